What follows belongs to an exercise in optimizing a design on an open flow for small area and a short achievable clock period; a production flow would make more cautious choices.
RTL that was checked went through simulation tests only; none was proved equivalent to the original.
Order is by start time. A run may have started before the one above it ended, and the first run may already hold edits.
Some runs may be left out. An edit can pass the tests and still lose a function that they never use.
Only the layout flow was run in run 2; the RTL was not checked for function there.
Power figures rest on the tool's default switching activity, not on a simulated workload.

$ cat config.mk
export PLATFORM = sky130hd
export DESIGN_NAME = cpuCore
export DESIGN_NICKNAME = cpuCore
export VERILOG_FILES = /design/flow/design.v
export SDC_FILE = /design/flow/constraint.sdc
export NUM_CORES = 4
export LEC_CHECK = 0
export CAP_MARGIN = 20
export CORE_MARGIN = 2
export CORE_UTILIZATION = 40
export SLEW_MARGIN = 20
$ cat constraint.sdc
create_clock -name core_clock -period 3.5 [get_ports {aluClk}]
set_input_delay 0.7000 -clock core_clock [delete_from_list [all_inputs] [get_ports {aluClk}]]
set_output_delay 0.7000 -clock core_clock [all_outputs]
set_load 0.01 [all_outputs]
$ cat design.v
package corePkg;
	localparam int INSTR_W = 16;
	localparam int OP_W = 6;
	localparam int PC_W = 10;
	localparam int OFFS_W = 6;
	localparam int WORD_W = 8;
	localparam int MEM_SIZE = 256;
	localparam int ADDR_W = $clog2(256);
	typedef enum logic [OP_W-1:0] {
		NOP, LDA, LDB, LDCA, LDCB, STA, STB,
		ADDA, ADDB, ADDCA, ADDCB, SUBA, SUBB, SUBCA, SUBCB,
		ANDA, ANDB, ANDCA, ANDCB, ORA, ORB, ORCA, ORCB,
		ASLA, ASRA, JMP,
		BAEQ, BANE, BACS, BACC, BAMI, BAPL,
		BBEQ, BBNE, BBCS, BBCC, BBMI, BBPL
	} opcode_t;
	typedef enum logic [2:0] {
		NO_LOAD, LOAD_CONST_A, LOAD_CONST_B, LOAD_MEM_A, LOAD_MEM_B,
		LOAD_ALU_A, LOAD_ALU_B
	} accCtrl_t;
	typedef enum logic [1:0] {
		MEM_NONE, MEM_READ, MEM_WRITE_A, MEM_WRITE_B
	} memCtrl_t;
	typedef enum logic [1:0] {
		SEL_CONSTANTS = 2'b00,
		SEL_ACUM_A_CONST_B = 2'b01,
		SEL_CONST_A_ACUM_B = 2'b10,
		SEL_ACUM_AB = 2'b11
	} opSel_t;
endpackage
module alu (
	input  logic [corePkg::WORD_W-1:0] aluOper1,
	input  logic [corePkg::WORD_W-1:0] aluOper2,
	input  logic              aluCarryIn,
	input  corePkg::opcode_t           aluOp,
	output logic [corePkg::WORD_W-1:0] aluData,
	output logic              aluCarryOut,
	output logic              aluBranch
);
	logic [corePkg::WORD_W:0] sum;
	logic [corePkg::WORD_W:0] diff;
	logic [corePkg::WORD_W-1:0] subM;
	logic [corePkg::WORD_W-1:0] subS;
	assign subM = (aluOp == corePkg::SUBCB) ? aluOper2 : aluOper1;
	assign subS = (aluOp == corePkg::SUBCB) ? aluOper1 : aluOper2;
	assign sum = {1'b0, aluOper1} + {1'b0, aluOper2};
	assign diff = {1'b0, subM} - {1'b0, subS};
	always_comb begin
		aluData = '0;
		aluCarryOut = aluCarryIn;
		case (aluOp)
			corePkg::ADDA, corePkg::ADDB, corePkg::ADDCA, corePkg::ADDCB: {aluCarryOut, aluData} = sum;
			corePkg::SUBA, corePkg::SUBB, corePkg::SUBCA, corePkg::SUBCB: {aluCarryOut, aluData} = diff;
			corePkg::ANDA, corePkg::ANDB, corePkg::ANDCA, corePkg::ANDCB: aluData = aluOper1 & aluOper2;
			corePkg::ORA, corePkg::ORB, corePkg::ORCA, corePkg::ORCB: aluData = aluOper1 | aluOper2;
			corePkg::ASLA: {aluCarryOut, aluData} = {aluOper1, 1'b0};
			corePkg::ASRA: {aluData, aluCarryOut} = {1'b0, aluOper1};
			default: aluData = '0;
		endcase
	end
	always_comb begin
		case (aluOp)
			corePkg::JMP: aluBranch = 1'b1;
			corePkg::BAEQ: aluBranch = (aluOper1 == '0);
			corePkg::BANE: aluBranch = (aluOper1 != '0);
			corePkg::BAMI: aluBranch = aluOper1[corePkg::WORD_W-1];
			corePkg::BAPL: aluBranch = !aluOper1[corePkg::WORD_W-1];
			corePkg::BBEQ: aluBranch = (aluOper2 == '0);
			corePkg::BBNE: aluBranch = (aluOper2 != '0);
			corePkg::BBMI: aluBranch = aluOper2[corePkg::WORD_W-1];
			corePkg::BBPL: aluBranch = !aluOper2[corePkg::WORD_W-1];
			corePkg::BACS, corePkg::BBCS: aluBranch = aluCarryIn;
			corePkg::BACC, corePkg::BBCC: aluBranch = !aluCarryIn;
			default: aluBranch = 1'b0;
		endcase
	end
endmodule
module idDecoder (
	input  logic               aluClk,
	input  logic               rst,
	input  logic [corePkg::INSTR_W-1:0] instr,
	input  logic [corePkg::PC_W-1:0]    instrPc,
	output corePkg::opcode_t            aluOp,
	output corePkg::opSel_t             outSelMux,
	output corePkg::accCtrl_t           controlAcum,
	output corePkg::memCtrl_t           memControl,
	output logic [corePkg::WORD_W-1:0]  constant,
	output logic [corePkg::PC_W-1:0]    branchDirId
);
	logic [corePkg::OP_W-1:0] rawOp;
	logic opValid;
	corePkg::opcode_t opNext;
	corePkg::opSel_t selNext;
	corePkg::accCtrl_t acumNext;
	corePkg::memCtrl_t memNext;
	logic [corePkg::PC_W-1:0] offsExt;
	logic [corePkg::PC_W-1:0] targetNext;
	assign rawOp = instr[corePkg::INSTR_W-1 -: corePkg::OP_W];
	assign offsExt = {{(corePkg::PC_W-corePkg::OFFS_W){instr[corePkg::OFFS_W-1]}}, instr[corePkg::OFFS_W-1:0]};
	assign targetNext = (rawOp == corePkg::JMP) ? instr[corePkg::PC_W-1:0] : instrPc + offsExt;
	always_comb begin
		opValid = 1'b1;
		selNext = corePkg::SEL_CONSTANTS;
		acumNext = corePkg::NO_LOAD;
		memNext = corePkg::MEM_NONE;
		case (rawOp)
			corePkg::NOP, corePkg::JMP: begin
				selNext = corePkg::SEL_CONSTANTS;
			end
			corePkg::LDA: begin
				acumNext = corePkg::LOAD_MEM_A;
				memNext = corePkg::MEM_READ;
			end
			corePkg::LDB: begin
				acumNext = corePkg::LOAD_MEM_B;
				memNext = corePkg::MEM_READ;
			end
			corePkg::LDCA: acumNext = corePkg::LOAD_CONST_A;
			corePkg::LDCB: acumNext = corePkg::LOAD_CONST_B;
			corePkg::STA: begin
				memNext = corePkg::MEM_WRITE_A;
				selNext = corePkg::SEL_ACUM_A_CONST_B;
			end
			corePkg::STB: begin
				memNext = corePkg::MEM_WRITE_B;
				selNext = corePkg::SEL_CONST_A_ACUM_B;
			end
			corePkg::ADDA, corePkg::SUBA, corePkg::ANDA, corePkg::ORA: begin
				acumNext = corePkg::LOAD_ALU_A;
				selNext = corePkg::SEL_ACUM_AB;
			end
			corePkg::ADDB, corePkg::SUBB, corePkg::ANDB, corePkg::ORB: begin
				acumNext = corePkg::LOAD_ALU_B;
				selNext = corePkg::SEL_ACUM_AB;
			end
			corePkg::ADDCA, corePkg::SUBCA, corePkg::ANDCA, corePkg::ORCA, corePkg::ASLA, corePkg::ASRA: begin
				acumNext = corePkg::LOAD_ALU_A;
				selNext = corePkg::SEL_ACUM_A_CONST_B;
			end
			corePkg::ADDCB, corePkg::SUBCB, corePkg::ANDCB, corePkg::ORCB: begin
				acumNext = corePkg::LOAD_ALU_B;
				selNext = corePkg::SEL_CONST_A_ACUM_B;
			end
			corePkg::BAEQ, corePkg::BANE, corePkg::BACS, corePkg::BACC, corePkg::BAMI, corePkg::BAPL: selNext = corePkg::SEL_ACUM_A_CONST_B;
			corePkg::BBEQ, corePkg::BBNE, corePkg::BBCS, corePkg::BBCC, corePkg::BBMI, corePkg::BBPL: selNext = corePkg::SEL_CONST_A_ACUM_B;
			default: opValid = 1'b0;
		endcase
		opNext = opValid ? corePkg::opcode_t'(rawOp) : corePkg::NOP;
	end
	always_ff @(posedge aluClk) begin
		if (rst) begin
			aluOp <= corePkg::NOP;
			outSelMux <= corePkg::SEL_CONSTANTS;
			controlAcum <= corePkg::NO_LOAD;
			memControl <= corePkg::MEM_NONE;
		end else begin
			aluOp <= opNext;
			outSelMux <= selNext;
			controlAcum <= acumNext;
			memControl <= memNext;
		end
	end
	always_ff @(posedge aluClk) begin
		constant <= instr[corePkg::WORD_W-1:0];
		branchDirId <= targetNext;
	end
endmodule
module exStage (
	input  logic              aluClk,
	input  logic              rst,
	input  corePkg::opcode_t           aluOp,
	input  corePkg::opSel_t            outSelMux,
	input  corePkg::accCtrl_t          controlAcum,
	input  corePkg::memCtrl_t          memControl,
	input  logic [corePkg::WORD_W-1:0] constant,
	input  logic [corePkg::PC_W-1:0]   branchDirId,
	input  logic [corePkg::WORD_W-1:0] accA,
	input  logic [corePkg::WORD_W-1:0] accB,
	input  logic              carry,
	input  logic [corePkg::WORD_W-1:0] memRdData,
	output corePkg::accCtrl_t          wbCtrl,
	output logic [corePkg::WORD_W-1:0] wbData,
	output logic              wbCarry,
	output logic [corePkg::ADDR_W-1:0] memAddr,
	output logic [corePkg::WORD_W-1:0] memWrData,
	output logic              memWe,
	output logic              branchTaken,
	output logic [corePkg::PC_W-1:0]   branchDir
);
	logic [corePkg::WORD_W-1:0] resultReg;
	logic carryChg;
	logic prevCarryChg;
	logic hazardA;
	logic hazardB;
	logic [corePkg::WORD_W-1:0] realA;
	logic [corePkg::WORD_W-1:0] realB;
	logic realCarry;
	logic [corePkg::WORD_W-1:0] aluOper1;
	logic [corePkg::WORD_W-1:0] aluOper2;
	logic [corePkg::WORD_W-1:0] aluData;
	logic aluCarryOut;
	logic aluBranch;
	assign wbData = (wbCtrl == corePkg::LOAD_MEM_A || wbCtrl == corePkg::LOAD_MEM_B) ? memRdData : resultReg;
	assign hazardA = (wbCtrl == corePkg::LOAD_CONST_A) ||
		(wbCtrl == corePkg::LOAD_MEM_A) ||
		(wbCtrl == corePkg::LOAD_ALU_A);
	assign hazardB = (wbCtrl == corePkg::LOAD_CONST_B) ||
		(wbCtrl == corePkg::LOAD_MEM_B) ||
		(wbCtrl == corePkg::LOAD_ALU_B);
	assign carryChg = (aluOp == corePkg::ADDA) ||
		(aluOp == corePkg::ADDB) ||
		(aluOp == corePkg::ADDCA) ||
		(aluOp == corePkg::ADDCB) ||
		(aluOp == corePkg::SUBA) ||
		(aluOp == corePkg::SUBB) ||
		(aluOp == corePkg::SUBCA) ||
		(aluOp == corePkg::SUBCB) ||
		(aluOp == corePkg::ASLA) ||
		(aluOp == corePkg::ASRA);
	assign realA = hazardA ? wbData : accA;
	assign realB = hazardB ? wbData : accB;
	assign realCarry = prevCarryChg ? wbCarry : carry;
	assign aluOper1 = outSelMux[0] ? realA : constant;
	assign aluOper2 = outSelMux[1] ? realB : constant;
	assign memAddr = constant[corePkg::ADDR_W-1:0];
	assign memWrData = (memControl == corePkg::MEM_WRITE_B) ? realB : realA;
	assign memWe = (memControl == corePkg::MEM_WRITE_A) || (memControl == corePkg::MEM_WRITE_B);
	alu aluEx (
		.aluOper1(aluOper1),
		.aluOper2(aluOper2),
		.aluCarryIn(realCarry),
		.aluOp(aluOp),
		.aluData(aluData),
		.aluCarryOut(aluCarryOut),
		.aluBranch(aluBranch)
	);
	always_ff @(posedge aluClk) begin
		if (rst) begin
			wbCtrl <= corePkg::NO_LOAD;
			prevCarryChg <= 1'b0;
			branchTaken <= 1'b0;
		end else begin
			wbCtrl <= controlAcum;
			prevCarryChg <= carryChg;
			branchTaken <= aluBranch;
		end
	end
	always_ff @(posedge aluClk) begin
		resultReg <= (controlAcum == corePkg::LOAD_CONST_A || controlAcum == corePkg::LOAD_CONST_B) ?
			constant : aluData;
		wbCarry <= aluCarryOut;
		branchDir <= branchDirId;
	end
endmodule
module accumulators (
	input  logic              aluClk,
	input  logic              rst,
	input  corePkg::accCtrl_t          wbCtrl,
	input  logic [corePkg::WORD_W-1:0] wbData,
	input  logic              wbCarry,
	output logic [corePkg::WORD_W-1:0] accA,
	output logic [corePkg::WORD_W-1:0] accB,
	output logic              carry
);
	logic loadA;
	logic loadB;
	logic carryWe;
	assign loadA = (wbCtrl == corePkg::LOAD_CONST_A) ||
		(wbCtrl == corePkg::LOAD_MEM_A) ||
		(wbCtrl == corePkg::LOAD_ALU_A);
	assign loadB = (wbCtrl == corePkg::LOAD_CONST_B) ||
		(wbCtrl == corePkg::LOAD_MEM_B) ||
		(wbCtrl == corePkg::LOAD_ALU_B);
	assign carryWe = (wbCtrl == corePkg::LOAD_ALU_A) || (wbCtrl == corePkg::LOAD_ALU_B);
	always_ff @(posedge aluClk) begin
		if (rst) begin
			accA <= '0;
			accB <= '0;
			carry <= 1'b0;
		end else begin
			if (loadA) begin
				accA <= wbData;
			end
			if (loadB) begin
				accB <= wbData;
			end
			if (carryWe) begin
				carry <= wbCarry;
			end
		end
	end
endmodule
module dataMem (
	input  logic              aluClk,
	input  logic [corePkg::ADDR_W-1:0] memAddr,
	input  logic [corePkg::WORD_W-1:0] memWrData,
	input  logic              memWe,
	output logic [corePkg::WORD_W-1:0] memRdData
);
	logic [corePkg::WORD_W-1:0] mem [corePkg::MEM_SIZE];
	always_ff @(posedge aluClk) begin
		if (memWe) begin
			mem[memAddr] <= memWrData;
		end
	end
	always_ff @(posedge aluClk) begin
		memRdData <= mem[memAddr];
	end
endmodule
module cpuCore (
	input  logic               aluClk,
	input  logic               rst,
	input  logic [corePkg::INSTR_W-1:0] instr,
	input  logic [corePkg::PC_W-1:0]    instrPc,
	output logic [corePkg::WORD_W-1:0]  accA,
	output logic [corePkg::WORD_W-1:0]  accB,
	output logic               carry,
	output logic               branchTaken,
	output logic [corePkg::PC_W-1:0]    branchDir
);
	corePkg::opcode_t aluOp;
	corePkg::opSel_t outSelMux;
	corePkg::accCtrl_t controlAcum;
	corePkg::memCtrl_t memControl;
	logic [corePkg::WORD_W-1:0] constant;
	logic [corePkg::PC_W-1:0] branchDirId;
	corePkg::accCtrl_t wbCtrl;
	logic [corePkg::WORD_W-1:0] wbData;
	logic wbCarry;
	logic [corePkg::ADDR_W-1:0] memAddr;
	logic [corePkg::WORD_W-1:0] memWrData;
	logic memWe;
	logic [corePkg::WORD_W-1:0] memRdData;
	idDecoder decoder (
		.aluClk(aluClk),
		.rst(rst),
		.instr(instr),
		.instrPc(instrPc),
		.aluOp(aluOp),
		.outSelMux(outSelMux),
		.controlAcum(controlAcum),
		.memControl(memControl),
		.constant(constant),
		.branchDirId(branchDirId)
	);
	exStage ex (
		.aluClk(aluClk),
		.rst(rst),
		.aluOp(aluOp),
		.outSelMux(outSelMux),
		.controlAcum(controlAcum),
		.memControl(memControl),
		.constant(constant),
		.branchDirId(branchDirId),
		.accA(accA),
		.accB(accB),
		.carry(carry),
		.memRdData(memRdData),
		.wbCtrl(wbCtrl),
		.wbData(wbData),
		.wbCarry(wbCarry),
		.memAddr(memAddr),
		.memWrData(memWrData),
		.memWe(memWe),
		.branchTaken(branchTaken),
		.branchDir(branchDir)
	);
	accumulators acum (
		.aluClk(aluClk),
		.rst(rst),
		.wbCtrl(wbCtrl),
		.wbData(wbData),
		.wbCarry(wbCarry),
		.accA(accA),
		.accB(accB),
		.carry(carry)
	);
	dataMem dmem (
		.aluClk(aluClk),
		.memAddr(memAddr),
		.memWrData(memWrData),
		.memWe(memWe),
		.memRdData(memRdData)
	);
endmodule
$ cat run.sh
#!/bin/bash
# synth_recipe.tcl (not shown) runs the flow's synth.tcl, then flattens the netlist and writes it again
# the make line also repeats each setting of config.mk as NAME=value (left out here)
make -C /OpenROAD-flow-scripts/flow DESIGN_CONFIG=/design/flow/config.mk WORK_HOME=/design/flow/orfs CLKGATE_MAP_FILE= SYNTH_SCRIPT=/design/flow/synth_recipe.tcl finish
==> results of run 1 <==
[through the flow]
stage / setup slack (ps) / utilization / area, µm²
global placement: -199.8 / 0.4433 / 91980
global route: -5.490 / 0.4763 / 98840
detailed placement: -274.5 / 0.4433 / 91980
finish: 117.5 / 0.4764 / 98850
floorplan: -559.8 / - / 83890
CTS: 4.167 / 0.4749 / 98530
[cells by family (layout without fill, tap and decap cells)]
group,count (synthesis),in the layout,share of synthesized area
buffers and inverters,256,1042,0.01331
XOR/XNOR,23,23,0.002406
other,0,4,0
AO/OA/AOI/OAI,217,217,0.01717
multiplexers,678,678,0.1792
flip-flops,2128,2128,0.7536
adder cells (fa/ha/maj),33,33,0.005110
AND/OR/NAND/NOR,563,563,0.02923
[worst max-delay path, delay by kind of cell, from the launching register on]
family,cells,cell delay [ps]
buf+inv,3,630
simple gates,3,740
compound gates,1,360
mux,2,1050
flops,1,430
[synth_stat cells (8+ instances only)]
master    count
nand2b_1     11
inv_1        35
xnor2_1      16
a22oi_1      18
nand4_1       8
buf_4        15
buf_2        60
o221ai_1      9
o21ai_0      58
mux4_2      656
buf_1        13
nor2b_1      41
dfxtp_1      80
nor2_1      326
a31oi_1      17
a21oi_1      40
mux2i_1      14
mux2_2        8
nand3_1      32
clkbuf_1    129
nor3_1       10
nor3b_1       8
ha_1         31
edfxtp_1   2048
nand2_1      97
[per-layer routing]
| metal | GRT usage | up-vias | wire (µm) |
|---|---|---|---|
| met5 | 0 | - | 0 |
| met4 | 0.05254 | 0 | 5191 |
| met3 | 0.03202 | 290 | 15520 |
| met2 | 0.3161 | 1718 | 101400 |
| met1 | 0.2869 | 22610 | 89260 |
| li1 | - | 17500 | - |
[cell usage in the layout (no fill, tap or decap), types with 29 or more instances in the layout]
cell	instances
a21oi_1	29
clkdlybuf4s50_1	55
nor2_1	324
clkinv_1	50
clkbuf_1	63
mux4_2	656
dfxtp_1	72
clkbuf_16	214
ha_1	30
buf_12	62
o21ai_0	42
edfxtp_1	2048
nor2b_1	40
inv_1	34
buf_4	499
nand2_1	85
[final cells by class]
class	count	area (µm²)
Multi-Input combinational cell	1514	19850
Timing Repair Buffer	624	5724
Tap cell	2788	3488
Fill cell	16850	108600
Sequential cell	2128	63120
Antenna cell	4	10.01
Clock inverter	105	952.2
Clock buffer	277	5569
Inverter	36	135.1
[state kept, by name, summed over array words and instances (netlist names), 8 cells and up]
signal,flops
ex.branchDir,10
dmem.mem,2048
decoder.branchDirId,10
dmem.memRdData,8
acum.accB,8
decoder.constant,8
ex.resultReg,8
acum.accA,8
[how the worst max path moves through the flow]
stage                                            to  slack, ps  depth (start not counted)
final                     dmem.memRdData[6]$_DFF_P_        120                          9
after detailed placement  dmem.memRdData[2]$_DFF_P_       -270                          9
after CTS                   ex.resultReg[5]$_DFF_P_          4                         16
after global placement    dmem.memRdData[2]$_DFF_P_       -200                          9
after floorplan            dmem.mem[0][3]$_DFFE_PP_       -560                          6
after global routing        ex.resultReg[6]$_DFF_P_         -5                         18
[power breakdown]
part	switching (mW)	total (mW)	internal [mW]
combinational	1.86	3.27	1.41
sequential	0.109	28.1	28.0
clock	9.56	21.6	12.0
total	11.5	53.0	41.5
[what timing repair did]
action | CTS | global route
gates resized for setup | 7 | 39
cloned | 0 | 2
pin swaps | 0 | 4
setup buffers | 0 | 12
setup endpoints to repair | 5 | 11
==> out/results.tsv, run 1 <==
metric	value	unit
slew_violations	0	
min_to	ex.branchDir[4]$_DFF_P_	
finalClockSkew	41.91	ps
arrival	4110	ps
critPathLaunch	decoder.constant[0]$_DFF_P_	
grt_use_total	0.1987	
final_cells	7476	
hold_start	decoder.branchDirId[4]$_DFF_P_	
worstReg2RegEnd	dmem.memRdData[6]$_DFF_P_	
vias	42130	
max_cap_violations	0	
drtAntennaViolNets	0	
design_power_total	52.98	mW
path_cells	buf_12, buf_12, buf_12, mux4_2, mux4_2, nor2b_1, a31oi_1, nand2_1, or4_1	
r2r_cells	9	
clk_pin_slew	60	ps
slew-limit-headroom	0.3910	
worst_slew_pin_slew	910.1	ps
worst_ep_required_time	4230	ps
worst_skew_pair.late_latency	860	ps
gp_congestion	0.8695	
cts_buffer_depth	3	
cellPowerDensity	536.0	nW/µm²
yosysTopAreaCellShare	0.7345	
clock-root-buffer	clkbuf_16	
drt_first_pass_iters	6	
routed_wl	211.4	mm
setup_viol	0	
critical_path.startpoint_type	flop	
crit_path_max_fanout	19	
hold-path-cell-count	0	
drc_errors	0	
dieHeight	461.5	µm
cts_tree	done	
die-area	213000	µm²
synth_warnings	5	
p_leak	32.02	nW
yosysUniqueCellTypes	69	
synth_nets	3959	
cp-end-kind	flop	
grt_max_degree	129	
grt_overflow	0	
chipWidth	461.5	µm
synth_area_leader_cell	edfxtp_1	
first_global_vias	42010	
fin_hold_ws	324.3	ps
wl_per_cell	28.27	µm
dp_hpwl	135.6	mm
syn_inst	3898	
drive_gt1_frac	0.3358	
cts_hold_buffers	0	
port-buffer-count	55	
cts-buffers-inserted	209	
grt_pass1_wl	306.0	mm
async_reset_ff_frac	0	
ys_top_cells_by_area	edfxtp_1 73%, mux4_2 18%, dfxtp_1 1.9%	
start_util	0.4036	
drt_iter0_drc	5382	
coreArea	207500	µm²
yosysSeqAreaShare	0.7536	
synth_flop_cell	edfxtp_1	
cts.sinks	2128	
fmax	295.6	MHz
hold_viol	0	
r2r_start	decoder.constant[0]$_DFF_P_	
hold_path.class	flop to flop	
dp.cells	7076	
cpMaxStageDelayCell	mux4_2	
r2r_slack	120	ps
fin_setup_tns	0	ps
vdd_ir_drop_max	0.5348	mV
crit_top_cell	buf_12	
syn2layout_area_growth	18.05	%
layout.nets	4574	
ios	56	
fin_crit_sh	0.9664	
max_stage_delay	530	ps
timing_worst_setup_path_type	flop to flop	
min_period	3383	ps
synth_edf_count	2048	
row_count	167	
synth_area	83730	µm²
synth-seq-cells	2128	
outcome	complete, no violations	
vias_per_cell	5.635	
antenna_found_initial	5	
avgSynthCellArea	21.48	µm²
cts.htree.levels	4	
==> run 2: changes to the inputs <==
==> design.v (replaced) <==
package corePkg;
	localparam int INSTR_W = 16;
	localparam int OP_W = 6;
	localparam int PC_W = 10;
	localparam int OFFS_W = 6;
	localparam int WORD_W = 8;
	localparam int MEM_SIZE = 256;
	localparam int ADDR_W = $clog2(256);
	typedef enum logic [OP_W-1:0] {
		NOP, LDA, LDB, LDCA, LDCB, STA, STB,
		ADDA, ADDB, ADDCA, ADDCB, SUBA, SUBB, SUBCA, SUBCB,
		ANDA, ANDB, ANDCA, ANDCB, ORA, ORB, ORCA, ORCB,
		ASLA, ASRA, JMP,
		BAEQ, BANE, BACS, BACC, BAMI, BAPL,
		BBEQ, BBNE, BBCS, BBCC, BBMI, BBPL
	} opcode_t;
	typedef enum logic [2:0] {
		NO_LOAD, LOAD_CONST_A, LOAD_CONST_B, LOAD_MEM_A, LOAD_MEM_B,
		LOAD_ALU_A, LOAD_ALU_B
	} accCtrl_t;
	typedef enum logic [1:0] {
		MEM_NONE, MEM_READ, MEM_WRITE_A, MEM_WRITE_B
	} memCtrl_t;
	typedef enum logic [1:0] {
		SEL_CONSTANTS = 2'b00,
		SEL_ACUM_A_CONST_B = 2'b01,
		SEL_CONST_A_ACUM_B = 2'b10,
		SEL_ACUM_AB = 2'b11
	} opSel_t;
endpackage
module cpuCore (
	input  logic        aluClk,
	input  logic        rst,
	input  logic [15:0] instr,
	input  logic [9:0]  instrPc,
	output logic [7:0]  accA,
	output logic [7:0]  accB,
	output logic        carry,
	output logic        branchTaken,
	output logic [9:0]  branchDir
);
	logic [5:0] op;
	assign op = instr[15:10];
	logic dEnA, dEnB, dEnC, dSt, dStB;
	logic dXB, dYK, dSub;
	logic dSelAr, dSelAnd, dSelOr, dSelShl, dSelShr, dSelK, dSelMem;
	logic dBzA, dBnA, dBzB, dBnB, dBc, dBone, dBinv;
	logic [9:0] dTgt;
	always_comb begin
		dEnA = 1'b0; dEnB = 1'b0; dEnC = 1'b0; dSt = 1'b0; dStB = 1'b0;
		dXB = 1'b0; dYK = 1'b0; dSub = 1'b0;
		dSelAr = 1'b0; dSelAnd = 1'b0; dSelOr = 1'b0; dSelShl = 1'b0;
		dSelShr = 1'b0; dSelK = 1'b0; dSelMem = 1'b0;
		dBzA = 1'b0; dBnA = 1'b0; dBzB = 1'b0; dBnB = 1'b0; dBc = 1'b0;
		dBone = 1'b0; dBinv = 1'b0;
		case (op)
			6'd1:  begin dEnA = 1'b1; dSelMem = 1'b1; end             
			6'd2:  begin dEnB = 1'b1; dSelMem = 1'b1; end             
			6'd3:  begin dEnA = 1'b1; dSelK = 1'b1; end               
			6'd4:  begin dEnB = 1'b1; dSelK = 1'b1; end               
			6'd5:  begin dSt = 1'b1; end                              
			6'd6:  begin dSt = 1'b1; dStB = 1'b1; end                 
			6'd7:  begin dEnA = 1'b1; dEnC = 1'b1; dSelAr = 1'b1; end                      
			6'd8:  begin dEnB = 1'b1; dEnC = 1'b1; dSelAr = 1'b1; end                      
			6'd9:  begin dEnA = 1'b1; dEnC = 1'b1; dSelAr = 1'b1; dYK = 1'b1; end          
			6'd10: begin dEnB = 1'b1; dEnC = 1'b1; dSelAr = 1'b1; dYK = 1'b1; dXB = 1'b1; end  
			6'd11: begin dEnA = 1'b1; dEnC = 1'b1; dSelAr = 1'b1; dSub = 1'b1; end         
			6'd12: begin dEnB = 1'b1; dEnC = 1'b1; dSelAr = 1'b1; dSub = 1'b1; end         
			6'd13: begin dEnA = 1'b1; dEnC = 1'b1; dSelAr = 1'b1; dSub = 1'b1; dYK = 1'b1; end  
			6'd14: begin dEnB = 1'b1; dEnC = 1'b1; dSelAr = 1'b1; dSub = 1'b1; dYK = 1'b1; dXB = 1'b1; end  
			6'd15: begin dEnA = 1'b1; dSelAnd = 1'b1; end             
			6'd16: begin dEnB = 1'b1; dSelAnd = 1'b1; end             
			6'd17: begin dEnA = 1'b1; dSelAnd = 1'b1; dYK = 1'b1; end  
			6'd18: begin dEnB = 1'b1; dSelAnd = 1'b1; dYK = 1'b1; dXB = 1'b1; end  
			6'd19: begin dEnA = 1'b1; dSelOr = 1'b1; end              
			6'd20: begin dEnB = 1'b1; dSelOr = 1'b1; end              
			6'd21: begin dEnA = 1'b1; dSelOr = 1'b1; dYK = 1'b1; end   
			6'd22: begin dEnB = 1'b1; dSelOr = 1'b1; dYK = 1'b1; dXB = 1'b1; end  
			6'd23: begin dEnA = 1'b1; dEnC = 1'b1; dSelShl = 1'b1; end  
			6'd24: begin dEnA = 1'b1; dEnC = 1'b1; dSelShr = 1'b1; end  
			6'd25: dBone = 1'b1;                                      
			6'd26: dBzA = 1'b1;                                       
			6'd27: begin dBzA = 1'b1; dBinv = 1'b1; end               
			6'd28, 6'd34: dBc = 1'b1;                                 
			6'd29, 6'd35: begin dBc = 1'b1; dBinv = 1'b1; end         
			6'd30: dBnA = 1'b1;                                       
			6'd31: begin dBnA = 1'b1; dBinv = 1'b1; end               
			6'd32: dBzB = 1'b1;                                       
			6'd33: begin dBzB = 1'b1; dBinv = 1'b1; end               
			6'd36: dBnB = 1'b1;                                       
			6'd37: begin dBnB = 1'b1; dBinv = 1'b1; end               
			default: ;
		endcase
	end
	assign dTgt = (op == 6'd25) ? instr[9:0] : instrPc + {{4{instr[5]}}, instr[5:0]};
	logic qEnA, qEnB, qEnC, qSt, qStB;
	logic qXB, qYK, qSub;
	logic qSelAr, qSelAnd, qSelOr, qSelShl, qSelShr, qSelK, qSelMem;
	logic qBzA, qBnA, qBzB, qBnB, qBc, qBone, qBinv;
	logic [7:0] qK;
	logic [9:0] qTgt;
	always_ff @(posedge aluClk) begin
		if (rst) begin
			qEnA <= 1'b0; qEnB <= 1'b0; qEnC <= 1'b0; qSt <= 1'b0;
			qBzA <= 1'b0; qBnA <= 1'b0; qBzB <= 1'b0; qBnB <= 1'b0;
			qBc <= 1'b0; qBone <= 1'b0; qBinv <= 1'b0;
		end else begin
			qEnA <= dEnA; qEnB <= dEnB; qEnC <= dEnC; qSt <= dSt;
			qBzA <= dBzA; qBnA <= dBnA; qBzB <= dBzB; qBnB <= dBnB;
			qBc <= dBc; qBone <= dBone; qBinv <= dBinv;
		end
	end
	always_ff @(posedge aluClk) begin
		qStB <= dStB; qXB <= dXB; qYK <= dYK; qSub <= dSub;
		qSelAr <= dSelAr; qSelAnd <= dSelAnd; qSelOr <= dSelOr;
		qSelShl <= dSelShl; qSelShr <= dSelShr; qSelK <= dSelK; qSelMem <= dSelMem;
		qK <= instr[7:0];
		qTgt <= dTgt;
	end
	logic [7:0] rA, rB;
	logic rC;
	logic [7:0] mem [256];
	logic [7:0] wd;
	logic [15:0] wLo, wHi;
	assign wd = qStB ? rB : rA;
	assign wLo = 16'd1 << qK[3:0];
	assign wHi = 16'd1 << qK[7:4];
	genvar gi;
	generate
		for (gi = 0; gi < 256; gi = gi + 1) begin : row
			always_ff @(posedge aluClk) begin
				if (qSt && wHi[gi / 16] && wLo[gi % 16]) begin
					mem[gi] <= wd;
				end
			end
		end
	endgenerate
	logic [7:0] rLo, rHi;
	logic [63:0] rSel;
	logic [7:0] part [4];
	assign rLo = 8'd1 << instr[2:0];
	assign rHi = 8'd1 << instr[5:3];
	always_comb begin
		for (int i = 0; i < 64; i++) rSel[i] = rHi[i / 8] & rLo[i % 8];
	end
	always_comb begin
		for (int q = 0; q < 4; q++) begin
			part[q] = 8'd0;
			for (int i = 0; i < 64; i++) begin
				part[q] = part[q] | ({8{rSel[i]}} & mem[q * 64 + i]);
			end
		end
	end
	logic [7:0] qPart [4];
	logic qByp, qBypB;
	always_ff @(posedge aluClk) begin
		for (int q = 0; q < 4; q++) qPart[q] <= part[q];
		qByp <= qSt && (qK == instr[7:0]);
		qBypB <= qStB;
	end
	logic [7:0] rd;
	always_comb begin
		if (qByp) rd = qBypB ? rB : rA;
		else rd = qPart[qK[7:6]];
	end
	logic [7:0] x, y, ys, res;
	logic [8:0] s;
	logic cNext;
	assign x = qXB ? rB : rA;
	assign y = qYK ? qK : rB;
	assign ys = y ^ {8{qSub}};
	assign s = {1'b0, x} + {1'b0, ys} + {8'd0, qSub};
	assign res = ({8{qSelAr}} & s[7:0]) |
		({8{qSelAnd}} & (x & y)) |
		({8{qSelOr}} & (x | y)) |
		({8{qSelShl}} & {rA[6:0], 1'b0}) |
		({8{qSelShr}} & {1'b0, rA[7:1]}) |
		({8{qSelK}} & qK) |
		({8{qSelMem}} & rd);
	assign cNext = (qSelAr & (s[8] ^ qSub)) | (qSelShl & rA[7]) | (qSelShr & rA[0]);
	logic taken;
	assign taken = ((qBzA & (rA == 8'd0)) | (qBnA & rA[7]) |
		(qBzB & (rB == 8'd0)) | (qBnB & rB[7]) | (qBc & rC) | qBone) ^ qBinv;
	always_ff @(posedge aluClk) begin
		if (rst) begin
			rA <= 8'd0;
			rB <= 8'd0;
			rC <= 1'b0;
			branchTaken <= 1'b0;
		end else begin
			if (qEnA) rA <= res;
			if (qEnB) rB <= res;
			if (qEnC) rC <= cNext;
			branchTaken <= taken;
		end
	end
	always_ff @(posedge aluClk) begin
		branchDir <= qTgt;
	end
	always_ff @(posedge aluClk) begin
		if (rst) begin
			accA <= 8'd0;
			accB <= 8'd0;
			carry <= 1'b0;
		end else begin
			accA <= rA;
			accB <= rB;
			carry <= rC;
		end
	end
endmodule
--- a/config.mk
+++ b/config.mk
@@ -8,4 +8,5 @@
 export CAP_MARGIN = 20
 export CORE_MARGIN = 2
-export CORE_UTILIZATION = 40
+export CORE_UTILIZATION = 65
+export SETUP_SLACK_MARGIN = 1.0
 export SLEW_MARGIN = 20
==> out/results.tsv, run 2 <==
metric	value	unit
largestRegisters	mem (2048), qPart (32)	
vias	55140	
crit_cells	10	
synth_area	79980	µm²
critical_path.startpoint_type	flop	
dp_hpwl	202.5	mm
cts-buffers-inserted	205	
critical-path-top-delay-family	compound AO/OA/AOI/OAI gates	
largest-register	mem	
cts_tree	done	
seq_power_share	0.547	
largest_reg_flops	2048	
fillers	6854	
grt_setup_unrepaired	true	
crit_path_end	rB[7]$_SDFFE_PP0P_	
grt_overflow	0	
drc_errors	0	
drt_iter0_drc	12080	
cp-end-kind	flop	
chipWidth	354.8	µm
worst_slew_pin_slew	1072	ps
final_cell_mix	2048 x edfxtp_1, 1005 x a22oi_1, 576 x buf_4	
sw_frac_of_total	0.2145	
syn_inst	4791	
ios	56	
vias_per_cell	7.547	
row_count	128	
finalClockSkew	25.65	ps
clock-root-buffer	clkbuf_16	
port-buffer-count	55	
synth-seq-cells	2167	
routed_wl	314.3	mm
slew-limit-headroom	0.2851	
grt_pass1_wl	419.3	mm
fin_area	95910	µm²
r2r_slack	790	ps
grt_max_degree	152	
r2r_cells	10	
cts_buffer_depth	3	
max_cap_violations	0	
fin_hold_ws	251.8	ps
antenna_found_initial	16	
first_global_vias	51170	
power.internal	41.26	mW
gp_congestion	1.027	
synth.cells.most_frequent	2048 x edfxtp_1, 1020 x a22oi_1, 355 x nand2_1, 341 x nor2_1, 151 x buf_2	
max_stage_delay	400	ps
hold_path.class	primary input to flop	
wl_per_cell	43.03	µm
drt_first_pass_iters	11	
power.share.clock	0.415	
avgSynthCellArea	16.69	µm²
dp_slack	-228.8	ps
fin_ws	794.0	ps
synth_flop_cell	edfxtp_1	
arrival	3420	ps
timing_worst_setup_path_type	flop to flop	
syn2layout_area_growth	19.92	%
cts_hold_buffers	0	
min_period	2706	ps
outcome	complete, no violations	
crit_path_max_fanout	4	
cts.sinks	2167	
async_reset_ff_frac	0	
post_dp_cell_area	88040	µm²
layout.nets	5542	
grt_use_total	0.5001	
hold_viol	0	
cts.htree.levels	4	
synth_nets	4841	
worst_ep_required_time	4210	ps
coreArea	121900	µm²
ys_top_cells_by_area	edfxtp_1 77%, a22oi_1 9.6%, dfxtp_1 3.0%	
fin_crit_sh	0.7732	
start_util	0.6562	
vdd_ir_drop_max	0.6156	mV
layout_commonest_cell	edfxtp_1	
worst_skew_pair.late_latency	860	ps
yosysTopAreaCellShare	0.7689	
dieHeight	354.8	µm
synth.most_common_cell	edfxtp_1	
clk_pin_slew	70	ps
drive_gt1_frac	0.2216	
pwr-share-comb	0.039	
critPathBufInv	0	
cellPowerDensity	547.7	nW/µm²
yosysSeqAreaShare	0.7987	
slew_violations	0	
fmax	369.5	MHz
yosysUniqueCellTypes	68	
power_switching	11.27	mW
worstReg2RegEnd	rB[7]$_SDFFE_PP0P_	
die-area	125900	µm²
synth_area_leader_cell	edfxtp_1	
drtAntennaViolNets	0	
synth_warnings	4	
synth_edf_count	2048	
cpMaxStageDelayCell	dfxtp_4	
r2r_start	qYK$_SDFF_PP0_	
p_leak	32.58	nW
critPathLaunch	qYK$_SDFF_PP0_	
setup_viol	0	
path_cells	mux2_4, xor2_2, ha_4, or2_4, a311oi_4, a211o_1, a31oi_2, or3_4, a31oi_4, a211oi_1	
-- run 2: changes by cell type after synthesis, sizes merged, moves of 17 or more --
| cell | delta |
|---|---|
| inv | -17 |
| a22oi | +1002 |
| nor4 | +48 |
| nand2 | +258 |
| mux4 | -648 |
| o21ai | -39 |
| nor3 | +58 |
| nand4 | +118 |
| dfxtp | +39 |
| buf | +81 |
| nor2 | +63 |
| clkbuf | -26 |
-- run 2: what timing repair did --
| item | in CTS | in global routing |
|---|---|---|
| endpoints found under the setup margin | 368 | 181 |
| pin swaps | 21 | 38 |
| cloned | 1 | 2 |
| resized for setup | 104 | 84 |
| setup buffers | 36 | 26 |
-- run 2: cell type report --
type | instances | area, µm² | area share
clock inverters | 110 | 873.3 | 0.009106
flip-flops and latches | 2167 | 63900 | 0.6662
repair buffers | 767 | 7448 | 0.07766
well taps | 1625 | 2033 | 0.02120
diodes | 14 | 35.03 | 0.0003653
clock buffers | 272 | 5613 | 0.05852
multi-input cells | 2333 | 15940 | 0.1662
inverters | 18 | 67.56 | 0.0007044
-- run 2: stage by stage --
step | total power [mW] | setup TNS, ps | std cells | utilization
floorplan | 29.89 | 0 | 4791 | -
global placement | 31.01 | -1414 | 6841 | 0.7215
detailed placement | 31.04 | -1544 | 6845 | 0.7224
CTS | 52.14 | 0 | 7264 | 0.7816
global route | 53.37 | 0 | 7293 | 0.7867
finish | 52.53 | 0 | 7306 | 0.7870
-- run 2: metal layers --
metal | wire [µm] | global-route usage
met5 | 88 | 0
met4 | 26820 | 0.3193
met3 | 60350 | 0.2226
met2 | 129400 | 0.6934
met1 | 97650 | 0.6478
-- run 2: how the worst min path moves through the flow --
| stage | slack, ps | cells after the start | endpoint | start |
|---|---|---|---|---|
| global route | 260 | 2 | qK[1]$_DFF_P_ | instr[1] |
| CTS | 320 | 0 | branchDir[7]$_DFF_P_ | qTgt[7]$_DFF_P_ |
| detailed placement | 310 | 0 | branchDir[0]$_DFF_P_ | qTgt[0]$_DFF_P_ |
| finish | 250 | 2 | qK[1]$_DFF_P_ | instr[1] |
| floorplan | 310 | 0 | branchDir[0]$_DFF_P_ | qTgt[0]$_DFF_P_ |
| global placement | 310 | 0 | branchDir[3]$_DFF_P_ | qTgt[3]$_DFF_P_ |
-- run 2: cells by family (layout without fill, tap and decap cells) --
kind of cell	Yosys count	after routing	share of synthesized area
adder cells (fa/ha/maj)	22	22	0.003630
AO/OA/AOI/OAI	1128	1128	0.1053
flip-flops	2167	2167	0.7987
multiplexers	45	45	0.007228
buffers and inverters	293	1167	0.01705
XOR/XNOR	26	26	0.002847
AND/OR/NAND/NOR	1110	1112	0.06524
other	0	14	0
-- run 2: power groups by stage --
| stage | combinational [mW] | clock, mW | sequential (mW) |
|---|---|---|---|
| global placement | 1.79 | 0 | 29.2 |
| global route | 2.07 | 22.6 | 28.7 |
| floorplan | 0.798 | 0 | 29.1 |
| CTS | 1.89 | 21.6 | 28.7 |
| detailed placement | 1.82 | 0 | 29.2 |
| finish | 2.04 | 21.8 | 28.7 |
==> run 3: changes to the inputs <==
==> design.v (replaced) <==
package corePkg;
	localparam int INSTR_W = 16;
	localparam int OP_W = 6;
	localparam int PC_W = 10;
	localparam int OFFS_W = 6;
	localparam int WORD_W = 8;
	localparam int MEM_SIZE = 256;
	localparam int ADDR_W = $clog2(256);
	typedef enum logic [OP_W-1:0] {
		NOP, LDA, LDB, LDCA, LDCB, STA, STB,
		ADDA, ADDB, ADDCA, ADDCB, SUBA, SUBB, SUBCA, SUBCB,
		ANDA, ANDB, ANDCA, ANDCB, ORA, ORB, ORCA, ORCB,
		ASLA, ASRA, JMP,
		BAEQ, BANE, BACS, BACC, BAMI, BAPL,
		BBEQ, BBNE, BBCS, BBCC, BBMI, BBPL
	} opcode_t;
	typedef enum logic [2:0] {
		NO_LOAD, LOAD_CONST_A, LOAD_CONST_B, LOAD_MEM_A, LOAD_MEM_B,
		LOAD_ALU_A, LOAD_ALU_B
	} accCtrl_t;
	typedef enum logic [1:0] {
		MEM_NONE, MEM_READ, MEM_WRITE_A, MEM_WRITE_B
	} memCtrl_t;
	typedef enum logic [1:0] {
		SEL_CONSTANTS = 2'b00,
		SEL_ACUM_A_CONST_B = 2'b01,
		SEL_CONST_A_ACUM_B = 2'b10,
		SEL_ACUM_AB = 2'b11
	} opSel_t;
endpackage
module cpuCore (
	input  logic        aluClk,
	input  logic        rst,
	input  logic [15:0] instr,
	input  logic [9:0]  instrPc,
	output logic [7:0]  accA,
	output logic [7:0]  accB,
	output logic        carry,
	output logic        branchTaken,
	output logic [9:0]  branchDir
);
	logic [5:0] op;
	assign op = instr[15:10];
	logic dEnA, dEnB, dEnC, dSt, dStB, dSub, dAbSub;
	logic dAbAr, dKAr, dAndAB, dAndK, dOrAB, dOrK, dShl, dShr, dLdK, dLdM;
	logic dBzA, dBnA, dBzB, dBnB, dBc, dBone, dBinv;
	logic [9:0] dTgt;
	always_comb begin
		dEnA = 1'b0; dEnB = 1'b0; dEnC = 1'b0; dSt = 1'b0; dStB = 1'b0; dSub = 1'b0; dAbSub = 1'b0;
		dAbAr = 1'b0; dKAr = 1'b0; dAndAB = 1'b0; dAndK = 1'b0; dOrAB = 1'b0; dOrK = 1'b0;
		dShl = 1'b0; dShr = 1'b0; dLdK = 1'b0; dLdM = 1'b0;
		dBzA = 1'b0; dBnA = 1'b0; dBzB = 1'b0; dBnB = 1'b0; dBc = 1'b0;
		dBone = 1'b0; dBinv = 1'b0;
		case (op)
			6'd1:  begin dEnA = 1'b1; dLdM = 1'b1; end               
			6'd2:  begin dEnB = 1'b1; dLdM = 1'b1; end               
			6'd3:  begin dEnA = 1'b1; dLdK = 1'b1; end               
			6'd4:  begin dEnB = 1'b1; dLdK = 1'b1; end               
			6'd5:  begin dSt = 1'b1; end                             
			6'd6:  begin dSt = 1'b1; dStB = 1'b1; end                
			6'd7:  begin dEnA = 1'b1; dEnC = 1'b1; dAbAr = 1'b1; end               
			6'd8:  begin dEnB = 1'b1; dEnC = 1'b1; dAbAr = 1'b1; end               
			6'd9:  begin dEnA = 1'b1; dEnC = 1'b1; dKAr = 1'b1; end                
			6'd10: begin dEnB = 1'b1; dEnC = 1'b1; dKAr = 1'b1; end                
			6'd11: begin dEnA = 1'b1; dEnC = 1'b1; dAbSub = 1'b1; dSub = 1'b1; end  
			6'd12: begin dEnB = 1'b1; dEnC = 1'b1; dAbSub = 1'b1; dSub = 1'b1; end  
			6'd13: begin dEnA = 1'b1; dEnC = 1'b1; dKAr = 1'b1; dSub = 1'b1; end   
			6'd14: begin dEnB = 1'b1; dEnC = 1'b1; dKAr = 1'b1; dSub = 1'b1; end   
			6'd15: begin dEnA = 1'b1; dAndAB = 1'b1; end             
			6'd16: begin dEnB = 1'b1; dAndAB = 1'b1; end             
			6'd17: begin dEnA = 1'b1; dAndK = 1'b1; end              
			6'd18: begin dEnB = 1'b1; dAndK = 1'b1; end              
			6'd19: begin dEnA = 1'b1; dOrAB = 1'b1; end              
			6'd20: begin dEnB = 1'b1; dOrAB = 1'b1; end              
			6'd21: begin dEnA = 1'b1; dOrK = 1'b1; end               
			6'd22: begin dEnB = 1'b1; dOrK = 1'b1; end               
			6'd23: begin dEnA = 1'b1; dEnC = 1'b1; dShl = 1'b1; end  
			6'd24: begin dEnA = 1'b1; dEnC = 1'b1; dShr = 1'b1; end  
			6'd25: dBone = 1'b1;                                     
			6'd26: dBzA = 1'b1;                                      
			6'd27: begin dBzA = 1'b1; dBinv = 1'b1; end              
			6'd28, 6'd34: dBc = 1'b1;                                
			6'd29, 6'd35: begin dBc = 1'b1; dBinv = 1'b1; end        
			6'd30: dBnA = 1'b1;                                      
			6'd31: begin dBnA = 1'b1; dBinv = 1'b1; end              
			6'd32: dBzB = 1'b1;                                      
			6'd33: begin dBzB = 1'b1; dBinv = 1'b1; end              
			6'd36: dBnB = 1'b1;                                      
			6'd37: begin dBnB = 1'b1; dBinv = 1'b1; end              
			default: ;
		endcase
	end
	assign dTgt = (op == 6'd25) ? instr[9:0] : instrPc + {{4{instr[5]}}, instr[5:0]};
	logic qEnA, qEnB, qEnC, qSt, qStB, qSub, qAbSub;
	logic qAbAr, qKAr, qAndAB, qAndK, qOrAB, qOrK, qShl, qShr, qLdK, qLdM;
	logic qBzA, qBnA, qBzB, qBnB, qBc, qBone, qBinv;
	logic [7:0] qK, qKx;
	logic [9:0] qTgt;
	always_ff @(posedge aluClk) begin
		if (rst) begin
			qEnA <= 1'b0; qEnB <= 1'b0; qEnC <= 1'b0; qSt <= 1'b0;
			qBzA <= 1'b0; qBnA <= 1'b0; qBzB <= 1'b0; qBnB <= 1'b0;
			qBc <= 1'b0; qBone <= 1'b0; qBinv <= 1'b0;
		end else begin
			qEnA <= dEnA; qEnB <= dEnB; qEnC <= dEnC; qSt <= dSt;
			qBzA <= dBzA; qBnA <= dBnA; qBzB <= dBzB; qBnB <= dBnB;
			qBc <= dBc; qBone <= dBone; qBinv <= dBinv;
		end
	end
	always_ff @(posedge aluClk) begin
		qStB <= dStB; qSub <= dSub; qAbSub <= dAbSub;
		qAbAr <= dAbAr; qKAr <= dKAr; qAndAB <= dAndAB; qAndK <= dAndK;
		qOrAB <= dOrAB; qOrK <= dOrK; qShl <= dShl; qShr <= dShr;
		qLdK <= dLdK; qLdM <= dLdM;
		qK <= instr[7:0];
		qKx <= instr[7:0] ^ {8{dSub}};
		qTgt <= dTgt;
	end
	logic [7:0] rA, rB;
	logic rC;
	logic [7:0] mem [256];
	logic [7:0] wd;
	logic [15:0] wLo, wHi;
	assign wd = qStB ? rB : rA;
	assign wLo = 16'd1 << qK[3:0];
	assign wHi = 16'd1 << qK[7:4];
	genvar gi;
	generate
		for (gi = 0; gi < 256; gi = gi + 1) begin : row
			always_ff @(posedge aluClk) begin
				if (qSt && wHi[gi / 16] && wLo[gi % 16]) begin
					mem[gi] <= wd;
				end
			end
		end
	endgenerate
	logic [7:0] rLo, rHi;
	logic [63:0] rSel;
	logic [7:0] part [4];
	assign rLo = 8'd1 << instr[2:0];
	assign rHi = 8'd1 << instr[5:3];
	always_comb begin
		for (int i = 0; i < 64; i++) rSel[i] = rHi[i / 8] & rLo[i % 8];
	end
	always_comb begin
		for (int q = 0; q < 4; q++) begin
			part[q] = 8'd0;
			for (int i = 0; i < 64; i++) begin
				part[q] = part[q] | ({8{rSel[i]}} & mem[q * 64 + i]);
			end
		end
	end
	logic [7:0] qPart [4];
	logic qByp, qBypB;
	always_ff @(posedge aluClk) begin
		for (int q = 0; q < 4; q++) qPart[q] <= part[q];
		qByp <= qSt && (qK == instr[7:0]);
		qBypB <= qStB;
	end
	logic [7:0] rd;
	always_comb begin
		if (qByp) rd = qBypB ? rB : rA;
		else rd = qPart[qK[7:6]];
	end
	function automatic logic [8:0] addc(input logic [7:0] x, input logic [7:0] y, input logic ci);
		logic [7:0] g, p, gg, pp, tg, tp;
		logic [8:0] c;
		g = x & y;
		p = x ^ y;
		gg = g;
		pp = p;
		for (int d = 1; d < 8; d = d * 2) begin
			tg = gg;
			tp = pp;
			for (int i = d; i < 8; i++) begin
				tg[i] = gg[i] | (pp[i] & gg[i - d]);
				tp[i] = pp[i] & pp[i - d];
			end
			gg = tg;
			pp = tp;
		end
		c[0] = ci;
		for (int i = 0; i < 8; i++) c[i + 1] = gg[i] | (pp[i] & ci);
		addc = {c[8], p ^ c[7:0]};
	endfunction
	logic [8:0] sAB, dAB, sAK, sBK;
	logic [7:0] resA, resB;
	logic cNext;
	assign sAB = addc(rA, rB, 1'b0);
	assign dAB = addc(rA, ~rB, 1'b1);
	assign sAK = addc(rA, qKx, qSub);
	assign sBK = addc(rB, qKx, qSub);
	assign resA = ({8{qAbAr}} & sAB[7:0]) |
		({8{qAbSub}} & dAB[7:0]) |
		({8{qKAr}} & sAK[7:0]) |
		({8{qAndAB}} & (rA & rB)) |
		({8{qAndK}} & (rA & qK)) |
		({8{qOrAB}} & (rA | rB)) |
		({8{qOrK}} & (rA | qK)) |
		({8{qShl}} & {rA[6:0], 1'b0}) |
		({8{qShr}} & {1'b0, rA[7:1]}) |
		({8{qLdK}} & qK) |
		({8{qLdM}} & rd);
	assign resB = ({8{qAbAr}} & sAB[7:0]) |
		({8{qAbSub}} & dAB[7:0]) |
		({8{qKAr}} & sBK[7:0]) |
		({8{qAndAB}} & (rA & rB)) |
		({8{qAndK}} & (rB & qK)) |
		({8{qOrAB}} & (rA | rB)) |
		({8{qOrK}} & (rB | qK)) |
		({8{qLdK}} & qK) |
		({8{qLdM}} & rd);
	assign cNext = (qAbAr & sAB[8]) | (qAbSub & ~dAB[8]) |
		(qKAr & qEnA & (sAK[8] ^ qSub)) |
		(qKAr & qEnB & (sBK[8] ^ qSub)) |
		(qShl & rA[7]) | (qShr & rA[0]);
	logic taken;
	assign taken = ((qBzA & (rA == 8'd0)) | (qBnA & rA[7]) |
		(qBzB & (rB == 8'd0)) | (qBnB & rB[7]) | (qBc & rC) | qBone) ^ qBinv;
	always_ff @(posedge aluClk) begin
		if (rst) begin
			rA <= 8'd0;
			rB <= 8'd0;
			rC <= 1'b0;
			branchTaken <= 1'b0;
		end else begin
			if (qEnA) rA <= resA;
			if (qEnB) rB <= resB;
			if (qEnC) rC <= cNext;
			branchTaken <= taken;
		end
	end
	always_ff @(posedge aluClk) begin
		branchDir <= qTgt;
	end
	always_ff @(posedge aluClk) begin
		if (rst) begin
			accA <= 8'd0;
			accB <= 8'd0;
			carry <= 1'b0;
		end else begin
			accA <= rA;
			accB <= rB;
			carry <= rC;
		end
	end
endmodule
--- a/config.mk
+++ b/config.mk
@@ -8,5 +8,5 @@
 export CAP_MARGIN = 20
 export CORE_MARGIN = 2
-export CORE_UTILIZATION = 65
-export SETUP_SLACK_MARGIN = 1.0
+export CORE_UTILIZATION = 50
+export SETUP_SLACK_MARGIN = 1.3
 export SLEW_MARGIN = 20
==> out/results.tsv, run 3 <==
metric	value	unit
crit_path_end	rA[7]$_SDFFE_PP0P_	
syn2layout_area_growth	23.43	%
worst_ep_required_time	4250	ps
synth_flop_cell	edfxtp_1	
finalClockSkew	67.64	ps
drive_gt1_frac	0.2421	
slew_violations	0	
dp.cells	7587	
worst_skew_pair.late_latency	930	ps
max_stage_delay	360	ps
synth.most_common_cell	edfxtp_1	
largestRegisters	mem (2048), qPart (32)	
row_count	147	
design_power_total	54.08	mW
outcome	complete, no violations	
grt_util_met3	0.1241	
largest_reg_flops	2048	
grt_overflow	0	
drtAntennaViolNets	0	
start_util	0.5041	
synth_edf_count	2048	
r2r_start	rB[0]$_SDFFE_PP0P_	
hold_viol	0	
power.share.clock	0.424	
synth_area_leader_cell	edfxtp_1	
ys_top_cells_by_area	edfxtp_1 76%, a22oi_1 9.4%, dfxtp_1 3.2%	
syn_inst	4970	
async_reset_ff_frac	0	
synth-seq-cells	2177	
worst_slew_pin_slew	967.7	ps
slew-limit-headroom	0.3549	
pwr-share-comb	0.042	
cts.htree.levels	4	
cp-end-kind	flop	
synth_nets	5056	
sw_frac_of_total	0.2235	
drc_errors	0	
path_cells	inv_4, ha_4, nand2b_4, a221oi_4, o21ai_1, o211ai_1, mux2_4, a2111oi_4, buf_4, a221oi_1	
setup_viol	0	
critical_path.startpoint_type	flop	
gp_congestion	0.9878	
hold_path.class	primary input to flop	
avgSynthCellArea	16.31	µm²
power.internal	42.00	mW
yosysTopAreaCellShare	0.7589	
power_switching	12.09	mW
groute.layer.met1.usage	0.5350	
yosysUniqueCellTypes	73	
coreArea	160800	µm²
clock-root-buffer	clkbuf_16	
final_cell_mix	2048 x edfxtp_1, 989 x a22oi_1, 611 x buf_4	
cts_tree	done	
critPathLaunch	rB[0]$_SDFFE_PP0P_	
cts-buffers-inserted	214	
cts.sinks	2177	
grt_max_degree	139	
clk_pin_slew	70	ps
yosysSeqAreaShare	0.7907	
largest-register	mem	
worstReg2RegEnd	rA[7]$_SDFFE_PP0P_	
cts_buffer_depth	3	
dieHeight	406.6	µm
use_met2	0.5706	
r2r_slack	1030	ps
grt_use_total	0.3989	
drt_first_pass_iters	8	
antenna_found_initial	18	
synth.cells.most_frequent	2048 x edfxtp_1, 1020 x a22oi_1, 409 x nor2_1, 355 x nand2_1, 156 x clkbuf_1	
post_dp_cell_area	90330	µm²
seq_power_share	0.534	
first_global_vias	52170	
synth_warnings	4	
vdd_ir_drop_max	0.5264	mV
top_usage_layer	met2	
dp_hpwl	217.1	mm
chipWidth	406.6	µm
fin_hold_ws	213.4	ps
cpMaxStageDelayCell	dfxtp_2	
timing_worst_setup_path_type	flop to flop	
die-area	165300	µm²
max_cap_violations	0	
fin_setup_tns	0	ps
arrival	3220	ps
hold_start	instr[4]	
drt_iter0_drc	11130	
layout.nets	5849	
fmax	405.0	MHz
grt_setup_unrepaired	true	
min_period	2469	ps
routed_wl	332.2	mm
fin_area	100000	µm²
vias	55910	
cellPowerDensity	540.7	nW/µm²
wl_per_cell	40.93	µm
crit_path_max_fanout	5	
grt_pass1_wl	442.2	mm
port-buffer-count	55	
vias_per_cell	6.888	
synth_area	81040	µm²
hold-path-cell-count	2	
layout_commonest_cell	edfxtp_1	
final_cells	8117	
fin_crit_sh	0.7055	
r2r_cells	10	
ios	56	
p_leak	33.98	nW
run 3: changes by cell type after synthesis, sizes merged, moves of 14 or more:
cell    delta
clkbuf    +53
buf       -49
ha        +34
inv       +28
nor2      +26
a21oi     +24
mux2      -19
o211ai    +14
xnor2     +14
run 3: area by class of cell:
cell class | count | area (µm²)
Clock inverter | 127 | 1336
Fill cell | 11810 | 60730
Timing Repair Buffer | 856 | 8603
Multi-Input combinational cell | 2468 | 17430
Clock buffer | 271 | 5619
Tap cell | 2160 | 2703
Inverter | 46 | 181.4
Sequential cell | 2177 | 64130
Antenna cell | 12 | 30.03
run 3: worst max-delay path, delay by kind of cell, from the launching register on:
kind | cells | cell delay (ps)
buffers and inverters | 2 | 260
muxes | 1 | 350
DFF | 1 | 360
adders and majority gates | 1 | 280
and+or+nand+nor | 1 | 80
AOI/OAI and AO/OA | 5 | 950
run 3: worst min path at each step:
stage / to / slack (ps)
2_1_floorplan: branchDir[0]$_DFF_P_ / 310
3_3_place_gp: branchDir[7]$_DFF_P_ / 310
3_5_place_dp: branchDir[6]$_DFF_P_ / 310
4_1_cts: qK[4]$_DFF_P_ / 180
5_1_grt: qK[4]$_DFF_P_ / 200
6_report: qK[4]$_DFF_P_ / 210
run 3: metal layers:
layer	vias up	part of all wire
met4	24	0.072
met1	27970	0.35
met5	-	0.00047
met2	5176	0.43
met3	1145	0.16
li1	21600	-
run 3: power by group through the flow:
stage	logic, mW	clock network, mW	registers (mW)
2_1_floorplan	0.890	0	29.3
3_3_place_gp	1.99	0	29.4
3_5_place_dp	2.01	0	29.4
4_1_cts	2.14	22.9	28.9
5_1_grt	2.35	23.8	28.9
6_report	2.29	22.9	28.9
run 3: per-stage QoR:
step / util / setup WS (ps)
finish: 0.6222 / 1031
global placement: 0.5613 / -811.4
detailed placement: 0.5619 / -592.0
CTS: 0.6161 / 1041
global route: 0.6221 / 978.4
floorplan: - / 18.90
run 3: kinds of logic after synthesis:
family	Yosys count	share of synthesized area
AOI/OAI and AO/OA	1215	0.1116
xor gates and xnor gates	41	0.004431
adders and majority gates	58	0.009325
buffers and inverters	325	0.01728
DFF	2177	0.7907
muxes	17	0.003427
and+or+nand+nor	1137	0.06322
run 3: what timing repair did:
action                      CTS  global route
cloned                        1             5
gates resized for setup     316           147
setup buffers                77            37
setup endpoints to repair  1963           550
pin swaps                    52            51
hold buffers                  0             0
==> run 4: changes to the inputs <==
--- a/config.mk
+++ b/config.mk
@@ -9,4 +9,4 @@
 export CORE_MARGIN = 2
 export CORE_UTILIZATION = 50
-export SETUP_SLACK_MARGIN = 1.3
+export SETUP_SLACK_MARGIN = 1.1
 export SLEW_MARGIN = 20
==> out/results.tsv, run 4 <==
metric	value	unit
min_to	qK[0]$_DFF_P_	
max_stage_delay	410	ps
final_cell_mix	2048 x edfxtp_1, 1006 x a22oi_1, 583 x buf_4	
arrival	3070	ps
syn2layout_area_growth	21.61	%
max_cap_violations	0	
yosysTopAreaCellShare	0.7589	
vias_per_cell	6.924	
slew-limit-headroom	0.3305	
layout_commonest_cell	edfxtp_1	
drtAntennaViolNets	0	
r2r_start	qK[1]$_DFF_P_	
vias	55700	
coreArea	160800	µm²
layout.nets	5777	
dp_hpwl	217.1	mm
cts_tree	done	
antenna_found_initial	19	
largest-register	mem	
synth_nets	5056	
worst_ep_required_time	4070	ps
pwr-share-comb	0.040	
hold_path.class	primary input to flop	
grt_max_degree	139	
r2r_slack	1000	ps
wl_per_cell	40.82	µm
power_switching	12.01	mW
cp-end-kind	flop	
post_dp_cell_area	90330	µm²
cts_buffer_depth	3	
worstReg2RegEnd	mem[172][3]$_DFFE_PP_	
cts.htree.levels	4	
path_cells	nor2_1, nand3_1, buf_4, buf_4, nor2_2, buf_4	
timing_worst_setup_path_type	flop to flop	
synth.cells.most_frequent	2048 x edfxtp_1, 1020 x a22oi_1, 409 x nor2_1, 355 x nand2_1, 156 x clkbuf_1	
fin_area	98550	µm²
crit_path_max_fanout	11	
outcome	complete, no violations	
grt_util_met3	0.1197	
first_global_vias	51740	
chipWidth	406.6	µm
drive_gt1_frac	0.2196	
drt_first_pass_iters	6	
top_usage_layer	met2	
avgSynthCellArea	16.31	µm²
r2r_cells	6	
seq_power_share	0.535	
synth_flop_cell	edfxtp_1	
sw_frac_of_total	0.2226	
cpMaxStageDelayCell	dfxtp_2	
critical_path.startpoint_type	flop	
grt_overflow	0	
setup_viol	0	
ys_top_cells_by_area	edfxtp_1 76%, a22oi_1 9.4%, dfxtp_1 3.2%	
largestRegisters	mem (2048), qPart (32)	
grt_setup_unrepaired	true	
power.internal	41.94	mW
die-area	165300	µm²
finalClockSkew	54.56	ps
synth_area_leader_cell	edfxtp_1	
synth_area	81040	µm²
crit_top_cell	buf_4	
async_reset_ff_frac	0	
worst_slew_pin_slew	1000	ps
grt_pass1_wl	439.9	mm
clk_pin_slew	60	ps
fin_crit_sh	0.7156	
synth_edf_count	2048	
row_count	147	
yosysUniqueCellTypes	73	
largest_reg_flops	2048	
gp_congestion	0.9878	
syn_inst	4970	
slew_violations	0	
groute.layer.met1.usage	0.5361	
drc_errors	0	
hold_start	instr[0]	
cts-buffers-inserted	214	
p_leak	33.46	nW
synth.most_common_cell	edfxtp_1	
drt_iter0_drc	10550	
grt_use_total	0.3966	
cts_hold_buffers	0	
clock-root-buffer	clkbuf_16	
fillers	12030	
hold-path-cell-count	2	
yosysSeqAreaShare	0.7907	
fmax	399.3	MHz
fin_setup_tns	0	ps
min_period	2504	ps
port-buffer-count	55	
cts.sinks	2177	
routed_wl	328.4	mm
hold_viol	0	
synth-seq-cells	2177	
worst_skew_pair.late_latency	910	ps
power.share.clock	0.424	
cellPowerDensity	547.3	nW/µm²
use_met2	0.5698	
vdd_ir_drop_max	0.5126	mV
ios	56	
synth_warnings	4	
dieHeight	406.6	µm
start_util	0.5041	
==> run 4: cell counts after synthesis <==
Identical to the previous run, type by type.
==> run 4: worst max-delay path: cells and delay by family (launching register included) <==
family                 cells  cell delay, ps
buffers and inverters      3             790
DFF                        1             410
and+or+nand+nor            3             960
==> run 4: power by group through the flow <==
stage                     clock network, mW  logic, mW  registers [mW]
after CTS                              22.9       2.08            28.9
after detailed placement                  0       2.01            29.4
final                                  22.9       2.18            28.9
after global placement                    0       1.99            29.4
after global routing                   23.8       2.24            28.9
after floorplan                           0      0.890            29.3
==> run 4: cell families (layout without fill, tap and decap cells) <==
kind of cell / Yosys count / in the layout / synth area share
fa+ha+maj: 58 / 58 / 0.009325
compound gates: 1215 / 1215 / 0.1116
buf+inv: 325 / 1228 / 0.01728
xor+xnor: 41 / 41 / 0.004431
simple gates: 1137 / 1137 / 0.06322
flops: 2177 / 2177 / 0.7907
mux: 17 / 17 / 0.003427
other cells: 0 / 11 / 0
==> run 4: worst max-delay path by stage <==
stage | start | endpoint | slack, ps | cells past startpoint
floorplan | qStB$_SDFF_PP0_ | mem[0][0]$_DFFE_PP_ | 20 | 2
global placement | instr[4] | qPart[3][0]$_DFF_P_ | -810 | 10
detailed placement | instr[4] | qPart[3][0]$_DFF_P_ | -590 | 10
CTS | instr[5] | qPart[3][0]$_DFF_P_ | 970 | 11
global route | rA[2]$_SDFFE_PP0P_ | rA[7]$_SDFFE_PP0P_ | 950 | 9
finish | qK[1]$_DFF_P_ | mem[172][3]$_DFFE_PP_ | 1000 | 6
==> run 4: stage by stage <==
step	hold WS [ps]	setup WS (ps)	cells	util	total power, mW
CTS	210.3	966.1	8020	0.6110	53.79
global placement	310.1	-811.4	7583	0.5613	31.39
finish	243.3	995.5	8044	0.6131	53.94
floorplan	309.6	18.90	4970	-	30.16
global route	244.7	954.2	8033	0.6129	54.93
detailed placement	312.8	-592.0	7587	0.5619	31.41
==> run 4: routing by layer <==
layer,vias to the layer above,routed length (µm)
li1,21450,-
met1,28040,115000
met2,5117,140500
met3,1075,49860
met4,20,22890
met5,-,165
==> run 4: timing repair <==
action,4_1_cts,5_1_grt
pin swaps,32,27
gates resized for setup,188,60
endpoints found under the setup margin,766,207
setup buffers,35,13
==> run 4: cell type report <==
cell class | instances | area [µm²] | area share
Inverter | 46 | 186.4 | 0.001892
Tap cell | 2160 | 2703 | 0.02742
Clock inverter | 127 | 1336 | 0.01356
Antenna cell | 11 | 27.53 | 0.0002793
Multi-Input combinational cell | 2468 | 16910 | 0.1716
Timing Repair Buffer | 784 | 7669 | 0.07781
Clock buffer | 271 | 5619 | 0.05702
Sequential cell | 2177 | 64100 | 0.6505
==> run 5: changes to the inputs <==
--- a/config.mk
+++ b/config.mk
@@ -9,4 +9,7 @@
 export CORE_MARGIN = 2
 export CORE_UTILIZATION = 50
-export SETUP_SLACK_MARGIN = 1.1
+export CTS_BUF_LIST = sky130_fd_sc_hd__clkbuf_8
+export CTS_CLUSTER_DIAMETER = 45
+export CTS_CLUSTER_SIZE = 18
+export SETUP_SLACK_MARGIN = 1.3
 export SLEW_MARGIN = 20
==> out/results.tsv, run 5 <==
metric	value	unit
outcome	complete, no violations	
synth_nets	5056	
coreArea	160800	µm²
r2r_cells	11	
post-route-util	0.6038	
min_period	2501	ps
layout_commonest_cell	edfxtp_1	
cts_buffer_depth	3	
top_usage_layer	met2	
largest-register	mem	
r2r_start	rA[0]$_SDFFE_PP0P_	
largest_reg_flops	2048	
synth.cells.most_frequent	2048 x edfxtp_1, 1020 x a22oi_1, 409 x nor2_1, 355 x nand2_1, 156 x clkbuf_1	
fin_crit_sh	0.7145	
final_cells	8044	
synth_area	81040	µm²
yosysUniqueCellTypes	73	
timing_worst_setup_path_type	flop to flop	
fin_ws	999.2	ps
max_cap_violations	0	
drc_errors	0	
row_count	147	
layout.nets	5786	
synth_area_leader_cell	edfxtp_1	
use_met2	0.5727	
wl_per_cell	40.82	µm
design_power_total	48.73	mW
cellPowerDensity	502.0	nW/µm²
grt_pass1_wl	440.0	mm
grt_overflow	0	
antenna_found_initial	20	
finalClockSkew	60.24	ps
synth-seq-cells	2177	
chipWidth	406.6	µm
gp_congestion	0.9878	
grt_use_total	0.3965	
fmax	399.9	MHz
yosysSeqAreaShare	0.7907	
critical_path.startpoint_type	flop	
crit_path_end	rA[7]$_SDFFE_PP0P_	
cts.sinks	2177	
start_util	0.5041	
slew_violations	0	
hold_path.class	primary input to flop	
synth.most_common_cell	edfxtp_1	
routed_wl	328.3	mm
synth_warnings	4	
cts-buffers-inserted	203	
hold_viol	0	
grt_setup_unrepaired	true	
grt_util_met3	0.1182	
worst_ep_required_time	4360	ps
dp_hpwl	217.1	mm
crit_path_max_fanout	4	
clk_pin_slew	100	ps
dp_slack	-592.0	ps
slew-limit-headroom	0.2833	
groute.layer.met1.usage	0.5332	
port-buffer-count	55	
ios	56	
synth_flop_cell	edfxtp_1	
grt_max_degree	139	
yosysTopAreaCellShare	0.7589	
cp-end-kind	flop	
drtAntennaViolNets	0	
arrival	3360	ps
die-area	165300	µm²
syn_inst	4970	
drt_iter0_drc	10640	
largestRegisters	mem (2048), qPart (32)	
dieHeight	406.6	µm
async_reset_ff_frac	0	
r2r_slack	1000	ps
p_leak	32.69	nW
vdd_ir_drop_max	0.4158	mV
clock-root-buffer	clkbuf_8	
drive_gt1_frac	0.2483	
dp.cells	7587	
final_cell_mix	2048 x edfxtp_1, 995 x a22oi_1, 575 x buf_4	
setup_viol	0	
worstReg2RegEnd	rA[7]$_SDFFE_PP0P_	
critPathLaunch	rA[0]$_SDFFE_PP0P_	
worst_skew_pair.late_latency	1060	ps
avgSynthCellArea	16.31	µm²
vias_per_cell	6.851	
vias	55110	
drt_first_pass_iters	6	
ys_top_cells_by_area	edfxtp_1 76%, a22oi_1 9.4%, dfxtp_1 3.2%	
syn2layout_area_growth	19.78	%
synth_edf_count	2048	
cts.htree.levels	4	
first_global_vias	51920	
cts_tree	done	
worst_slew_pin_slew	1075	ps
run 5: changes by cell type in the layout (fill, tap and decap cells not counted), moves of 25 or more:
cell / previous run / this run
inv_8: 2 / 27
clkbuf_1: 52 / 0
buf_6: 15 / 41
clkinv_1: 57 / 15
clkbuf_16: 214 / 0
dlygate4sd2_1: 32 / 3
nor2_4: 75 / 113
clkbuf_8: 5 / 208
run 5: logic make-up after synthesis:
logic type | Yosys count | synth area share
simple gates | 1137 | 0.06322
mux | 17 | 0.003427
compound gates | 1215 | 0.1116
xor+xnor | 41 | 0.004431
flops | 2177 | 0.7907
fa+ha+maj | 58 | 0.009325
buf+inv | 325 | 0.01728
run 5: timing repair:
item / 4_1_cts / 5_1_grt
pin swaps: 52 / 41
gates resized for setup: 353 / 126
setup buffers: 45 / 23
setup endpoints to repair: 1891 / 530
hold buffers: 0 / 0
run 5: through the flow:
step / setup TNS (ps) / hold WS, ps / cell area [µm²]
5_1_grt: 0 / 96.63 / 97060
3_3_place_gp: -6005 / 310.1 / 90230
3_5_place_dp: -5778 / 312.8 / 90330
2_1_floorplan: 0 / 309.6 / 81160
4_1_cts: 0 / 84.90 / 96310
6_report: 0 / 102.4 / 97070
run 5: power breakdown:
| group | internal [mW] | switching, mW |
|---|---|---|
| Sequential | 28.6 | 0.278 |
| Combinational | 0.747 | 1.50 |
| Clock | 7.59 | 10.0 |
run 5: final cells by class:
class / count / area, µm²
well taps: 2160 / 2703
diodes: 8 / 20.02
multi-input cells: 2468 / 17310
clock inverters: 173 / 1931
flip-flops and latches: 2177 / 64130
fillers: 12180 / 63680
clock buffers: 208 / 2863
repair buffers: 804 / 7925
inverters: 46 / 186.4
run 5: worst max-delay path, stage by stage (launching register included):
cell and delay (ps):
dfxtp_2 350, buf_6 110, inv_8 40, ha_4 270, nand2b_4 80, a221oi_4 290, o21ai_1 110, o211ai_1 180
mux2_4 360, a2111oi_4 300, buf_4 190, a221oi_1 60
run 5: how the worst min path moves through the flow:
stage                          startpoint                   end  slack [ps]  cells past startpoint
after floorplan           qTgt[0]$_DFF_P_  branchDir[0]$_DFF_P_         310                      0
after global placement    qTgt[7]$_DFF_P_  branchDir[7]$_DFF_P_         310                      0
after detailed placement  qTgt[6]$_DFF_P_  branchDir[6]$_DFF_P_         310                      0
after CTS                        instr[0]         qK[0]$_DFF_P_          80                      2
after global routing             instr[4]         qK[4]$_DFF_P_         100                      2
final                            instr[4]         qK[4]$_DFF_P_         100                      2
run 5: metal layers:
layer  up-vias  part of all wire
met4        30             0.072
li1      21440                 -
met3      1070              0.15
met1     27720              0.35
met2      4851              0.43
met5         -           0.00063
==> run 6: changes to the inputs <==
--- a/config.mk
+++ b/config.mk
@@ -12,4 +12,4 @@
 export CTS_CLUSTER_DIAMETER = 45
 export CTS_CLUSTER_SIZE = 18
-export SETUP_SLACK_MARGIN = 1.3
+export SETUP_SLACK_MARGIN = 1.2
 export SLEW_MARGIN = 20
==> out/results.tsv, run 6 <==
metric	value	unit
synth-seq-cells	2177	
final_cell_mix	2048 x edfxtp_1, 1007 x a22oi_1, 590 x buf_4	
vdd_ir_drop_max	0.4248	mV
drtAntennaViolNets	0	
cp-end-kind	flop	
worst_slew_pin_slew	1018	ps
layout.nets	5774	
synth_comb_area_leader	compound AO/OA/AOI/OAI gates	
critical-path-top-delay-family	compound AO/OA/AOI/OAI gates	
path_cells	buf_6, ha_4, nand2b_4, a221oi_4, o21ai_1, o211ai_1, mux2_4, a2111oi_4, buf_4, a221oi_1	
hold_viol	0	
cts_hold_buffers	0	
cts.sinks	2177	
r2r_slack	1020	ps
synth_compound_area_frac	0.1116	
synth.cells.most_frequent	2048 x edfxtp_1, 1020 x a22oi_1, 409 x nor2_1, 355 x nand2_1, 156 x clkbuf_1	
largest-register	mem	
async_reset_ff_frac	0	
yosysTopAreaCellShare	0.7589	
largest_reg_flops	2048	
grt_overflow	0	
cts_buffer_depth	3	
max_cap_violations	0	
worst_ep_required_time	4360	ps
synth.most_common_cell	edfxtp_1	
worst_skew_pair.late_latency	1060	ps
die-area	165300	µm²
vias	55290	
chipWidth	406.6	µm
timing_worst_setup_path_type	flop to flop	
synth_flop_cell	edfxtp_1	
routed_wl	328.0	mm
syn_inst	4970	
design_power_total	48.63	mW
vias_per_cell	6.881	
drc_errors	0	
dieHeight	406.6	µm
min_period	2480	ps
cts_tree	done	
synth_warnings	4	
clk_pin_slew	100	ps
critPathBufInv	2	
fmax	403.3	MHz
p_leak	32.53	nW
post-route-util	0.6004	
first_global_vias	51590	
grt_setup_unrepaired	true	
hold_path.class	primary input to flop	
yosysSeqAreaShare	0.7907	
coreArea	160800	µm²
ios	56	
setup_viol	0	
slew_violations	0	
largestRegisters	mem (2048), qPart (32)	
synth_nets	5056	
start_util	0.5041	
synth.mux.area_fraction	0.003428	
cts-buffers-inserted	203	
dp_hpwl	217.1	mm
synth_area	81040	µm²
yosys.area_share.simple	0.06322	
antenna_found_initial	22	
port-buffer-count	55	
cpMaxStageDelayCell	mux2_4	
finalClockSkew	49.35	ps
grt_max_degree	139	
gp_congestion	0.9878	
synth_area_leader_cell	edfxtp_1	
slew-limit-headroom	0.3216	
critical_path.startpoint_type	flop	
row_count	147	
outcome	complete, no violations	
drive_gt1_frac	0.2401	
clock-root-buffer	clkbuf_8	
synth_xor_area_frac	0.004431	
arrival	3340	ps
wl_per_cell	40.82	µm
grt_pass1_wl	438.2	mm
max_stage_delay	360	ps
grt_use_total	0.3953	
fin_crit_sh	0.7085	
yosysUniqueCellTypes	73	
cellPowerDensity	503.8	nW/µm²
drt_first_pass_iters	6	
ys_top_cells_by_area	edfxtp_1 76%, a22oi_1 9.4%, dfxtp_1 3.2%	
cts.htree.levels	4	
drt_iter0_drc	10650	
syn2layout_area_growth	19.10	%
layout_commonest_cell	edfxtp_1	
synth_edf_count	2048	
synth_fa_ha_area_frac	0.009325	
crit_path_max_fanout	4	
avgSynthCellArea	16.31	µm²
[run 6: cell count changes in the layout (fill, tap and decap cells not counted), sizes merged]
| cell | change |
|---|---|
| buf | -17 |
| dlymetal6s2s | +4 |
| clkdlybuf4s15 | +3 |
| diode | +3 |
| dlygate4sd2 | -2 |
| clkinvlp | -1 |
| inv | +1 |
[run 6: layer usage]
layer	routed length (µm)	GRT usage	vias to the layer above
met1	114900	0.5376	27730
met5	212	0	-
li1	-	-	21420
met2	139500	0.5707	5014
met4	23580	0.2279	28
met3	49790	0.1138	1102
[run 6: final timing paths]
check | start | cells past startpoint | endpoint
setup reg to reg | rA[0]$_SDFFE_PP0P_ | 10 | rA[7]$_SDFFE_PP0P_
setup / recovery | rA[0]$_SDFFE_PP0P_ | 10 | rA[7]$_SDFFE_PP0P_
hold reg to reg | qTgt[8]$_DFF_P_ | 0 | branchDir[8]$_DFF_P_
hold / removal | instr[1] | 3 | qK[1]$_DFF_P_
[run 6: logic make-up after synthesis]
logic type | count (synthesis)
xor gates and xnor gates | 41
AOI/OAI and AO/OA | 1215
and+or+nand+nor | 1137
adders and majority gates | 58
muxes | 17
DFF | 2177
buffers and inverters | 325
[run 6: final cells by class]
cell class                      count  area [µm²]
Antenna cell                       11       27.53
Sequential cell                  2177       64120
Clock buffer                      208        2863
Multi-Input combinational cell   2468       16980
Clock inverter                    173        1931
Timing Repair Buffer              792        7709
Fill cell                       12250       64240
Inverter                           46       177.7
Tap cell                         2160        2703
[run 6: worst min-delay path: cells and delay by family]
kind                   cells  cell delay [ps]
buffers and inverters      3              450
[run 6: what timing repair did]
item / CTS / global route
pin swaps: 39 / 26
setup buffers: 30 / 25
gates resized for setup: 288 / 69
endpoints found under the setup margin: 1105 / 529
gates cloned: 0 / 1
[run 6: power breakdown]
part / leakage [nW] / switching, mW / internal, mW
Clock: 2.40 / 10.0 / 7.59
Combinational: 10.2 / 1.49 / 0.705
Sequential: 20.0 / 0.273 / 28.6
Total: 32.5 / 11.8 / 36.9
[run 6: stage by stage]
| stage | instances | worst slack (ps) | hold WS, ps | TNS, ps | cell area (µm²) |
|---|---|---|---|---|---|
| finish | 8035 | 1020 | 168.1 | 0 | 96520 |
| global route | 8026 | 964.1 | 144.1 | 0 | 96490 |
| CTS | 7998 | 1035 | 191.5 | 0 | 95960 |
| detailed placement | 7587 | -592.0 | 312.8 | -5778 | 90330 |
| global placement | 7583 | -811.4 | 310.1 | -6005 | 90230 |
| floorplan | 4970 | 18.90 | 309.6 | 0 | 81160 |
==> run 7: changes to the inputs <==
--- a/config.mk
+++ b/config.mk
@@ -8,8 +8,8 @@
 export CAP_MARGIN = 20
 export CORE_MARGIN = 2
-export CORE_UTILIZATION = 50
+export CORE_UTILIZATION = 56
 export CTS_BUF_LIST = sky130_fd_sc_hd__clkbuf_8
 export CTS_CLUSTER_DIAMETER = 45
 export CTS_CLUSTER_SIZE = 18
-export SETUP_SLACK_MARGIN = 1.2
+export SETUP_SLACK_MARGIN = 1.3
 export SLEW_MARGIN = 20
==> out/results.tsv, run 7 <==
metric	value	unit
vias	56300	
fillers	9957	
cts_buffer_depth	3	
routed_wl	335.6	mm
fin_crit_sh	0.7179	
outcome	complete, no violations	
cts.sinks	2177	
yosysTopAreaCellShare	0.7589	
timing_worst_setup_path_type	flop to flop	
worst_ep_required_time	4320	ps
coreArea	143700	µm²
layout_commonest_cell	edfxtp_1	
clock-root-buffer	clkbuf_8	
fin_ws	987.5	ps
setup_viol	0	
drtAntennaViolNets	0	
largest_reg_flops	2048	
grt_max_degree	185	
cts_tree	done	
vias_per_cell	7.090	
avgSynthCellArea	16.31	µm²
drt_first_pass_iters	17	
crit_path_max_fanout	2	
first_global_vias	51660	
design_power_total	48.27	mW
cts_hold_buffers	0	
synth_edf_count	2048	
grt_pass1_wl	443.0	mm
multi_input_area	17200	µm²
hold_viol	0	
largestRegisters	mem (2048), qPart (32)	
worst_skew_pair.late_latency	990	ps
min_period	2512	ps
arrival	3330	ps
vdd_ir_drop_max	0.5005	mV
final_cell_mix	2048 x edfxtp_1, 1001 x a22oi_1, 713 x buf_4	
layout.nets	5948	
grt_use_total	0.4504	
antenna_found_initial	17	
critical_path.startpoint_type	flop	
synth_warnings	4	
max_cap_violations	0	
grt_overflow	0	
synth_flop_cell	edfxtp_1	
power.share.clock	0.354	
power_switching	11.49	mW
fmax	398.0	MHz
slew-limit-headroom	0.3027	
final_cells	7941	
yosysSeqAreaShare	0.7907	
async_reset_ff_frac	0	
power.internal	36.78	mW
chipWidth	384.4	µm
worst_slew_pin_slew	1044	ps
largest-register	mem	
drt_iter0_drc	10100	
finalClockSkew	51.01	ps
gp_congestion	0.9909	
dp_slack	-513.6	ps
synth.most_common_cell	edfxtp_1	
grt_setup_unrepaired	true	
ys_top_cells_by_area	edfxtp_1 76%, a22oi_1 9.4%, dfxtp_1 3.2%	
synth-seq-cells	2177	
p_leak	33.53	nW
cts-buffers-inserted	196	
drive_gt1_frac	0.2646	
drc_errors	0	
yosysUniqueCellTypes	73	
hold_path.class	primary input to flop	
post-route-util	0.6826	
seq_power_share	0.598	
ios	56	
pwr-share-comb	0.048	
wl_per_cell	42.26	µm
cts.htree.levels	4	
die-area	147800	µm²
clk_pin_slew	90	ps
syn_inst	4970	
fin_hold_ws	47.10	ps
dp.cells	7492	
port-buffer-count	55	
synth_area_leader_cell	edfxtp_1	
synth_area	81040	µm²
cellPowerDensity	492.2	nW/µm²
ff_latch_area	64120	µm²
synth.cells.most_frequent	2048 x edfxtp_1, 1020 x a22oi_1, 409 x nor2_1, 355 x nand2_1, 156 x clkbuf_1	
slew_violations	0	
dp_hpwl	227.3	mm
sw_frac_of_total	0.2381	
syn2layout_area_growth	21.00	%
start_util	0.5641	
row_count	139	
dieHeight	384.4	µm
cp-end-kind	flop	
synth_nets	5056	
run 7: cell count changes in the layout (fill, tap and decap cells not counted), moves of 6 or more:
cell,delta
a22oi_1,-6
nor2_2,-12
buf_4,+123
nor2_4,+18
clkinv_1,-8
inv_1,+8
buf_12,+32
a22oi_2,+6
buf_6,+16
clkinv_8,-7
run 7: worst paths after layout:
kind                      start              endpoint  slack, ps  cells after the start
max          rA[0]$_SDFFE_PP0P_    rB[7]$_SDFFE_PP0P_        990                     12
min                    instr[1]       qTgt[1]$_DFF_P_         50                      3
max reg2reg  rA[0]$_SDFFE_PP0P_    rB[7]$_SDFFE_PP0P_        990                     12
min reg2reg     qTgt[7]$_DFF_P_  branchDir[7]$_DFF_P_        330                      0
run 7: through the flow:
stage / area (µm²) / TNS (ps)
floorplan: 81160 / 0
global placement: 91440 / -4306
detailed placement: 91570 / -4250
CTS: 97200 / 0
global route: 98040 / 0
finish: 98060 / 0
run 7: critical path: stages, from the launching register on:
cell and delay, ps:
dfxtp_2 370, buf_6 100, inv_4 30, ha_4 260
nand2b_4 60, a221oi_4 290, o21ai_1 120, o211ai_1 90
buf_4 160, mux2_4 310, a2111oi_4 320, buf_4 180
o211ai_1 80
run 7: timing repair:
item                                    CTS  global route
gates cloned                              0             5
setup endpoints to repair              1737           742
endpoints found under the hold margin     0             0
pin swaps                                47            37
setup buffers                            35            35
resized for setup                       325           123
run 7: kinds of logic after synthesis:
| kind of cell | synth area share |
|---|---|
| simple gates | 0.06322 |
| mux | 0.003427 |
| xor+xnor | 0.004431 |
| compound gates | 0.1116 |
| fa+ha+maj | 0.009325 |
| flops | 0.7907 |
| buf+inv | 0.01728 |
run 7: cell type report:
cell class                 count  share of cell area
antenna                       10           0.0002552
clock buffer                 203             0.02849
clock inverter               161             0.01800
inverter                      46            0.001825
multi-input combinational   2469              0.1754
sequential                  2177              0.6539
tap                         1903             0.02428
timing repair buffer         972             0.09784
run 7: routing by layer:
layer	global-route usage	part of all wire
met2	0.6561	0.43
met5	0	0.00050
met1	0.6104	0.34
met3	0.1407	0.16
met4	0.2412	0.072
run 7: power by group through the flow:
stage / combinational (mW) / clock [mW] / sequential [mW]
2_1_floorplan: 0.890 / 0 / 29.3
3_3_place_gp: 2.03 / 0 / 29.4
3_5_place_dp: 2.06 / 0 / 29.4
4_1_cts: 2.15 / 17.0 / 28.8
5_1_grt: 2.39 / 17.9 / 28.8
6_report: 2.33 / 17.1 / 28.8
==> run 8: changes to the inputs <==
--- a/config.mk
+++ b/config.mk
@@ -8,8 +8,8 @@
 export CAP_MARGIN = 20
 export CORE_MARGIN = 2
-export CORE_UTILIZATION = 56
+export CORE_UTILIZATION = 53
 export CTS_BUF_LIST = sky130_fd_sc_hd__clkbuf_8
 export CTS_CLUSTER_DIAMETER = 45
 export CTS_CLUSTER_SIZE = 18
-export SETUP_SLACK_MARGIN = 1.3
+export SETUP_SLACK_MARGIN = 1.15
 export SLEW_MARGIN = 20
==> out/results.tsv, run 8 <==
metric	value	unit
cts.htree.levels	4	
max_cap_violations	0	
coreArea	151900	µm²
worst_slew_pin_slew	1086	ps
layout_commonest_cell	edfxtp_1	
fin_ws	958.7	ps
first_global_vias	52300	
cp-end-kind	flop	
fin_crit_sh	0.7261	
post-route-util	0.6484	
layout.nets	5977	
synth-seq-cells	2177	
chipWidth	395.0	µm
cellPowerDensity	499.4	nW/µm²
post_dp_cell_area	91270	µm²
cts_buffer_depth	3	
async_reset_ff_frac	0	
clk_pin_slew	100	ps
timing_worst_setup_path_type	flop to flop	
drt_iter0_drc	9896	
worst_ep_required_time	4330	ps
drive_gt1_frac	0.2618	
ff_latch_area	64110	µm²
clock-root-buffer	clkbuf_8	
slew_violations	0	
largestRegisters	mem (2048), qPart (32)	
drtAntennaViolNets	0	
dp_slack	-390.9	ps
grt_max_degree	155	
die-area	156000	µm²
cts_tree	done	
synth_nets	5056	
synth_flop_cell	edfxtp_1	
drc_errors	0	
yosysUniqueCellTypes	73	
dp.cells	7612	
fin_hold_ws	163.6	ps
cts_hold_buffers	0	
syn2layout_area_growth	21.53	%
crit_path_max_fanout	5	
largest-register	mem	
cts.sinks	2177	
yosysTopAreaCellShare	0.7589	
antenna_found_initial	19	
yosysSeqAreaShare	0.7907	
hold_path.class	primary input to flop	
synth_area	81040	µm²
grt_setup_unrepaired	true	
grt_use_total	0.4295	
dieHeight	395.0	µm
hold_viol	0	
fin_setup_tns	0	ps
port-buffer-count	55	
cts-buffers-inserted	203	
fmax	393.5	MHz
row_count	143	
routed_wl	338.8	mm
synth_warnings	4	
wl_per_cell	41.80	µm
dp_hpwl	225.2	mm
final_cell_mix	2048 x edfxtp_1, 975 x a22oi_1, 760 x buf_4	
fin_area	98490	µm²
synth_edf_count	2048	
vdd_ir_drop_max	0.4381	mV
setup_viol	0	
synth.cells.most_frequent	2048 x edfxtp_1, 1020 x a22oi_1, 409 x nor2_1, 355 x nand2_1, 156 x clkbuf_1	
gp_congestion	1.022	
start_util	0.5335	
worst_skew_pair.late_latency	1030	ps
grt_overflow	0	
arrival	3370	ps
min_period	2541	ps
drt_first_pass_iters	8	
multi_input_area	17150	µm²
largest_reg_flops	2048	
syn_inst	4970	
ys_top_cells_by_area	edfxtp_1 76%, a22oi_1 9.4%, dfxtp_1 3.2%	
vias_per_cell	6.949	
synth.most_common_cell	edfxtp_1	
slew-limit-headroom	0.2734	
vias	56310	
finalClockSkew	54.37	ps
grt_pass1_wl	451.2	mm
avgSynthCellArea	16.31	µm²
synth_area_leader_cell	edfxtp_1	
critical_path.startpoint_type	flop	
p_leak	33.81	nW
fillers	10910	
design_power_total	49.19	mW
ios	56	
outcome	complete, no violations	
final_cells	8104	
run 8: kinds of logic (layout without fill, tap and decap cells):
logic type / count (synthesis) / after routing / share of synthesized area
multiplexers: 17 / 17 / 0.003427
XOR/XNOR: 41 / 41 / 0.004431
AND/OR/NAND/NOR: 1137 / 1139 / 0.06322
flip-flops: 2177 / 2177 / 0.7907
AO/OA/AOI/OAI: 1215 / 1215 / 0.1116
other: 0 / 8 / 0
buffers and inverters: 325 / 1419 / 0.01728
adder cells (fa/ha/maj): 58 / 58 / 0.009325
run 8: area by class of cell:
type,instances,area share
flip-flops and latches,2177,0.6509
multi-input cells,2470,0.1741
repair buffers,993,0.09708
clock buffers,212,0.02962
well taps,2030,0.02579
clock inverters,168,0.02045
inverters,46,0.001817
diodes,8,0.0002033
run 8: where the power goes:
group,internal [mW],leakage (nW),switching [mW]
sequential,28.6,20.0,0.271
clock,8.03,2.46,10.0
combinational,0.757,11.4,1.55
run 8: path summary, 6_finish.rpt:
path                 startpoint                    to  slack (ps)  depth (start not counted)
max          rA[0]$_SDFFE_PP0P_    rA[7]$_SDFFE_PP0P_         960                         11
min reg2reg     qTgt[9]$_DFF_P_  branchDir[9]$_DFF_P_         330                          0
min                    instr[4]         qK[4]$_DFF_P_         160                          3
max reg2reg  rA[0]$_SDFFE_PP0P_    rA[7]$_SDFFE_PP0P_         960                         11
run 8: critical path: stages, from the launching register on:
cell       delay, ps
dfxtp_2          350
buf_6            140
ha_4             150
nand2b_4         160
a221oi_2         260
buf_4            180
o21ai_2           50
o211ai_1         170
mux2_4           350
a2111oi_4        300
buf_4            180
a221oi_1          60
run 8: what timing repair did:
action / CTS / global route
resized for setup: 175 / 123
gates cloned: 2 / 1
hold endpoints to repair: 0 / 0
setup buffers: 54 / 47
setup endpoints to repair: 702 / 89
pin swaps: 34 / 62
run 8: routing by layer:
layer	track usage	vias to the layer above	wire [µm]
met1	0.5748	28320	116900
li1	-	21810	-
met5	0	-	165
met3	0.1381	1026	52470
met2	0.6323	5137	147100
met4	0.2231	24	22120
==> run 9: changes to the inputs <==
--- a/config.mk
+++ b/config.mk
@@ -8,8 +8,8 @@
 export CAP_MARGIN = 20
 export CORE_MARGIN = 2
-export CORE_UTILIZATION = 53
+export CORE_UTILIZATION = 50
 export CTS_BUF_LIST = sky130_fd_sc_hd__clkbuf_8
 export CTS_CLUSTER_DIAMETER = 45
 export CTS_CLUSTER_SIZE = 18
-export SETUP_SLACK_MARGIN = 1.15
+export SETUP_SLACK_MARGIN = 1.25
 export SLEW_MARGIN = 20
==> out/results.tsv, run 9 <==
metric	value	unit
clk_pin_slew	100	ps
setup_viol	0	
clock-root-buffer	clkbuf_8	
cts.htree.levels	4	
slew-limit-headroom	0.3365	
ys_top_cells_by_area	edfxtp_1 76%, a22oi_1 9.4%, dfxtp_1 3.2%	
r2r_cells	8	
routed_wl	328.6	mm
fillers	12200	
groute.layer.met1.usage	0.5367	
synth_edf_count	2048	
async_reset_ff_frac	0	
hold_viol	0	
timing_worst_setup_path_type	flop to flop	
hold_start	instr[0]	
worst_ep_required_time	4360	ps
fin_setup_tns	0	ps
grt_setup_unrepaired	true	
final_cells	8049	
r2r_start	rA[4]$_SDFFE_PP0P_	
max_cap_violations	0	
top_usage_layer	met2	
grt_max_degree	139	
grt_util_met3	0.1174	
chipWidth	406.6	µm
largest-register	mem	
r2r_slack	1020	ps
min_to	qK[0]$_DFF_P_	
vias	55410	
drt_iter0_drc	10420	
cp-end-kind	flop	
fin_hold_ws	144.0	ps
hold_path.class	primary input to flop	
fmax	403.1	MHz
die-area	165300	µm²
grt_pass1_wl	440.0	mm
cts_hold_buffers	0	
finalClockSkew	64.49	ps
vias_per_cell	6.885	
wl_per_cell	40.82	µm
layout_commonest_cell	edfxtp_1	
dp_hpwl	217.1	mm
port-buffer-count	55	
start_util	0.5041	
cts_tree	done	
arrival	3340	ps
layout.nets	5788	
slew_violations	0	
outcome	complete, no violations	
row_count	147	
syn_inst	4970	
synth_warnings	4	
crit_path_max_fanout	8	
vdd_ir_drop_max	0.4076	mV
fin_area	96730	µm²
antenna_found_initial	30	
cts.sinks	2177	
post_dp_cell_area	90330	µm²
final_cell_mix	2048 x edfxtp_1, 1003 x a22oi_1, 592 x buf_4	
synth_flop_cell	edfxtp_1	
min_period	2481	ps
synth.most_common_cell	edfxtp_1	
use_met2	0.5729	
fin_ws	1019	ps
yosysTopAreaCellShare	0.7589	
cellPowerDensity	503.0	nW/µm²
synth_area_leader_cell	edfxtp_1	
critical_path.startpoint_type	flop	
yosysUniqueCellTypes	73	
cts_buffer_depth	3	
grt_overflow	0	
drtAntennaViolNets	0	
dieHeight	406.6	µm
yosysSeqAreaShare	0.7907	
worst_skew_pair.late_latency	1050	ps
worstReg2RegEnd	rA[7]$_SDFFE_PP0P_	
largestRegisters	mem (2048), qPart (32)	
worst_slew_pin_slew	995.3	ps
synth_nets	5056	
syn2layout_area_growth	19.35	%
cts-buffers-inserted	203	
synth-seq-cells	2177	
grt_use_total	0.3967	
synth_area	81040	µm²
coreArea	160800	µm²
synth.cells.most_frequent	2048 x edfxtp_1, 1020 x a22oi_1, 409 x nor2_1, 355 x nand2_1, 156 x clkbuf_1	
critPathLaunch	rA[4]$_SDFFE_PP0P_	
hold-path-cell-count	2	
largest_reg_flops	2048	
dp.cells	7587	
gp_congestion	0.9878	
drive_gt1_frac	0.2433	
first_global_vias	51730	
ios	56	
fin_crit_sh	0.7089	
dp_slack	-592.0	ps
avgSynthCellArea	16.31	µm²
p_leak	32.60	nW
drt_first_pass_iters	7	
drc_errors	0	
-- run 9: cell types whose count changed in the layout (fill, tap and decap cells not counted), sizes merged, moves of 4 or more --
| cell | change |
|---|---|
| clkdlybuf4s15 | -4 |
| bufinv | -5 |
| buf | -158 |
| dlygate4sd2 | -20 |
| clkinv | +7 |
| clkbuf | -4 |
-- run 9: metal layers --
layer / wire length [µm] / vias to the layer above
met5: 234 / -
met4: 23450 / 30
met3: 50220 / 1070
met2: 140000 / 5089
met1: 114700 / 27780
li1: - / 21450
-- run 9: where the power goes --
| group | internal, mW | total [mW] | switching (mW) |
|---|---|---|---|
| clock | 7.59 | 17.6 | 10.0 |
| sequential | 28.6 | 28.8 | 0.276 |
| combinational | 0.718 | 2.21 | 1.49 |
-- run 9: cell type report --
cell class	count	area (µm²)	area share
well taps	2160	2703	0.02794
clock buffers	208	2863	0.02960
diodes	11	27.53	0.0002846
multi-input cells	2468	17050	0.1762
clock inverters	173	1931	0.01996
flip-flops and latches	2177	64130	0.6630
repair buffers	806	7854	0.08120
inverters	46	175.2	0.001811
-- run 9: what timing repair did --
item	4_1_cts	5_1_grt
endpoints found under the setup margin	1381	441
setup buffers	51	19
endpoints found under the hold margin	0	0
pin swaps	51	17
gates resized for setup	331	57
-- run 9: through the flow --
step           utilization  power (mW)
3_5_place_dp        0.5619       31.41
2_1_floorplan            -       30.16
5_1_grt             0.6016       49.63
3_3_place_gp        0.5613       31.39
6_report            0.6017       48.65
4_1_cts             0.5992       48.48
-- run 9: worst max-delay path: stages, from the launching register on --
cell and delay, ps:
dfxtp_4 440, inv_1 200, ha_4 360, inv_1 90, o211ai_1 330, mux2_4 350
a2111oi_4 300, buf_4 190, a221oi_1 60
-- run 9: worst max path at each step --
| stage | end | cells after the start |
|---|---|---|
| after floorplan | mem[0][0]$_DFFE_PP_ | 2 |
| after global placement | qPart[3][0]$_DFF_P_ | 10 |
| after detailed placement | qPart[3][0]$_DFF_P_ | 10 |
| after CTS | mem[96][2]$_DFFE_PP_ | 5 |
| after global routing | rA[7]$_SDFFE_PP0P_ | 9 |
| final | rA[7]$_SDFFE_PP0P_ | 8 |
-- run 9: kinds of logic after synthesis --
| logic type | synth area share |
|---|---|
| AOI/OAI and AO/OA | 0.1116 |
| xor gates and xnor gates | 0.004431 |
| adders and majority gates | 0.009325 |
| buffers and inverters | 0.01728 |
| DFF | 0.7907 |
| muxes | 0.003427 |
| and+or+nand+nor | 0.06322 |

[port drivers added, routing unchanged]
The flow's constraints put no driver on any port. The routed layouts listed below were extracted and timed again, unchanged, in two steps. Step 1 sets driving cells, clkbuf_16 on the clock port and buf_2 on the other inputs (assumed; they add their load-dependent delay and slew). Step 2 adds t to the input delays and takes it off the output delays; t is the mean of the earliest and latest rising clock arrival at the registers after step 1. Input paths then give back, and output paths get back, about the clock's delay inside the block. Three values: no drivers, after step 1, after step 2; two values: the first two.
| run | t (ns) | slack for setup (ns) | worst hold slack (ns) | worst setup path at the end | worst data-port slew with drivers (ns) |
|---|---|---|---|---|---|
| run 1 | 0.929 | 0.117 / 0.117 / 0.117 | 0.324 / 0.323 / 0.324 | register to register | 0.05 |
| run 2 | 0.930 | 0.794 / 0.794 / 0.048 | 0.252 / 0.202 / 0.325 | input to register | 0.03 |
| run 3 | 0.985 | 1.031 / 1.031 / 0.272 | 0.213 / 0.149 / 0.323 | input to register | 0.18 |
| run 4 | 0.980 | 0.996 / 0.996 / 0.052 | 0.243 / 0.179 / 0.322 | input to register | 0.17 |
| run 5 | 1.107 | 0.999 / 0.999 / 0.224 | 0.102 / 0.050 / 0.332 | input to register | 0.15 |
| run 6 | 1.103 | 1.020 / 1.020 / 0.041 | 0.168 / 0.117 / 0.335 | input to register | 0.15 |
| run 7 | 1.040 | 0.988 / 0.988 / 0.256 | 0.047 / -0.006 / 0.331 | input to register | 0.04 |
| run 8 | 1.077 | 0.959 / 0.959 / 0.058 | 0.164 / 0.108 / 0.332 | input to register | 0.07 |
| run 9 | 1.095 | 1.019 / 1.019 / 0.135 | 0.144 / 0.093 / 0.332 | input to register | 0.15 |
After both steps every run listed still meets setup and hold. The setup slack of run 6, which loses most, moves by 0.000 ns with the drivers and by -0.979 ns with both steps.
